This design comes from an exercise in tuning for small area on the open sky130 flow, not from production work. Only simulation tests tie the RTL to the original design; equivalence was not proved. The runs stand in the order in which they began. Some may have run side by side, so a run need not build on the results above it, and the first need not be the original design. Some runs may be left out. An edit can pass the tests and still lose a function that they never use. The flow treats the clock pin as an ideal source, which a real chip does not have. Power figures rest on the tool's default switching activity, not on a simulated workload.

--- flow/run.sh ---
#!/bin/bash
# synth_recipe.tcl (not shown) runs the flow's synth.tcl, then flattens the netlist and writes it again
# the make line also repeats each setting of config.mk as NAME=value (left out here)
make -C /OpenROAD-flow-scripts/flow DESIGN_CONFIG=/design/flow/config.mk WORK_HOME=/design/flow/orfs CLKGATE_MAP_FILE= SYNTH_SCRIPT=/design/flow/synth_recipe.tcl finish
--- flow/config.mk ---
export PLATFORM = sky130hd
export DESIGN_NAME = crate_mapper
export DESIGN_NICKNAME = crate_mapper
export VERILOG_FILES = /design/flow/design.v
export SDC_FILE = /design/flow/constraint.sdc
export NUM_CORES = 8
export LEC_CHECK = 0
export CAP_MARGIN = 20
export CORE_MARGIN = 2
export CORE_UTILIZATION = 22
export SLEW_MARGIN = 20
--- flow/constraint.sdc ---
create_clock -name core_clock -period 6.0 [get_ports {clk}]
set_input_delay 1.2000 -clock core_clock [delete_from_list [all_inputs] [get_ports {clk}]]
set_output_delay 1.2000 -clock core_clock [all_outputs]
set_load 0.01 [all_outputs]
--- flow/design.v ---
`timescale 1ns/1ns
`default_nettype none
package crate_frame_pkg;
	typedef struct packed
	{
		logic flag;
		logic [11-1:0] marker;
		logic [10-1:0] fiber_id;
		logic [16-1:0] sync;
	} frame_header_t;
	typedef enum logic [1:0]
	{
		IDLE,
		COLLECT,
		EMIT,
		CLEAR
	} seq_state_t;
endpackage
`default_nettype wire
`timescale 1ns/1ns
`default_nettype none
module crate_hit_decoder
(
	input logic [8*16-1:0] channels,
	output logic [18*38-1:0] set_mask
);
	logic [8-1:0] hit_ok;
	logic [8*6-1:0] chan_row;
	logic [8*6-1:0] chan_col;
	genvar g_ch;
	generate
		for (g_ch = 0; g_ch < 8; g_ch++)
		begin : g_chan
			logic [16-1:0] word;
			logic [6-1:0] word_row;
			logic [6-1:0] word_col;
			assign word = channels[g_ch*16 +: 16];
			assign word_col = word[2*6-1:6];
			assign word_row = word[6-1:0];
			assign chan_col[g_ch*6 +: 6] = word_col;
			assign chan_row[g_ch*6 +: 6] = word_row;
			assign hit_ok[g_ch] = word[2*6] &&
				(word_row < 18) &&
				(word_col < 38 - 1);
		end
	endgenerate
	genvar g_r;
	genvar g_c;
	generate
		for (g_r = 0; g_r < 18; g_r++)
		begin : g_row
			assign set_mask[g_r*38] = 1'b0;
			for (g_c = 0; g_c < 38 - 1; g_c++)
			begin : g_col
				logic [8-1:0] chan_hit;
				always_comb
				begin
					for (int ch = 0; ch < 8; ch++)
					begin
						chan_hit[ch] = hit_ok[ch] &&
							(chan_row[ch*6 +: 6] == 6'(g_r)) &&
							(chan_col[ch*6 +: 6] == 6'(g_c));
					end
				end
				assign set_mask[g_r*38 + g_c + 1] = |chan_hit;
			end
		end
	endgenerate
endmodule
`default_nettype wire
`timescale 1ns/1ns
`default_nettype none
module crate_hitmap_accumulator
(
	input logic clk,
	input logic reset,
	input logic collect,
	input logic clear,
	input logic [18*38-1:0] set_mask,
	output logic [18*38-1:0] map
);
	logic [18*38-1:0] map_q;
	always_ff @(posedge clk)
	begin
		if (reset || clear)
		begin
			map_q <= '0;
		end
		else if (collect)
		begin
			map_q <= map_q | set_mask;
		end
	end
	assign map = map_q;
endmodule
`default_nettype wire
`timescale 1ns/1ns
`default_nettype none
module crate_frame_sequencer
(
	input logic clk,
	input logic reset,
	input logic [16-1:0] fiber,
	input logic [18*38-1:0] map,
	output logic collect,
	output logic clear,
	output logic frame_valid,
	output logic [(18+1)*38-1:0] frame
);
	crate_frame_pkg::seq_state_t state;
	crate_frame_pkg::seq_state_t state_next;
	logic [4-1:0] count;
	logic last_sample;
	crate_frame_pkg::frame_header_t header;
	assign last_sample = (count == 4'(16 - 1));
	always_comb
	begin
		state_next = state;
		case (state)
			crate_frame_pkg::IDLE:
			begin
				if (fiber == 16'hAAAA)
				begin
					state_next = crate_frame_pkg::COLLECT;
				end
			end
			crate_frame_pkg::COLLECT:
			begin
				if (last_sample)
				begin
					state_next = crate_frame_pkg::EMIT;
				end
			end
			crate_frame_pkg::EMIT:
			begin
				state_next = crate_frame_pkg::CLEAR;
			end
			crate_frame_pkg::CLEAR:
			begin
				state_next = crate_frame_pkg::IDLE;
			end
			default:
			begin
				state_next = crate_frame_pkg::IDLE;
			end
		endcase
	end
	always_ff @(posedge clk)
	begin
		if (reset)
		begin
			state <= crate_frame_pkg::IDLE;
			count <= '0;
		end
		else
		begin
			state <= state_next;
			if (state == crate_frame_pkg::COLLECT)
			begin
				count <= count + 1'b1;
			end
			else
			begin
				count <= '0;
			end
		end
	end
	always_comb
	begin
		header.flag = 1'b1;
		header.marker = 11'h400;
		header.fiber_id = fiber[10-1:0];
		header.sync = 16'hAAAA;
	end
	always_ff @(posedge clk)
	begin
		if (reset)
		begin
			collect <= 1'b0;
			clear <= 1'b0;
			frame_valid <= 1'b0;
			frame <= '0;
		end
		else
		begin
			collect <= (state_next == crate_frame_pkg::COLLECT);
			clear <= (state_next == crate_frame_pkg::CLEAR);
			frame_valid <= (state == crate_frame_pkg::EMIT);
			if (state == crate_frame_pkg::EMIT)
			begin
				frame <= {header, map};
			end
			else
			begin
				frame <= '0;
			end
		end
	end
endmodule
`default_nettype wire
`timescale 1ns/1ns
`default_nettype none
module crate_mapper
(
	input logic clk,
	input logic reset,
	input logic [16-1:0] fiber,
	input logic [8*16-1:0] channels,
	output logic frame_valid,
	output logic [(18+1)*38-1:0] frame
);
	logic collect;
	logic clear;
	logic [18*38-1:0] set_mask;
	logic [18*38-1:0] map;
	crate_hit_decoder u_decoder
	(
		.channels (channels),
		.set_mask (set_mask)
	);
	crate_hitmap_accumulator u_accumulator
	(
		.clk (clk),
		.reset (reset),
		.collect (collect),
		.clear (clear),
		.set_mask (set_mask),
		.map (map)
	);
	crate_frame_sequencer u_sequencer
	(
		.clk (clk),
		.reset (reset),
		.fiber (fiber),
		.map (map),
		.collect (collect),
		.clear (clear),
		.frame_valid (frame_valid),
		.frame (frame)
	);
endmodule
`default_nettype wire
==> results.txt, run 1 <==
Synthesis:
- The count of yosys warnings during synthesis is 3.
- The count of unique library cells instantiated by Yosys is 105.
- The register bit total from synthesis is 1350.
- In the post-synthesis netlist, the biggest area contributors are sky130_fd_sc_hd__dfxtp_1, sky130_fd_sc_hd__o22ai_1, sky130_fd_sc_hd__and2_1.
- The proportion of netlist area held by the largest area contributor is 0.3521.
- Of all cell types, the one taking the most synthesized area is sky130_fd_sc_hd__dfxtp_1.
- The fraction of registers with async set/reset is 0.
- The most frequently used flop master after synthesis is sky130_fd_sc_hd__dfxtp_1.
- Yosys mapped a number of flops with a built-in enable equal to 0.
- Synthesis handed over a netlist of 9969 instances.
- The area of the mapped netlist is 76750 µm².
- Each instance of the synthesized netlist takes up on average 7.699 µm².
- For this run, the register share of the synthesized area comes to 0.3521.

Floorplanning:
- The die extent in x is 594.6 µm.
- Measured along the y axis, the die boundary spans 594.6 µm.
- The die outline area is 353600 µm².
- The site row count is 216.
- 869 I/O pins were placed.
- The area of the core is 346700 µm².
- The initial core utilization is 0.2213.

Power:
- The worst-case vdd ir drop is 215.5 µV.
- Summed over all cells, the static leakage comes to between 30 and 40 nW.
- The power per standard cell area is around 220 nW/µm².
- The total power after layout is between 0.02 and 0.025 W.

Worst setup path:
- The largest fanout on the critical path is 12.
- The maximum single-stage delay on the critical path is 0.86 ns.
- The critical path in this run is classified as primary input to register.
- The critical path starts at channels[25].
- The launch point of the worst reg-to-reg path is u_sequencer.clear.
- Together, buffers and inverters on the worst path number 2.
- The nature of the critical path endpoint is a register.
- Broken down by cell family, the worst path's largest delay share belongs to simple AND/OR/NAND/NOR gates.
- The startpoint type of the worst setup path is a primary input.
- The worst endpoint required time is about 6.8 ns.
- The slowest stage of the critical path is the sky130_fd_sc_hd__a211oi_1 cell.
- The cell seen most often among critical-path stages is sky130_fd_sc_hd__nand2b_2.
- Traced cell by cell, the critical path runs through clkdlybuf4s50_1, nand2b_2, or3_1, nand2b_2, o22ai_1, a211oi_1, buf_4, nor2_1.
- STA puts the critical path data arrival time at 5.53 ns.

STA:
- The transition at the pin with the smallest max-transition slack is between 1 and 1.5 ns.
- Measured against its own limit, the worst slew margin works out to 0.05697.
- The tightest hold margin is 0.4151 ns.
- Setup repair after global routing left no endpoint under its margin.
- The final setup violation count is 0.
- The final worst clock skew is 0.08886 ns.
- The final period demand of the worst path is about 4.7 ns.
- In the finished design, the share of the clock period the worst path needs comes to 0.7886.
- The hold violation count in the final report came to 0.
- The final total negative setup slack is 0 ns.
- The final count of pins violating max slew came to 0.
- The highest attainable clock frequency is 0.2113 GHz.

Route:
- The detail-routed via count per cell is 6.982.
- After detailed routing, the average wire length per cell comes to slightly above 50 µm.
- The highest routed metal layer is met5.
- The routed layout has ~110k vias.
- The detailed route wirelength on metal3 is 145500 µm.
- In the final routing, the length of wire on met1 measures 306600 µm.
- The final routed DRC violation total is 0.
- The number of routed nets with antenna violations is 0.
- The routed wire length on met2 is slightly below 300000 µm.
- The total iterations of the first detailed-routing run is 13.
- The routed design has 826400 µm of wire.
- The detailed router finished its first iteration with 23974 violations.

Status:
- The run finished with no timing, DRC or antenna violations.

Final layout:
- In the final design database the tool counted 11204 nets.
- The final cell count without fillers is 15913.
- Compared with the post-synthesis result, the final layout area differs by 35.01%.
- The commonest non-fill, non-tap cell in the layout is sky130_fd_sc_hd__dfxtp_1.
- The design area is 103600 µm².
- The proportion of layout cells with a drive suffix above 1 is 0.1681.
- After filler insertion, the fill cell instance count of the layout stands at 37353.
- In the layout the commonest cells are sky130_fd_sc_hd__dfxtp_1, sky130_fd_sc_hd__buf_4, sky130_fd_sc_hd__nand2_1.

CTS:
- Counting the buffers created by CTS gives about 170.
- TritonCTS built the clock tree.
- The clock latency on the worst-skew pair is between 0.9 and 1 ns.
- The clock passes through at most 4 buffers.
- The H-tree depth is 4.
- The number of clock sinks seen by CTS is 1350.
- The clock-pin slew on the worst setup and hold paths is 0.06 ns.
- In this run the post-CTS setup repair buffer count came out at 0.
- After clock tree synthesis, the repair step resized 0 gates.
- The cell sitting at the root of the clock tree is a sky130_fd_sc_hd__clkbuf_16.
- After clock tree synthesis, the flow added hold-fix buffers numbering 0.

Global route:
- The total overflow left after global routing is 0.
- The global-route wire length before repair is 1038000 µm.
- The number of global-route vias before repair is 96897.
- The initial antenna violation count is 167.
- In the global route stage, overall resource usage came out at 0.4412.
- The pin count of the biggest net entering global routing is 196.

Placed design:
- Summed over all nets, the half-perimeter wirelength after detailed placement is 617300 µm.
- The congestion estimate from routability-driven global placement came to 1.179.
- The number of placed instances, taps included, is 15456.
- Input and output buffers added on the ports amount to ~800.
- In this run the cell area measured after placement is 97200 µm².

Min path:
- The worst hold path belongs to the class register to register.
- The hold path startpoint is u_accumulator.map_q[209].

Job:
- The tool flagged a number of max-cap violations equal to 0.
==> layout make-up <==
type / instances / area [µm²] / area share
Multi-Input combinational cell: 7538 / 46350 / 0.4473
Sequential cell: 1350 / 27030 / 0.2609
Timing Repair Buffer: 1976 / 18190 / 0.1756
Tap cell: 4578 / 5728 / 0.05528
Clock buffer: 229 / 4810 / 0.04641
Clock inverter: 71 / 1062 / 0.01025
Antenna cell: 152 / 380.4 / 0.003671
Inverter: 19 / 71.32 / 0.0006883
==> metrics by stage <==
stage | worst slack [ns] | utilization
floorplan | 3.047 | -
global route | 1.665 | 0.2979
global placement | 0.8322 | 0.2802
finish | 1.268 | 0.2988
CTS | 1.763 | 0.2973
detailed placement | 0.8313 | 0.2803
==> Yosys cell counts (all sizes together) (55+ instances only) <==
| cell type | count |
|---|---|
| a2111oi | 108 |
| o32ai | 59 |
| nand3 | 129 |
| nor3 | 255 |
| dfxtp | 1350 |
| o22ai | 834 |
| nor2 | 962 |
| o21ai | 705 |
| buf | 383 |
| nand2 | 978 |
| a22oi | 173 |
| a31oi | 315 |
| o221ai | 111 |
| clkbuf | 714 |
| o2bb2ai | 73 |
| a21oi | 608 |
| and2 | 711 |
| a211oi | 99 |
| a221oi | 268 |
| a222oi | 129 |
| o211ai | 55 |
| nor4 | 229 |
==> state kept, by name (all words and copies together) (netlist names) <==
name,flops
u_sequencer.count,4
u_sequencer.clear,1
u_accumulator.map_q,666
u_sequencer.frame,676
u_sequencer.state,2
u_sequencer.collect,1
==> metal layers <==
metal,global-route usage,vias up
met2,0.5448,12775
met1,0.5181,54358
met5,0.02705,-
met4,0.3536,76
met3,0.2878,3603
li1,-,40298
==> where the power goes <==
group | switching [W] | leakage, nW | internal, W
combinational | 0.00165 | 16.8 | 0.000396
sequential | 0.00000000126 | 10.9 | 0.00896
clock | 0.00487 | 2.86 | 0.00653
==> kinds of logic (layout without fill, tap and decap cells) <==
| logic type | count (synthesis) | after routing | synth area share |
|---|---|---|---|
| compound gates | 3785 | 3785 | 0.3301 |
| flops | 1350 | 1350 | 0.3521 |
| other cells | 1 | 188 | 0.00004886 |
| fa+ha+maj | 1 | 1 | 0.0001630 |
| simple gates | 3714 | 3714 | 0.2542 |
| buf+inv | 1116 | 2295 | 0.06314 |
| xor+xnor | 2 | 2 | 0.0002283 |
==> final timing paths <==
path,end,slack (ns),cells after the start
setup / recovery,u_accumulator.map_q[26],1.27,8
hold / removal,u_sequencer.frame[209],0.42,1
setup reg to reg,u_accumulator.map_q[316],2.93,4
hold reg to reg,u_sequencer.frame[209],0.42,1
==> run 2, diff against run 1 <==
==> flow/design.v (replaced) <==
`timescale 1ns/1ns
`default_nettype none
module crate_mapper
(
	input logic clk,
	input logic reset,
	input logic [16-1:0] fiber,
	input logic [8*16-1:0] channels,
	output logic frame_valid,
	output logic [(18+1)*38-1:0] frame
);
	localparam int NR = 18;
	localparam int NC = 38 - 1;
	localparam int NCH = 8;
	logic [4:0] phase;
	logic collect;
	logic first;
	logic [10-1:0] fiber_id;
	assign collect = (phase >= 5'd1) && (phase <= 5'd16);
	assign first = (phase == 5'd1);
	always_ff @(posedge clk)
	begin
		if (reset)
		begin
			phase <= 5'd0;
		end
		else if (phase == 5'd0)
		begin
			if (fiber == 16'hAAAA)
			begin
				phase <= 5'd1;
			end
		end
		else if (phase == 5'd18)
		begin
			phase <= 5'd0;
		end
		else
		begin
			phase <= phase + 5'd1;
		end
	end
	always_ff @(posedge clk)
	begin
		if (reset || phase != 5'd17)
		begin
			frame_valid <= 1'b0;
			fiber_id <= '0;
		end
		else
		begin
			frame_valid <= 1'b1;
			fiber_id <= fiber[10-1:0];
		end
	end
	logic [NCH*NR-1:0] row_hot;
	logic [NCH*NC-1:0] col_hot;
	genvar g_ch, g_r, g_c;
	generate
		for (g_ch = 0; g_ch < NCH; g_ch++)
		begin : g_chan
			logic [15:0] word;
			logic take;
			logic [1:0] row_s2;
			logic [3:0] row_s1;
			logic [3:0] row_s0;
			logic [2:0] col_s2;
			logic [3:0] col_s1;
			logic [3:0] col_s0;
			assign word = channels[g_ch*16 +: 16];
			assign take = collect && word[12];
			for (g_r = 0; g_r < 4; g_r++)
			begin : g_s
				assign row_s1[g_r] = (word[3:2] == 2'(g_r));
				assign row_s0[g_r] = (word[1:0] == 2'(g_r));
				assign col_s1[g_r] = (word[9:8] == 2'(g_r));
				assign col_s0[g_r] = (word[7:6] == 2'(g_r));
			end
			for (g_r = 0; g_r < 2; g_r++)
			begin : g_rs2
				assign row_s2[g_r] = take && (word[5:4] == 2'(g_r));
			end
			for (g_c = 0; g_c < 3; g_c++)
			begin : g_cs2
				assign col_s2[g_c] = (word[11:10] == 2'(g_c));
			end
			for (g_r = 0; g_r < NR; g_r++)
			begin : g_rd
				crate_line_and u_row
				(
					.a (row_s2[g_r / 16]),
					.b (row_s1[(g_r / 4) % 4]),
					.c (row_s0[g_r % 4]),
					.y (row_hot[g_ch*NR + g_r])
				);
			end
			for (g_c = 0; g_c < NC; g_c++)
			begin : g_cd
				crate_line_and u_col
				(
					.a (col_s2[g_c / 16]),
					.b (col_s1[(g_c / 4) % 4]),
					.c (col_s0[g_c % 4]),
					.y (col_hot[g_ch*NC + g_c])
				);
			end
		end
	endgenerate
	generate
		for (g_r = 0; g_r < NR; g_r++)
		begin : g_row
			assign frame[g_r*38] = 1'b0;
			for (g_c = 0; g_c < NC; g_c++)
			begin : g_col
				logic [NCH-1:0] rh;
				logic [NCH-1:0] ch;
				for (g_ch = 0; g_ch < NCH; g_ch++)
				begin : g_sel
					assign rh[g_ch] = row_hot[g_ch*NR + g_r];
					assign ch[g_ch] = col_hot[g_ch*NC + g_c];
				end
				crate_map_cell u_cell
				(
					.clk (clk),
					.keep (~first),
					.frame_valid (frame_valid),
					.row_hot (rh),
					.col_hot (ch),
					.frame_bit (frame[g_r*38 + g_c + 1])
				);
			end
		end
	endgenerate
	assign frame[721] = frame_valid;
	assign frame[720:710] = frame_valid ? 11'h400 : 11'h000;
	assign frame[709:700] = fiber_id;
	assign frame[699:684] = frame_valid ? 16'hAAAA : 16'h0000;
endmodule
`default_nettype wire
`default_nettype none
module crate_map_cell
(
	input logic clk,
	input logic keep,
	input logic frame_valid,
	input logic [8-1:0] row_hot,
	input logic [8-1:0] col_hot,
	output logic frame_bit
);
	logic q;
	logic [2:0] none;
	crate_and_or3_n u_g0
	(
		.a ({row_hot[2:0]}),
		.b ({col_hot[2:0]}),
		.y_n (none[0])
	);
	crate_and_or3_n u_g1
	(
		.a ({row_hot[5:3]}),
		.b ({col_hot[5:3]}),
		.y_n (none[1])
	);
	crate_and_or3_n u_g2
	(
		.a ({row_hot[7:6], q}),
		.b ({col_hot[7:6], keep}),
		.y_n (none[2])
	);
	always_ff @(posedge clk)
	begin
		q <= ~&none;
	end
	assign frame_bit = q & frame_valid;
endmodule
module crate_line_and
(
	input logic a,
	input logic b,
	input logic c,
	output logic y
);
	assign y = a & b & c;
endmodule
module crate_and_or3_n
(
	input logic [2:0] a,
	input logic [2:0] b,
	output logic y_n
);
	assign y_n = ~|(a & b);
endmodule
`default_nettype wire
==> flow/flow/run.sh (new file) <==
#!/bin/bash
# The standard layout with two changes:
#  - port buffers are the minimum-size buf_1 instead of the delay cells
#    buffer_ports picks by default;
#  - after the floorplan, flow/grid.py places the map cells in a regular grid
#    (one tile per map bit) and fixes them, before the standard placement
#    places everything else around them.
# Each tool's output goes to a log of its own in this folder.
set -euo pipefail
export BUFFER_PORTS_ARGS="-buffer_cell sky130_fd_sc_hd__buf_1"
R=orfs/results/$FLOW_PLATFORM/crate_mapper/base
bash standard.sh floorplan > standard_floorplan.log 2>&1
openroad -python -exit flow/grid.py $R/2_floorplan.odb $R/2_floorplan.odb > grid.log 2>&1
bash standard.sh finish > standard_finish.log 2>&1
==> flow/flow/grid.py (new file) <==
# Places the map cells of crate_mapper in a regular grid before global placement:
# map bit (r, c) gets a tile in row band r and column c, and its six cells
# (flip-flop, three a222oi, nand3, frame and2) are put legally inside the tile and
# marked FIRM so that the placer routes the rest around them.
# usage: openroad -python -exit grid.py IN.odb OUT.odb
import sys, re, bisect
from openroad import Design, Tech
import odb

NR, NC = 18, 37
src, dst = sys.argv[1], sys.argv[2]
tech = Tech()
design = Design(tech)
design.readDb(src)
block = design.getBlock()

rows = sorted(block.getRows(), key=lambda r: r.getOrigin()[1])
site_w = rows[0].getSite().getWidth()
row_h = rows[0].getSite().getHeight()
x0 = rows[0].getOrigin()[0]
nsites = rows[0].getSiteCount()
y0 = rows[0].getOrigin()[1]
nrows = len(rows)

# occupied site intervals per row, from the cells already placed (tap cells)
occ = [[] for _ in rows]
def mark(ri, s, w):
    bisect.insort(occ[ri], (s, s + w))
for inst in block.getInsts():
    if inst.getPlacementStatus() in ("NONE", "UNPLACED"):
        continue
    bb = inst.getBBox()
    ri = (bb.yMin() - y0) // row_h
    s = (bb.xMin() - x0) // site_w
    w = -(-(bb.xMax() - bb.xMin()) // site_w)
    if 0 <= ri < nrows:
        mark(ri, s, w)

def free(ri, s, w):
    if s < 0 or s + w > nsites:
        return False
    iv = occ[ri]
    k = bisect.bisect_left(iv, (s + w, -1))
    if k > 0 and iv[k - 1][1] > s:
        return False
    return True

def find(ri, st, w, span):
    for d in range(span):
        for s in (st - d, st + d):
            if free(ri, s, w):
                return s
    return None

def place(inst, xt, yt):
    w = -(-inst.getMaster().getWidth() // site_w)
    rt = int((yt - y0) // row_h)
    st = int(round((xt - x0) / site_w - w / 2))
    best = None
    for dr in range(0, 12):
        for ri in {rt - dr, rt + dr}:
            if not 0 <= ri < nrows:
                continue
            s = find(ri, st, w, 60)
            if s is None:
                continue
            cost = abs(s - st) * site_w + abs(ri - rt) * row_h
            if best is None or cost < best[0]:
                best = (cost, ri, s)
        if best is not None and best[0] <= dr * row_h:
            break
    if best is None:
        raise SystemExit("no room for " + inst.getName())
    _, ri, s = best
    mark(ri, s, w)
    row = rows[ri]
    inst.setOrient(row.getOrient())
    inst.setLocation(x0 + s * site_w, row.getOrigin()[1])
    inst.setPlacementStatus("FIRM")

def driver(net):
    for it in net.getITerms():
        if it.isOutputSignal():
            return it.getInst()
    return None

def iterm(inst, name):
    for it in inst.getITerms():
        if it.getMTerm().getName() == name:
            return it
    return None

core = block.getCoreArea()
cw = (core.xMax() - core.xMin()) / NC
ch = (core.yMax() - core.yMin()) / NR
pat = re.compile(r"g_row\\?\[(\d+)\\?\]\.g_col\\?\[(\d+)\\?\]\.u_cell\.q")
bits = []
for inst in list(block.getInsts()):
    m = pat.match(inst.getName())
    if not m:
        continue
    r, c = int(m.group(1)), int(m.group(2))
    ff = inst
    nand = driver(iterm(ff, "D").getNet())
    aois = [driver(iterm(nand, p).getNet()) for p in ("A", "B", "C")]
    frame_and = None
    for it in iterm(ff, "Q").getNet().getITerms():
        i = it.getInst()
        if i != ff and i.getMaster().getName().startswith("sky130_fd_sc_hd__and2"):
            frame_and = i
    cells = [ff, nand, frame_and] + aois
    assert all(x is not None for x in cells), inst.getName()
    bits.append((r, c, ff, nand, frame_and, aois))

# Flip-flops gather in groups of eight, four columns wide and two row bands
# high, at the edge the two bands share, so that short clock nets reach them.
GROUP = 4
ff_w = None
for r, c, ff, nand, frame_and, aois in sorted(bits, key=lambda b: (b[0], b[1])):
    if ff_w is None:
        ff_w = ff.getMaster().getWidth()
    g0 = (c // GROUP) * GROUP
    n = min(GROUP, NC - g0)
    gx = core.xMin() + (g0 + n / 2) * cw
    xf = gx + (c - g0 - (n - 1) / 2) * ff_w
    xc = core.xMin() + (c + 0.5) * cw
    yb = core.yMin() + r * ch
    if r % 2 == 0:
        d = -1
        yf = yb + ch - row_h / 2
    else:
        d = 1
        yf = yb + row_h / 2
    place(ff, xf, yf)
    place(aois[0], xc - 4 * site_w, yf + d * row_h)
    place(aois[1], xc + 4 * site_w, yf + d * row_h)
    place(aois[2], xc - 3 * site_w, yf + 2 * d * row_h)
    place(nand, xc + 4 * site_w, yf + 2 * d * row_h)
    place(frame_and, xc, yf + 3 * d * row_h)
print("grid.py: placed", len(bits), "map bits")
design.writeDb(dst)
==> flow/standard.sh (new file) <==
#!/bin/bash
# synth_recipe.tcl (not shown) runs the flow's synth.tcl, then flattens the netlist and writes it again
# the make line also repeats each setting of config.mk as NAME=value (left out here)
make -C /OpenROAD-flow-scripts/flow DESIGN_CONFIG=/design/flow/config.mk WORK_HOME=/design/flow/orfs CLKGATE_MAP_FILE= SYNTH_SCRIPT=/design/flow/synth_recipe.tcl "${@:-finish}"
--- a/flow/config.mk
+++ b/flow/config.mk
@@ -8,4 +8,8 @@
 export CAP_MARGIN = 20
 export CORE_MARGIN = 2
-export CORE_UTILIZATION = 22
+export CORE_UTILIZATION = 30
+export CTS_BUF_LIST = sky130_fd_sc_hd__clkbuf_8
+export CTS_CLUSTER_DIAMETER = 60
+export CTS_CLUSTER_SIZE = 16
 export SLEW_MARGIN = 20
+export SYNTH_HIERARCHICAL = 1
removed: flow/run.sh
==> results.txt, run 2 <==
Final layout:
- The final cell count without fillers came to 7791 (-51%).
- The filler cell count in the final layout is 16055 (-57%).
- The largest registers in the layout are g_row.g_col.u_cell.q x666, fiber_id x10, phase x5.
- In the layout the commonest cells are sky130_fd_sc_hd__a222oi_1, sky130_fd_sc_hd__buf_1, sky130_fd_sc_hd__and2_1.
- More flip-flops sit in one register than any other, and that register is g_row.g_col.u_cell.q.
- The design area was 54100 µm² (-48%).
- The library cell used most frequently in the layout, excluding fill and tap cells, is sky130_fd_sc_hd__a222oi_1.
- The post-synthesis to final-layout area growth is 18.48%.
- The area taken by flip-flops and latches is 13660 µm² (-49%).
- The final standard cell utilization of the core is 0.3570 (+0.05814).
- The number of flip-flops in the largest register is 666 (-1.5%).
- The number of nets in the finished design was 5796 (-48%).
- The proportion of layout cells with a drive suffix above 1 is 0.07074 (-0.09737).
- The combined area of the multi-input logic cells was 32080 µm² (-31%).

Worst setup path:
- The critical path ends at frame[108].
- The startpoint type of the worst setup path is a register.
- The worst endpoint required time was 4.80 ns (-2.00 ns).
- The endpoint identified for the worst register-to-register timing path is g_row[14].g_col[22].u_cell.q.
- The register-to-register setup slack is 1.95 ns (-0.98 ns).
- The logic depth of the worst register-to-register path is 8 (+4).
- In this run the worst setup path begins at frame_valid.
- The largest fanout on the critical path was 161 (+149).
- The worst setup path is captured at an output pin.
- The startpoint-to-endpoint class of the critical path is register to output pin.
- The endpoint arrival time on the critical path is 3.09 ns (-2.44 ns).
- The worst register-to-register path begins at phase[0].

Synthesis:
- The register bit total from synthesis is 682 (-49%).
- The post-synthesis cell count is 4712 (-53%).
- The area of the mapped netlist is 45660 µm² (-41%).
- The count of yosys warnings during synthesis is 8 (+5).
- Sorting the synthesized cells by area gives the leading types as sky130_fd_sc_hd__a222oi_1, sky130_fd_sc_hd__dfxtp_1, sky130_fd_sc_hd__and2_1.
- Counting instances in the post-synthesis netlist gives the leading cell types as sky130_fd_sc_hd__a222oi_1, sky130_fd_sc_hd__and2_1, sky130_fd_sc_hd__dfxtp_1, sky130_fd_sc_hd__nand3_1, sky130_fd_sc_hd__and3_1.
- The average footprint of a synthesized cell is 9.690 µm² (+26%).
- The post-synthesis cell type with the largest combined area is sky130_fd_sc_hd__a222oi_1.
- Among all cell types in the netlist, the one instantiated most often is sky130_fd_sc_hd__a222oi_1.
- The number of enable-type register cells in the synthesized netlist is 0 (unchanged).
- The count of unique library cells instantiated by Yosys is 30 (-71%).
- The proportion of netlist area held by the largest area contributor is 0.4380 (+0.08586).
- The fraction of registers with async set/reset is 0 (unchanged).
- The share of synthesized area occupied by flip-flops and latches was 0.2990 (-0.05312).
- Among all flip-flop cells after synthesis, the most frequent one is sky130_fd_sc_hd__dfxtp_1.

Global route:
- The pin count of the biggest net entering global routing is 224 (+14%).
- The global-route wire length before repair was 471300 µm (-55%).
- The total congestion overflow was 0 (unchanged).
- The overall routing resource usage is 0.4215 (-0.01972).
- The number of global-route vias before repair is 54337 (-44%).
- The initial antenna violation count is 27 (-84%).

STA:
- The share of the clock period used by the worst path is 0.7153 (-0.07330).
- The worst slew slack as a fraction of its limit is -0.03097 (-0.08793).
- The transition at the pin with the smallest max-transition slack is 1.543 ns (+0.1339 ns).
- The tightest hold margin is 0.5183 ns (+0.1032 ns).
- The hold violation count in the final report is 0 (unchanged).
- The final worst clock skew is 0.07878 ns (-0.01008 ns).
- The final period demand of the worst path was 4.292 ns (-0.4398 ns).
- Setup repair after global routing left no endpoint under its margin.
- The highest attainable clock frequency is 0.2330 GHz (+10%).
- The final setup violation count came to 0 (unchanged).
- The final count of pins violating max slew is 10 (+10).

Floorplanning:
- The die outline area is 155300 µm² (-56%).
- The top-level port count was 869 (unchanged).
- The area of the core was 151500 µm² (-56%).
- The die extent in x came to 394.1 µm (-34%).
- The vertical die dimension is 394.1 µm (-34%).
- The site row count is 143 (-34%).
- The initial core utilization is 0.3013 (+0.07996).

Job:
- The number of maximum-capacitance constraint violations is 1 (+1).

Placed design:
- The final weighted congestion in routability-driven placement is 1.086 (-7.9%).
- The final HPWL from detailed placement is 302900 µm (-51%).
- The instance area after placement was 51590 µm² (-47%).
- The total instance count after detailed placement came to 7575 (-51%).
- The count of buffers inserted at the top-level ports is 808 (unchanged).

Route:
- The detail-routed via count per cell is 8.105 (+16%).
- The average routed wire per standard cell came to 45.84 µm (-12%).
- The final routed DRC violation total is 0 (unchanged).
- The total iterations of the first detailed-routing run is 17 (+4).
- The number of routed nets with antenna violations is 0 (unchanged).
- The DRC marker count from the first detailed-route iteration is 26640 (+11%).
- The via total after detailed routing is 63144 (-43%).
- The detailed-route wire length is 357100 µm (-57%).

CTS:
- The CTS tree is done.
- The total clock buffers created by CTS is 96 (-44%).
- The number of clock sinks seen by CTS is 682 (-49%).
- The H-tree depth came to 3 (-1).
- The number of buffers added to fix hold violations after cts was 0 (unchanged).
- The clock latency on the worst-skew pair is 0.87 ns (-0.12 ns).
- The buffer depth of the longest clock path was 3 (-1).
- The clock-pin slew on the worst setup and hold paths was 0.07 ns (about the same).
- In this run the clock root is driven by a sky130_fd_sc_hd__clkbuf_8.
- The post-cts repair resize count came to 0 (unchanged).
- The buffers inserted during post-CTS setup optimization came to 0 (unchanged).

Power:
- The worst-case vdd ir drop came to 156.3 µV (-27%).
- The total leakage power came to 18.77 nW (-39%).
- The power per standard cell area is 186.1 nW/µm² (-14%).

Min path:
- The path class of the lowest-slack min-delay path is register to register.

Status:
- The flow ran to the end, but the layout failed its checks.
- The run did not pass the layout checks because of capacitance limit, slew limit.
==> run 2: cell families (layout without fill, tap and decap cells) <==
logic type      Yosys count  count (layout)  share of synthesized area
xor+xnor                  3               3                  0.0005755
buf+inv                  50            1028                   0.007947
mux                       1               1                  0.0002466
other cells               1              72                 0.00008213
simple gates           1966            1966                     0.2515
compound gates         2005            2005                     0.4396
flops                   682             682                     0.2990
fa+ha+maj                 4               4                   0.001096
==> run 2: worst min-delay path by stage <==
stage	cells past startpoint	slack [ns]	to	from
final	2	0.52	g_row[12].g_col[22].u_cell.q	g_row[12].g_col[22].u_cell.q
after global routing	2	0.51	fiber_id[0]	fiber[0]
after CTS	2	0.47	fiber_id[1]	fiber[1]
after detailed placement	2	0.50	g_row[10].g_col[22].u_cell.q	g_row[10].g_col[22].u_cell.q
after global placement	2	0.50	g_row[10].g_col[22].u_cell.q	g_row[10].g_col[22].u_cell.q
after floorplan	2	0.47	g_row[10].g_col[21].u_cell.q	g_row[10].g_col[21].u_cell.q
==> run 2: critical path, cell delays in order, from the launching register on <==
cell and delay, ns:
sky130_fd_sc_hd__dfxtp_4 0.76, sky130_fd_sc_hd__buf_12 0.35, sky130_fd_sc_hd__buf_12 0.50, sky130_fd_sc_hd__and2_1 0.26, sky130_fd_sc_hd__buf_1 0.24
==> run 2: report_power, final <==
part           internal, W  switching, W  leakage [nW]  total [W]
sequential         0.00460     0.0000406          5.49    0.00464
combinational     0.000165      0.000732          12.1   0.000896
clock              0.00226       0.00228          1.19    0.00453
total              0.00702       0.00305          18.8     0.0101
==> run 2: area by class of cell <==
cell class                 count  area share
multi-input combinational   4015      0.5930
sequential                   682      0.2525
timing repair buffer         849     0.06321
tap                         2030     0.04695
clock buffer                 114     0.02900
clock inverter                63     0.01358
antenna                       36    0.001665
inverter                       2   0.0001388
==> run 2: layer usage <==
| layer | wire length, µm | vias up | track usage |
|---|---|---|---|
| met5 | 58 | - | 0.0006158 |
| met4 | 30230 | 10 | 0.2993 |
| met3 | 57510 | 1338 | 0.1362 |
| met2 | 161600 | 8111 | 0.6895 |
| met1 | 107700 | 28399 | 0.4601 |
| li1 | - | 25286 | - |
==> run 2: modules after synthesis, one instance, submodules excluded <==
module           area [µm²]  cells
crate_and_or3_n       10.01      1
crate_line_and        6.256      1
crate_map_cell        31.28      3
crate_mapper           2077    276
==> run 2: per-stage QoR <==
step                       TNS, ns  total power (W)  setup WS, ns
after detailed placement         0         0.005543         2.240
after floorplan           -5303.03         0.005105        -8.235
after global placement           0         0.005539         2.167
final                            0          0.01007         1.708
after global routing             0          0.01027         1.538
after CTS                        0          0.01001         1.560
==> run 3, diff against run 2 <==
--- a/flow/flow/grid.py
+++ b/flow/flow/grid.py
@@ -9,4 +9,5 @@
 
 NR, NC = 18, 37
+PAD = 1
 src, dst = sys.argv[1], sys.argv[2]
 tech = Tech()
@@ -62,5 +63,7 @@
             if not 0 <= ri < nrows:
                 continue
-            s = find(ri, st, w, 60)
+            s = find(ri, st - PAD, w + 2 * PAD, 60)
+            if s is not None:
+                s += PAD
             if s is None:
                 continue
@@ -73,5 +76,6 @@
         raise SystemExit("no room for " + inst.getName())
     _, ri, s = best
-    mark(ri, s, w)
+    # keep one free site on each side of a map cell
+    mark(ri, s - PAD, w + 2 * PAD)
     row = rows[ri]
     inst.setOrient(row.getOrient())
@@ -132,9 +136,10 @@
         d = 1
         yf = yb + row_h / 2
+    # a few free sites between the cells of a tile leave room for pin access
     place(ff, xf, yf)
-    place(aois[0], xc - 4 * site_w, yf + d * row_h)
-    place(aois[1], xc + 4 * site_w, yf + d * row_h)
-    place(aois[2], xc - 3 * site_w, yf + 2 * d * row_h)
-    place(nand, xc + 4 * site_w, yf + 2 * d * row_h)
+    place(aois[0], xc - 5.5 * site_w, yf + d * row_h)
+    place(aois[1], xc + 5.5 * site_w, yf + d * row_h)
+    place(aois[2], xc - 5 * site_w, yf + 2 * d * row_h)
+    place(nand, xc + 5 * site_w, yf + 2 * d * row_h)
     place(frame_and, xc, yf + 3 * d * row_h)
 print("grid.py: placed", len(bits), "map bits")
--- a/flow/config.mk
+++ b/flow/config.mk
@@ -6,10 +6,11 @@
 export NUM_CORES = 8
 export LEC_CHECK = 0
-export CAP_MARGIN = 20
+export CAP_MARGIN = 35
+export CORE_ASPECT_RATIO = 0.6
 export CORE_MARGIN = 2
 export CORE_UTILIZATION = 30
 export CTS_BUF_LIST = sky130_fd_sc_hd__clkbuf_8
-export CTS_CLUSTER_DIAMETER = 60
-export CTS_CLUSTER_SIZE = 16
-export SLEW_MARGIN = 20
+export CTS_CLUSTER_DIAMETER = 50
+export CTS_CLUSTER_SIZE = 12
+export SLEW_MARGIN = 35
 export SYNTH_HIERARCHICAL = 1
==> results.txt, run 3 <==
Status:
- The flow ran to the end and the layout has no timing, DRC or antenna violations.

CTS:
- The post-cts repair resize count is 0 (unchanged).
- The H-tree depth is 3 (unchanged).
- The clock-pin slew on the worst setup and hold paths was 0.09 ns (+0.02 ns).
- The buffer depth of the longest clock path came to 3 (unchanged).
- The CTS tree is done.
- The number of clock sinks seen by CTS is 682 (unchanged).
- The number of buffers added to fix hold violations after cts is 0 (unchanged).
- Clock tree synthesis selected as its root buffer the cell sky130_fd_sc_hd__clkbuf_8.
- The clock latency on the worst-skew pair is 0.85 ns (-0.02 ns).
- The total clock buffers created by CTS is 97 (+1.0%).
- The buffers inserted during post-CTS setup optimization is 0 (unchanged).

Route:
- The via total after detailed routing was 63082 (-0.098%).
- The DRC marker count from the first detailed-route iteration is 23771 (-11%).
- The final routed DRC violation total came to 0 (unchanged).
- The number of routed nets with antenna violations is 0 (unchanged).
- The average routed wire per standard cell is 44.17 µm (-3.6%).
- The total iterations of the first detailed-routing run is 17 (unchanged).
- The detailed-route wire length came to 346600 µm (-2.9%).
- The detail-routed via count per cell is 8.039 (-0.81%).

Synthesis:
- The most frequently used flop master after synthesis is sky130_fd_sc_hd__dfxtp_1.
- The register bit total from synthesis is 682 (unchanged).
- The fraction of registers with async set/reset is 0 (unchanged).
- The post-synthesis cell type with the largest combined area is sky130_fd_sc_hd__a222oi_1.
- The count of yosys warnings during synthesis is 8 (unchanged).
- The post-synthesis cell count is 4712 (unchanged).
- The proportion of netlist area held by the largest area contributor is 0.4380 (unchanged).
- The share of synthesized area occupied by flip-flops and latches is 0.2990 (unchanged).
- The number of enable-type register cells in the synthesized netlist came to 0 (unchanged).
- By count the netlist is led by sky130_fd_sc_hd__a222oi_1, sky130_fd_sc_hd__and2_1, sky130_fd_sc_hd__dfxtp_1, sky130_fd_sc_hd__nand3_1, sky130_fd_sc_hd__and3_1.
- The area of the mapped netlist is 45660 µm² (unchanged).
- The average footprint of a synthesized cell is 9.690 µm² (unchanged).
- Ranked by total cell area, the synthesized netlist is headed by sky130_fd_sc_hd__a222oi_1, sky130_fd_sc_hd__dfxtp_1, sky130_fd_sc_hd__and2_1.
- By instance count, the leading cell after synthesis is sky130_fd_sc_hd__a222oi_1.
- The count of unique library cells instantiated by Yosys is 30 (unchanged).

STA:
- The final total negative setup slack was 0 ns (unchanged).
- The hold violation count in the final report came to 0 (unchanged).
- The final count of pins violating max slew is 0 (-10).
- The final period demand of the worst path came to 4.234 ns (-0.05779 ns).
- Setup repair after global routing left no endpoint under its margin.
- The highest attainable clock frequency is 0.2362 GHz (+1.4%).
- The transition at the pin with the smallest max-transition slack is 1.129 ns (-0.4140 ns).
- The final setup violation count is 0 (unchanged).
- The share of the clock period used by the worst path was 0.7057 (-0.009632).
- The worst slew slack as a fraction of its limit is 0.2471 (+0.2781).
- The final worst clock skew was 0.03395 ns (-0.04483 ns).
- The tightest hold margin came to 0.5255 ns (+0.007207 ns).

Global route:
- The total congestion overflow is 0 (unchanged).
- The number of global-route vias before repair is 54906 (+1.0%).
- The met2 track utilization from global routing was 0.6222 (-0.06730).
- The pin count of the biggest net entering global routing is 194 (-13%).
- The overall routing resource usage is 0.4107 (-0.01084).
- The global-route wire length before repair was 463100 µm (-1.8%).
- The met1 capacity usage during global routing is 0.5170 (+0.05694).
- The met3 routing resource usage after global routing came to 0.1319 (-0.004299).
- The layer flagged by global routing as most heavily used is met2.
- The initial antenna violation count was 35 (+30%).

Worst setup path:
- The largest fanout on the critical path is 61 (-62%).
- The critical path in this run is classified as register to output pin.
- The logic depth of the worst register-to-register path came to 9 (+1).
- The nature of the critical path endpoint is an output pin.
- The startpoint type of the worst setup path is a register.
- The worst endpoint required time is 4.80 ns (about the same).
- The endpoint arrival time on the critical path is 3.03 ns (-0.06 ns).

Floorplanning:
- The initial core utilization is 0.3033 (+0.001955).
- The top-level port count came to 869 (unchanged).
- The vertical die dimension is 306.2 µm (-22%).
- The die outline area is 155400 µm² (about the same).
- The site row count is 110 (-23%).
- The area of the core came to 150600 µm² (-0.65%).
- The die extent in x is 507.7 µm (+29%).

Final layout:
- Relative to the synthesized area, the layout overhead comes to 20.43%.
- The filler cell count in the final layout is 16956 (+5.6%).
- The number of nets in the finished design was 5849 (+0.91%).
- Leaving out fill and tap cells, the most frequent cell in the layout is sky130_fd_sc_hd__a222oi_1.
- The final cell count without fillers was 7847 (+0.72%).
- The proportion of layout cells with a drive suffix above 1 is 0.08463 (+0.01389).
- g_row.g_col.u_cell.q holds more flip-flops than any other register.
- The largest registers in the layout are g_row.g_col.u_cell.q x666, fiber_id x10, phase x5.
- The final standard cell utilization of the core is 0.3652 (+0.008217).
- The library cells used most frequently in the layout, excluding fill and tap cells, are sky130_fd_sc_hd__a222oi_1, sky130_fd_sc_hd__buf_1, sky130_fd_sc_hd__and2_1.
- The number of flip-flops in the largest register is 666 (unchanged).

Power:
- The power per standard cell area came to 181.9 nW/µm² (-2.2%).
- The worst-case vdd ir drop is 161.7 µV (+3.5%).
- The total power after layout came to 0.01000 W (-0.64%).
- The total leakage power was 18.92 nW (+0.80%).

Placed design:
- The total instance count after detailed placement was 7599 (+0.32%).
- The final HPWL from detailed placement is 293300 µm (-3.1%).
- The count of buffers inserted at the top-level ports is 808 (unchanged).
- The final weighted congestion in routability-driven placement came to 1.054 (-3.0%).

Min path:
- The count of cells along the worst hold path was 2 (unchanged).
- The path class of the tightest hold or removal check is register to register.

Job:
- The number of maximum-capacitance constraint violations is 0 (-1).
==> run 3: kinds of logic after synthesis <==
family | synth area share
flops | 0.2990
compound gates | 0.4396
fa+ha+maj | 0.001096
xor+xnor | 0.0005755
buf+inv | 0.007947
simple gates | 0.2515
other cells | 0.00008213
mux | 0.0002466
==> run 3: worst max-delay path: stages (launching register included) <==
cell and delay (ns):
sky130_fd_sc_hd__dfxtp_4 0.86, sky130_fd_sc_hd__buf_4 0.50, sky130_fd_sc_hd__and2_1 0.20, sky130_fd_sc_hd__buf_1 0.59
==> run 3: Yosys stat by module (local to each module, per instance) <==
module           flops+latches  cell area (µm²)  cells inside  copies in the design
crate_mapper                16             2077           276                     1
crate_map_cell               1            31.28             3                   666
crate_and_or3_n              0            10.01             1                  1998
crate_line_and               0            6.256             1                   440
==> run 3: report_power, final <==
part	switching, W	total [W]	internal, W
Sequential	0.0000424	0.00464	0.00460
Clock	0.00238	0.00439	0.00201
Combinational	0.000788	0.000978	0.000190
==> run 3: per-stage QoR <==
step / setup WS (ns) / area [µm²]
after floorplan: -8.235 / 45810
after global placement: 2.242 / 51820
after detailed placement: 2.357 / 51940
after CTS: 1.716 / 54110
after global routing: 1.553 / 54900
final: 1.766 / 54990
==> run 3: layer usage <==
layer  vias up  routed length, µm  part of all wire
met2      7356             148800              0.43
met5         -                 99           0.00029
li1      25422                  -                 -
met4        18              21660             0.062
met3       829              58540              0.17
met1     29457             117500              0.34
==> run 3: area by class of cell <==
| type | count | area, µm² | area share |
|---|---|---|---|
| Tap cell | 2016 | 2522 | 0.04587 |
| Timing Repair Buffer | 901 | 4120 | 0.07493 |
| Antenna cell | 53 | 132.6 | 0.002412 |
| Clock inverter | 71 | 694.4 | 0.01263 |
| Multi-Input combinational cell | 4015 | 32380 | 0.5888 |
| Clock buffer | 107 | 1473 | 0.02678 |
| Sequential cell | 682 | 13660 | 0.2484 |
| Inverter | 2 | 7.507 | 0.0001365 |
==> run 3: final timing paths <==
kind	start	to	slack, ns
worst max-delay path	frame_valid	frame[320]	1.77
worst min-delay path	g_row[13].g_col[18].u_cell.q	g_row[13].g_col[18].u_cell.q	0.53
worst max register to register	phase[0]	g_row[8].g_col[35].u_cell.q	2.25
worst min register to register	g_row[13].g_col[18].u_cell.q	g_row[13].g_col[18].u_cell.q	0.53
==> run 4, diff against run 3 <==
==> flow/flow/run.sh (replaced) <==
#!/bin/bash
# The standard layout with these changes:
#  - port buffers are the minimum-size buf_1 instead of the delay cells
#    buffer_ports picks by default;
#  - after the floorplan, flow/grid.py places the map cells in a regular grid
#    (one tile per map bit) and fixes them, and gives each group of eight map
#    flip-flops a clock buffer of its own, before the standard placement places
#    everything else around them;
#  - clock tree synthesis builds the tree on the clock net only, from the clock
#    port to those leaf buffers and the other flip-flops.
# Each tool's output goes to a log of its own in this folder.
set -euo pipefail
export BUFFER_PORTS_ARGS="-buffer_cell sky130_fd_sc_hd__buf_1"
export PRE_CTS_TCL=$PWD/flow/undont.tcl
export CTS_ARGS="-sink_clustering_enable -repair_clock_nets -sink_clustering_size 12 -sink_clustering_max_diameter 50 -buf_list sky130_fd_sc_hd__clkbuf_8 -clk_nets clk"
R=orfs/results/$FLOW_PLATFORM/crate_mapper/base
bash standard.sh floorplan > standard_floorplan.log 2>&1
openroad -python -exit flow/grid.py $R/2_floorplan.odb $R/2_floorplan.odb > grid.log 2>&1
bash standard.sh finish > standard_finish.log 2>&1
--- a/flow/flow/grid.py
+++ b/flow/flow/grid.py
@@ -10,4 +10,5 @@
 NR, NC = 18, 37
 PAD = 1
+LEAF_BUF = "sky130_fd_sc_hd__clkbuf_4"
 src, dst = sys.argv[1], sys.argv[2]
 tech = Tech()
@@ -144,3 +145,28 @@
     place(frame_and, xc, yf + 3 * d * row_h)
 print("grid.py: placed", len(bits), "map bits")
+
+# One clock buffer per group of flip-flops, placed between its two rows of
+# flip-flops; clock tree synthesis then only has to reach these leaf buffers.
+clk = block.findNet("clk")
+leaf_master = None
+for lib in block.getDataBase().getLibs():
+    leaf_master = leaf_master or lib.findMaster(LEAF_BUF)
+groups = {}
+for r, c, ff, nand, frame_and, aois in bits:
+    groups.setdefault((r // 2, c // GROUP), []).append(ff)
+for (gr, gc), ffs in sorted(groups.items()):
+    buf = odb.dbInst_create(block, leaf_master, "clk_leaf_%d_%d" % (gr, gc))
+    net = odb.dbNet_create(block, "clk_leaf_net_%d_%d" % (gr, gc))
+    net.setSigType("CLOCK")
+    buf.findITerm("A").connect(clk)
+    buf.findITerm("X").connect(net)
+    for ff in ffs:
+        it = iterm(ff, "CLK")
+        it.disconnect()
+        it.connect(net)
+    xs = [ff.getBBox().xMin() + ff.getBBox().getDX() / 2 for ff in ffs]
+    ys = [ff.getBBox().yMin() + ff.getBBox().getDY() / 2 for ff in ffs]
+    place(buf, sum(xs) / len(xs), sum(ys) / len(ys))
+    buf.setDoNotTouch(True)
+print("grid.py: placed", len(groups), "clock leaf buffers")
 design.writeDb(dst)
==> flow/flow/undont.tcl (new file) <==
# Clock tree synthesis has to connect the clock leaf buffers that grid.py added,
# which stay dont-touch through placement so that no buffer removal takes them out.
foreach inst [[ord::get_db_block] getInsts] {
  if {[string match "clk_leaf_*" [$inst getName]]} {
    $inst setDoNotTouch 0
  }
}
==> results.txt, run 4 <==
Status:
- The flow ran to the end and the layout has no timing, DRC or antenna violations.

Power:
- The total leakage power is 18.58 nW (-1.8%).
- The worst-case vdd ir drop is 209.8 µV (+30%).
- The power per standard cell area is 162.7 nW/µm² (-11%).

Placed design:
- The total instance count after detailed placement is 7689 (+1.2%).
- The count of buffers inserted at the top-level ports is 808 (unchanged).
- The final HPWL from detailed placement is 295200 µm (+0.62%).
- The final weighted congestion in routability-driven placement came to 1.052 (-0.22%).
- The pre-CTS setup slack was 2.507 ns (+0.1497 ns).

Final layout:
- The number of nets in the finished design is 5877 (+0.48%).
- The final standard cell utilization of the core is 0.3588 (-0.006382).
- The filler cell count in the final layout is 17118 (+0.96%).
- The commonest non-fill, non-tap cell in the layout is sky130_fd_sc_hd__a222oi_1.
- The number of flip-flops in the largest register was 666 (unchanged).
- In the layout the commonest cells are sky130_fd_sc_hd__a222oi_1, sky130_fd_sc_hd__buf_1, sky130_fd_sc_hd__and2_1.
- The register bank with the most flops is g_row.g_col.u_cell.q.
- The area taken by flip-flops and latches was 13660 µm² (unchanged).
- The proportion of layout cells with a drive suffix above 1 is 0.07640 (-0.008230).
- The final cell count without fillers is 7808 (-0.50%).
- The largest registers in the layout are g_row.g_col.u_cell.q x666, fiber_id x10, phase x5.
- Relative to the synthesized area, the layout overhead comes to 18.32%.
- The combined area of the multi-input logic cells is 32390 µm² (about the same).

Synthesis:
- In the synthesized netlist the dominant register cell turns out to be sky130_fd_sc_hd__dfxtp_1.
- The post-synthesis cell type with the largest combined area is sky130_fd_sc_hd__a222oi_1.
- By area the synthesized netlist is led by sky130_fd_sc_hd__a222oi_1, sky130_fd_sc_hd__dfxtp_1, sky130_fd_sc_hd__and2_1.
- The most frequent cell after synthesis is sky130_fd_sc_hd__a222oi_1.
- The register bit total from synthesis came to 682 (unchanged).
- The average footprint of a synthesized cell is 9.690 µm² (unchanged).
- The share of synthesized area occupied by flip-flops and latches is 0.2990 (unchanged).
- The number of enable-type register cells in the synthesized netlist was 0 (unchanged).
- The count of yosys warnings during synthesis is 8 (unchanged).
- The fraction of registers with async set/reset is 0 (unchanged).
- The post-synthesis cell count is 4712 (unchanged).
- Counting instances in the post-synthesis netlist gives the leading cell types as sky130_fd_sc_hd__a222oi_1, sky130_fd_sc_hd__and2_1, sky130_fd_sc_hd__dfxtp_1, sky130_fd_sc_hd__nand3_1, sky130_fd_sc_hd__and3_1.
- The area of the mapped netlist is 45660 µm² (unchanged).
- The proportion of netlist area held by the largest area contributor is 0.4380 (unchanged).
- The count of unique library cells instantiated by Yosys is 30 (unchanged).

CTS:
- The clock latency on the worst-skew pair was 1.00 ns (+0.15 ns).
- The post-cts repair resize count is 0 (unchanged).
- The number of buffers added to fix hold violations after cts is 0 (unchanged).
- The clock-pin slew on the worst setup and hold paths is 0.07 ns (-0.02 ns).
- The buffers inserted during post-CTS setup optimization came to 0 (unchanged).
- TritonCTS built the clock tree.

STA:
- The share of the clock period used by the worst path came to 0.7081 (+0.002448).
- The highest attainable clock frequency is 0.2354 GHz (-0.35%).
- The final period demand of the worst path was 4.249 ns (+0.01469 ns).
- The final worst slack was 1.751 ns (-0.01469 ns).
- The final worst clock skew is 0.08049 ns (+0.04654 ns).
- The final setup violation count is 0 (unchanged).
- Setup repair after global routing left no endpoint under its margin.
- The transition at the pin with the smallest max-transition slack came to 1.240 ns (+0.1109 ns).
- The hold violation count in the final report is 0 (unchanged).
- The final count of pins violating max slew is 0 (unchanged).
- The worst slew slack as a fraction of its limit is 0.1694 (-0.07769).

Floorplanning:
- The area of the core is 150600 µm² (unchanged).
- The vertical die dimension is 306.2 µm (unchanged).
- The site row count was 110 (unchanged).
- The top-level port count is 869 (unchanged).
- The die extent in x is 507.7 µm (unchanged).
- The die outline area is 155400 µm² (unchanged).
- The initial core utilization came to 0.3033 (unchanged).

Global route:
- The pin count of the biggest net entering global routing was 182 (-6.2%).
- The global-route wire length before repair is 460100 µm (-0.64%).
- The number of global-route vias before repair came to 54258 (-1.2%).
- The total congestion overflow is 0 (unchanged).
- The initial antenna violation count came to 38 (+8.6%).
- The overall routing resource usage was 0.4089 (-0.001798).

Job:
- The number of maximum-capacitance constraint violations is 0 (unchanged).

Min path:
- The worst hold path belongs to the class primary input to register.

Route:
- The via total after detailed routing is 62518 (-0.89%).
- The number of routed nets with antenna violations came to 0 (unchanged).
- The DRC marker count from the first detailed-route iteration was 23469 (-1.3%).
- The final routed DRC violation total came to 0 (unchanged).
- The detail-routed via count per cell is 8.007 (-0.40%).
- The detailed-route wire length is 344300 µm (-0.66%).
- The average routed wire per standard cell is 44.10 µm (-0.17%).
- The total iterations of the first detailed-routing run is 17 (unchanged).

Worst setup path:
- The nature of the critical path endpoint is an output pin.
- The worst endpoint required time is 4.80 ns (about the same).
- The endpoint arrival time on the critical path is 3.05 ns (+0.02 ns).
- The largest fanout on the critical path came to 149 (+140%).
- STA classifies the critical path startpoint as a register.
- The startpoint-to-endpoint class of the critical path is register to output pin.
-- run 4: cell types whose count changed in the layout (fill, tap and decap cells not counted), moves of 5 or more --
cell | before | now
sky130_fd_sc_hd__and3_1 | 248 | 264
sky130_fd_sc_hd__and3_2 | 119 | 99
sky130_fd_sc_hd__bufinv_16 | 6 | 0
sky130_fd_sc_hd__clkbuf_4 | 0 | 90
sky130_fd_sc_hd__clkbuf_8 | 107 | 40
sky130_fd_sc_hd__clkinv_2 | 8 | 0
sky130_fd_sc_hd__clkinv_4 | 7 | 0
sky130_fd_sc_hd__clkinvlp_4 | 12 | 0
sky130_fd_sc_hd__diode_2 | 53 | 46
sky130_fd_sc_hd__inv_1 | 11 | 20
sky130_fd_sc_hd__inv_6 | 19 | 0
sky130_fd_sc_hd__inv_8 | 8 | 0
sky130_fd_sc_hd__nor2b_1 | 67 | 62
-- run 4: path summary, 6_finish.rpt --
check	start	to	slack (ns)	cells after the start
worst min-delay path	fiber[3]	fiber_id[3]	0.51	2
worst max register to register	phase[0]	g_row[6].g_col[36].u_cell.q	2.19	8
worst max-delay path	frame_valid	frame[247]	1.75	4
worst min register to register	g_row[11].g_col[14].u_cell.q	g_row[11].g_col[14].u_cell.q	0.53	2
-- run 4: logic make-up (layout without fill, tap and decap cells) --
family,Yosys count,after routing,synth area share
compound gates,2005,2005,0.4396
simple gates,1966,1966,0.2515
flops,682,682,0.2990
buf+inv,50,1049,0.007947
fa+ha+maj,4,4,0.001096
xor+xnor,3,3,0.0005755
other cells,1,82,0.00008213
mux,1,1,0.0002466
-- run 4: final cells by class, without the clock buffers --
| cell class | instances | share of cell area |
|---|---|---|
| clock inverter | 20 | 0.001390 |
| tap | 2016 | 0.04669 |
| sequential | 682 | 0.2528 |
| multi-input combinational | 4015 | 0.5995 |
| antenna | 46 | 0.002131 |
| inverter | 2 | 0.0001390 |
| buffer | 90 | 0.01251 |
| timing repair buffer | 897 | 0.07459 |
-- run 4: metal layers --
| metal | vias to the layer above | track usage | part of all wire |
|---|---|---|---|
| met2 | 7058 | 0.6232 | 0.43 |
| met4 | 26 | 0.2105 | 0.061 |
| met1 | 29198 | 0.5213 | 0.34 |
| li1 | 25436 | - | - |
| met5 | - | 0 | 0.00047 |
| met3 | 800 | 0.1199 | 0.16 |
-- run 4: Yosys stat by module (local to each module, per instance) --
module	flip-flops and latches	cell area, µm²	copies in the design	cells
crate_and_or3_n	0	10.01	1998	1
crate_mapper	16	2077	1	276
crate_line_and	0	6.256	440	1
crate_map_cell	1	31.28	666	3
-- run 4: where the power goes --
part / switching (W) / internal, W / total [W]
clock: 0.00188 / 0.00130 / 0.00318
combinational: 0.000782 / 0.000193 / 0.000975
sequential: 0.0000423 / 0.00460 / 0.00464
total: 0.00270 / 0.00609 / 0.00879
-- run 4: metrics by stage --
stage / cell area [µm²] / setup TNS (ns) / hold WS, ns / total power, W
after floorplan: 45810 / -5303.03 / 0.4689 / 0.005105
after global placement: 52480 / 0 / 0.5055 / 0.006975
after detailed placement: 52610 / 0 / 0.5055 / 0.006990
after CTS: 53240 / 0 / 0.4620 / 0.008717
after global routing: 53960 / 0 / 0.4708 / 0.008986
final: 54030 / 0 / 0.5058 / 0.008792
-- run 4: critical path, cell delays in order, from the launching register on --
cell and delay (ns):
sky130_fd_sc_hd__dfxtp_4 0.68, sky130_fd_sc_hd__buf_12 0.28, sky130_fd_sc_hd__buf_12 0.45, sky130_fd_sc_hd__and2_1 0.23, sky130_fd_sc_hd__buf_1 0.37
==> run 5, diff against run 4 <==
==> flow/config.mk (replaced) <==
export PLATFORM = sky130hd
export DESIGN_NAME = crate_mapper
export DESIGN_NICKNAME = crate_mapper
export VERILOG_FILES = /design/flow/design.v
export SDC_FILE = /design/flow/constraint.sdc
export NUM_CORES = 8
export LEC_CHECK = 0
export CAP_MARGIN = 30
export CORE_ASPECT_RATIO = 0.9
export CORE_MARGIN = 2
export CORE_UTILIZATION = 30
export SLEW_MARGIN = 30
export SYNTH_HIERARCHICAL = 1
==> results.txt, run 5 <==
Status:
- The run finished with no timing, DRC or antenna violations.

Worst setup path:
- Among all stages on the critical path, the largest delay is contributed by sky130_fd_sc_hd__dfxtp_4.
- The nature of the critical path endpoint is an output pin.
- The critical path buffer and inverter count is 5 (+2).
- The cell seen most often among critical-path stages is sky130_fd_sc_hd__buf_16.
- The maximum single-stage delay on the critical path is 0.41 ns (-0.27 ns).
- The startpoint type of the worst setup path is a register.
- The worst endpoint required time is 4.80 ns (about the same).
- The startpoint-to-endpoint class of the critical path is register to output pin.
- The endpoint arrival time on the critical path is 3.18 ns (+0.13 ns).
- Walking the worst path, the cells encountered are buf_16, buf_16, buf_12, buf_4, and2_1, buf_1.
- The largest fanout on the critical path is 89 (-40%).
- In this design, the largest share of critical-path delay is due to buffers and inverters.

Floorplanning:
- The die outline area is 155300 µm² (about the same).
- The area of the core is 150800 µm² (+0.18%).
- The site row count came to 135 (+23%).
- The initial core utilization is 0.3027 (-0.0005408).
- The top-level port count is 869 (unchanged).
- The vertical die dimension was 374.1 µm (+22%).
- The die extent in x is 415.2 µm (-18%).

Power:
- The worst-case vdd ir drop is 124.5 µV (-41%).
- The power per standard cell area is 164.6 nW/µm² (+1.2%).
- The total leakage power is 18.55 nW (-0.14%).

Synthesis:
- The share of synthesized area occupied by flip-flops and latches is 0.2990 (unchanged).
- The average footprint of a synthesized cell was 9.690 µm² (unchanged).
- By area the synthesized netlist is led by sky130_fd_sc_hd__a222oi_1, sky130_fd_sc_hd__dfxtp_1, sky130_fd_sc_hd__and2_1.
- The post-synthesis cell type with the largest combined area is sky130_fd_sc_hd__a222oi_1.
- The post-synthesis cell count came to 4712 (unchanged).
- The count of unique library cells instantiated by Yosys is 30 (unchanged).
- The area of the mapped netlist is 45660 µm² (unchanged).
- The fraction of registers with async set/reset came to 0 (unchanged).
- The register bit total from synthesis is 682 (unchanged).
- The count of yosys warnings during synthesis was 8 (unchanged).
- The number of enable-type register cells in the synthesized netlist is 0 (unchanged).
- The most frequently used flop master after synthesis is sky130_fd_sc_hd__dfxtp_1.
- The proportion of netlist area held by the largest area contributor is 0.4380 (unchanged).
- The most frequent cell after synthesis is sky130_fd_sc_hd__a222oi_1.
- By count the netlist is led by sky130_fd_sc_hd__a222oi_1, sky130_fd_sc_hd__and2_1, sky130_fd_sc_hd__dfxtp_1, sky130_fd_sc_hd__nand3_1, sky130_fd_sc_hd__and3_1.

Route:
- The total iterations of the first detailed-routing run is 20 (+3).
- The detail-routed via count per cell is 8.191 (+2.3%).
- The average routed wire per standard cell came to 46.23 µm (+4.8%).
- The via total after detailed routing is 63605 (+1.7%).
- The detailed-route wire length is 358900 µm (+4.2%).
- The final routed DRC violation total was 0 (unchanged).
- The number of routed nets with antenna violations is 0 (unchanged).
- The DRC marker count from the first detailed-route iteration is 23067 (-1.7%).

Final layout:
- The final standard cell utilization of the core was 0.3544 (-0.004439).
- The final cell count without fillers is 7765 (-0.55%).
- The number of flip-flops in the largest register came to 666 (unchanged).
- The design area came to 53450 µm² (-1.1%).
- The filler cell count in the final layout was 17183 (+0.38%).
- The proportion of layout cells with a drive suffix above 1 is 0.07757 (+0.001167).
- The library cells used most frequently in the layout, excluding fill and tap cells, are sky130_fd_sc_hd__a222oi_1, sky130_fd_sc_hd__buf_1, sky130_fd_sc_hd__and2_1.
- From synthesis to final layout, the design area changed by 17.07%.
- The register bank with the most flops is g_row.g_col.u_cell.q.
- The number of nets in the finished design came to 5859 (-0.31%).
- The largest registers in the layout are g_row.g_col.u_cell.q x666, fiber_id x10, phase x5.
- The commonest non-fill, non-tap cell in the layout is sky130_fd_sc_hd__a222oi_1.

Global route:
- The number of global-route vias before repair came to 56517 (+4.2%).
- The total congestion overflow is 0 (unchanged).
- The global-route wire length before repair came to 480300 µm (+4.4%).
- The pin count of the biggest net entering global routing is 224 (+23%).
- The initial antenna violation count was 34 (-11%).
- The overall routing resource usage is 0.4282 (+0.01931).

Placed design:
- The count of buffers inserted at the top-level ports was 808 (unchanged).
- The instance area after placement was 52490 µm² (-0.23%).
- The final HPWL from detailed placement is 305500 µm (+3.5%).
- The final weighted congestion in routability-driven placement is 1.055 (+0.31%).
- The total instance count after detailed placement is 7643 (-0.60%).
- The pre-CTS setup slack came to 2.332 ns (-0.1752 ns).

STA:
- The share of the clock period used by the worst path was 0.7303 (+0.02216).
- The final worst clock skew is 0.06086 ns (-0.01962 ns).
- The worst slew slack as a fraction of its limit is 0.2177 (+0.04826).
- The final total negative setup slack is 0 ns (unchanged).
- The final count of pins violating max slew came to 0 (unchanged).
- The final period demand of the worst path is 4.382 ns (+0.1329 ns).
- The final setup violation count is 0 (unchanged).
- Setup repair after global routing left no endpoint under its margin.
- The hold violation count in the final report was 0 (unchanged).
- The final worst slack is 1.618 ns (-0.1329 ns).
- The transition at the pin with the smallest max-transition slack was 1.171 ns (-0.06919 ns).
- The highest attainable clock frequency is 0.2282 GHz (-3.0%).

CTS:
- The post-cts repair resize count was 0 (unchanged).
- The clock latency on the worst-skew pair came to 0.87 ns (-0.13 ns).
- The buffers inserted during post-CTS setup optimization is 0 (unchanged).
- TritonCTS built the clock tree.
- The clock-pin slew on the worst setup and hold paths is 0.08 ns (about the same).
- The number of buffers added to fix hold violations after cts was 0 (unchanged).

Min path:
- The min-delay analysis places its worst path in the category register to register.

Job:
- The number of maximum-capacitance constraint violations is 0 (unchanged).
run 5: cell count changes in the layout (fill, tap and decap cells not counted), moves of 5 or more:
cell / previous run / this run
sky130_fd_sc_hd__and3_4: 77 / 1
sky130_fd_sc_hd__and3_2: 99 / 173
sky130_fd_sc_hd__nor2b_2: 17 / 32
sky130_fd_sc_hd__nor2b_1: 62 / 48
sky130_fd_sc_hd__nor2_2: 1 / 14
sky130_fd_sc_hd__buf_4: 68 / 56
sky130_fd_sc_hd__nor2_1: 39 / 29
sky130_fd_sc_hd__buf_16: 12 / 3
sky130_fd_sc_hd__diode_2: 46 / 55
sky130_fd_sc_hd__clkbuf_8: 40 / 45
run 5: layer usage:
layer,GRT usage,wire (µm),share of wire
met1,0.4807,113600,0.32
met3,0.1260,51860,0.14
met2,0.6762,160100,0.45
met5,0,62,0.00017
met4,0.3437,33320,0.093
run 5: cell families (layout without fill, tap and decap cells):
kind of cell	after synthesis	after routing	share of synthesized area
buffers and inverters	50	1027	0.007947
muxes	1	1	0.0002466
adders and majority gates	4	4	0.001096
DFF	682	682	0.2990
and+or+nand+nor	1966	1966	0.2515
AOI/OAI and AO/OA	2005	2005	0.4396
xor gates and xnor gates	3	3	0.0005755
other	1	91	0.00008213
run 5: modules after synthesis, one instance, submodules excluded:
module | flops+latches | cells inside | times used
crate_map_cell | 1 | 3 | 666
crate_and_or3_n | 0 | 1 | 1998
crate_line_and | 0 | 1 | 440
crate_mapper | 16 | 276 | 1
run 5: per-stage QoR:
step                hold slack [ns]  total power (W)
floorplan                    0.4689         0.005105
global placement             0.5033         0.006947
detailed placement           0.5033         0.006955
CTS                          0.5223         0.008756
global route                 0.5431         0.009056
finish                       0.5231         0.008800
run 5: power by group:
part / total [W] / switching, W / internal (W) / leakage (nW)
clock network: 0.00324 / 0.00187 / 0.00137 / 0.817
registers: 0.00464 / 0.0000406 / 0.00460 / 5.49
logic: 0.000927 / 0.000751 / 0.000176 / 12.2
run 5: final cells by class, without the clock buffers:
type,count,area (µm²),share of cell area
multi-input cells,4015,32150,0.6014
flip-flops and latches,682,13660,0.2556
repair buffers,875,3662,0.06851
well taps,1986,2485,0.04649
plain buffers,90,675.6,0.01264
diodes,55,137.6,0.002575
clock inverters,15,56.30,0.001053
inverters,2,7.507,0.0001404
run 5: worst paths after layout:
check	startpoint	endpoint	slack, ns	cells after the start
max	frame_valid	frame[206]	1.62	6
min	g_row[6].g_col[6].u_cell.q	g_row[6].g_col[6].u_cell.q	0.52	2
max reg2reg	phase[0]	g_row[1].g_col[36].u_cell.q	2.44	9
min reg2reg	g_row[6].g_col[6].u_cell.q	g_row[6].g_col[6].u_cell.q	0.52	2
run 5: worst min-delay path, cell delays in order (launching register included):
cell	delay (ns)
sky130_fd_sc_hd__dfxtp_1	0.33
sky130_fd_sc_hd__a222oi_1	0.09
sky130_fd_sc_hd__nand3_1	0.08
==> run 6, diff against run 5 <==
--- a/flow/config.mk
+++ b/flow/config.mk
@@ -9,5 +9,5 @@
 export CORE_ASPECT_RATIO = 0.9
 export CORE_MARGIN = 2
-export CORE_UTILIZATION = 30
+export CORE_UTILIZATION = 38
 export SLEW_MARGIN = 30
 export SYNTH_HIERARCHICAL = 1
==> results.txt, run 6 <==
Power:
- The internal cell power is 0.006142 W (about the same).
- The total power after layout was 0.008790 W (-0.12%).
- The worst-case vdd ir drop is 146.4 µV (+18%).
- The fraction of power consumed by the clock network is 0.371 (+0.003).
- The total leakage power is 18.48 nW (-0.42%).
- The net switching fraction of the power is 0.3013 (-0.0008746).
- The combinational fraction of design power came to 0.101 (-0.004).
- The power per standard cell area was 166.9 nW/µm² (+1.4%).
- The sequential cell fraction of total power is 0.528 (about the same).
- The power spent charging and discharging nets is 0.002648 W (-0.41%).

STA:
- The highest attainable clock frequency is 0.2361 GHz (+3.5%).
- The final worst clock skew came to 0.07702 ns (+0.01616 ns).
- The hold violation count in the final report is 0 (unchanged).
- The final period demand of the worst path is 4.235 ns (-0.1467 ns).
- Setup repair after global routing left no endpoint under its margin.
- The final setup violation count is 0 (unchanged).
- The final worst slack was 1.765 ns (+0.1466 ns).
- The transition at the pin with the smallest max-transition slack came to 1.133 ns (-0.03833 ns).
- The share of the clock period used by the worst path is 0.7058 (-0.02444).
- The final count of pins violating max slew is 0 (unchanged).
- The worst slew slack as a fraction of its limit is 0.2433 (+0.02561).

Synthesis:
- The proportion of netlist area held by the largest area contributor is 0.4380 (unchanged).
- The count of yosys warnings during synthesis is 8 (unchanged).
- The commonest cells after synthesis are sky130_fd_sc_hd__a222oi_1, sky130_fd_sc_hd__and2_1, sky130_fd_sc_hd__dfxtp_1, sky130_fd_sc_hd__nand3_1, sky130_fd_sc_hd__and3_1.
- The area of the mapped netlist was 45660 µm² (unchanged).
- The register bit total from synthesis is 682 (unchanged).
- The fraction of registers with async set/reset was 0 (unchanged).
- The share of synthesized area occupied by flip-flops and latches was 0.2990 (unchanged).
- The average footprint of a synthesized cell was 9.690 µm² (unchanged).
- By area the synthesized netlist is led by sky130_fd_sc_hd__a222oi_1, sky130_fd_sc_hd__dfxtp_1, sky130_fd_sc_hd__and2_1.
- Among all cell types in the netlist, the one instantiated most often is sky130_fd_sc_hd__a222oi_1.
- The number of enable-type register cells in the synthesized netlist was 0 (unchanged).
- The count of unique library cells instantiated by Yosys is 30 (unchanged).
- The most frequently used flop master after synthesis is sky130_fd_sc_hd__dfxtp_1.
- Of all cell types, the one taking the most synthesized area is sky130_fd_sc_hd__a222oi_1.
- The post-synthesis cell count is 4712 (unchanged).

Worst setup path:
- The signal on the critical path passes through buf_16, buf_12, and2_1, buf_1.
- The maximum single-stage delay on the critical path is 0.63 ns (+0.22 ns).
- The critical path buffer and inverter count is 3 (-2).
- The worst endpoint required time is 4.80 ns (about the same).
- The endpoint arrival time on the critical path is 3.04 ns (-0.14 ns).
- The nature of the critical path endpoint is an output pin.
- The cell family with the largest share of critical-path delay is buffers and inverters.
- The register-to-register setup slack is 1.92 ns (-0.52 ns).
- The count of cell instances traversed by the critical path was 4 (-2).
- The logic depth of the worst register-to-register path is 8 (-1).
- The largest fanout on the critical path is 213 (+140%).
- The startpoint-to-endpoint class of the critical path is register to output pin.
- The worst setup path is launched from a register.
- The critical path's slowest cell is sky130_fd_sc_hd__buf_12.

Placed design:
- The pre-CTS setup slack was 2.101 ns (-0.2310 ns).
- The total instance count after detailed placement is 7218 (-5.6%).
- The final HPWL from detailed placement is 271500 µm (-11%).
- The final weighted congestion in routability-driven placement is 1.104 (+4.7%).
- The count of buffers inserted at the top-level ports is 808 (unchanged).

CTS:
- The number of buffers added to fix hold violations after cts came to 0 (unchanged).
- The CTS tree is done.
- The clock-pin slew on the worst setup and hold paths is 0.09 ns (about the same).
- The buffers inserted during post-CTS setup optimization came to 0 (unchanged).
- The clock latency on the worst-skew pair is 0.90 ns (+0.03 ns).
- The post-cts repair resize count is 0 (unchanged).

Route:
- The average routed wire per standard cell is 44.52 µm (-3.7%).
- The detail-routed via count per cell is 8.798 (+7.4%).
- The total iterations of the first detailed-routing run was 22 (+10%).
- The number of routed nets with antenna violations was 0 (unchanged).
- The DRC marker count from the first detailed-route iteration was 24758 (+7.3%).
- The final routed DRC violation total came to 0 (unchanged).
- The detailed-route wire length came to 325500 µm (-9.3%).
- The via total after detailed routing is 64319 (+1.1%).

Final layout:
- The filler cell count in the final layout was 13169 (-23%).
- The number of nets in the finished design is 5828 (-0.53%).
- The area growth from synthesis to layout is 15.32%.
- Ranked by flip-flop count, first place goes to g_row.g_col.u_cell.q.
- The proportion of layout cells with a drive suffix above 1 was 0.06768 (-0.009884).
- The number of flip-flops in the largest register was 666 (unchanged).
- The largest registers in the layout are g_row.g_col.u_cell.q x666, fiber_id x10, phase x5.
- The library cells used most frequently in the layout, excluding fill and tap cells, are sky130_fd_sc_hd__a222oi_1, sky130_fd_sc_hd__buf_1, sky130_fd_sc_hd__and2_1.
- The final cell count without fillers is 7311 (-5.8%).
- The commonest non-fill, non-tap cell in the layout is sky130_fd_sc_hd__a222oi_1.

Floorplanning:
- The vertical die dimension was 332.9 µm (-11%).
- The site row count is 120 (-11%).
- The area of the core is 119100 µm² (-21%).
- The initial core utilization is 0.3835 (+0.08078).
- The die outline area is 123000 µm² (-21%).
- The top-level port count is 869 (unchanged).
- The die extent in x is 369.4 µm (-11%).

Global route:
- The overall routing resource usage came to 0.4878 (+0.05957).
- The initial antenna violation count is 28 (-18%).
- The pin count of the biggest net entering global routing was 224 (unchanged).
- The total congestion overflow is 0 (unchanged).
- The global-route wire length before repair is 444000 µm (-7.6%).
- The number of global-route vias before repair was 56836 (+0.56%).

Min path:
- The count of cells along the worst hold path is 2 (unchanged).
- The path class of the lowest-slack min-delay path is register to register.

Status:
- The run finished with no timing, DRC or antenna violations.

Job:
- The number of maximum-capacitance constraint violations came to 0 (unchanged).
-- run 6: cell counts after synthesis --
Identical to the previous run, type by type.
-- run 6: Yosys stat by module (local to each module, per instance) --
| module | area, µm² | flops+latches | cells |
|---|---|---|---|
| crate_line_and | 6.256 | 0 | 1 |
| crate_map_cell | 31.28 | 1 | 3 |
| crate_and_or3_n | 10.01 | 0 | 1 |
| crate_mapper | 2077 | 16 | 276 |
-- run 6: power by group through the flow --
stage | sequential [W] | clock [W] | combinational (W)
finish | 0.00464 | 0.00326 | 0.000888
global route | 0.00464 | 0.00350 | 0.000878
CTS | 0.00463 | 0.00326 | 0.000798
detailed placement | 0.00474 | 0.00138 | 0.000797
global placement | 0.00474 | 0.00138 | 0.000780
floorplan | 0.00470 | 0 | 0.000402
-- run 6: cell families (layout without fill, tap and decap cells) --
group | Yosys count | count (layout) | share of synthesized area
compound gates | 2005 | 2005 | 0.4396
xor+xnor | 3 | 3 | 0.0005755
fa+ha+maj | 4 | 4 | 0.001096
buf+inv | 50 | 1006 | 0.007947
flops | 682 | 682 | 0.2990
mux | 1 | 1 | 0.0002466
other cells | 1 | 58 | 0.00008213
simple gates | 1966 | 1966 | 0.2515
-- run 6: worst register-to-register path, delay by kind of cell (launching register included) --
kind | cells | cell delay, ns
compound gates | 2 | 1.11
buf+inv | 1 | 0.11
simple gates | 4 | 2.25
flops | 1 | 0.37
fa+ha+maj | 1 | 0.20
-- run 6: path summary, 6_finish.rpt --
| path | start | end |
|---|---|---|
| setup / recovery | frame_valid | frame[124] |
| hold / removal | g_row[7].g_col[25].u_cell.q | g_row[7].g_col[25].u_cell.q |
| setup reg to reg | phase[0] | g_row[17].g_col[23].u_cell.q |
| hold reg to reg | g_row[7].g_col[25].u_cell.q | g_row[7].g_col[25].u_cell.q |
-- run 6: area by class of cell, without the clock buffers --
class | count | area (µm²) | area share
flip-flops and latches | 682 | 13660 | 0.2594
inverters | 2 | 7.507 | 0.0001426
diodes | 22 | 55.05 | 0.001045
clock inverters | 23 | 86.33 | 0.001640
repair buffers | 846 | 3432 | 0.06518
well taps | 1586 | 1984 | 0.03768
multi-input cells | 4015 | 32140 | 0.6103
plain buffers | 90 | 675.6 | 0.01283
-- run 6: through the flow --
| stage | area (µm²) | setup TNS, ns | util | hold slack [ns] |
|---|---|---|---|---|
| final | 52660 | 0 | 0.4423 | 0.5234 |
| after global routing | 52620 | 0 | 0.4419 | 0.5438 |
| after CTS | 52450 | 0 | 0.4405 | 0.5233 |
| after detailed placement | 51740 | 0 | 0.4346 | 0.5044 |
| after global placement | 51630 | 0 | 0.4336 | 0.5044 |
| after floorplan | 45810 | -5303.03 | - | 0.4689 |
-- run 6: metal layers --
layer / global-route usage / up-vias / part of all wire
li1: - / 25286 / -
met1: 0.5415 / 29327 / 0.31
met4: 0.3965 / 28 / 0.093
met2: 0.7387 / 8038 / 0.43
met3: 0.1891 / 1640 / 0.17
met5: 0.002355 / - / 0.00055
==> run 7, diff against run 6 <==
--- a/flow/config.mk
+++ b/flow/config.mk
@@ -6,8 +6,8 @@
 export NUM_CORES = 8
 export LEC_CHECK = 0
-export CAP_MARGIN = 30
+export CAP_MARGIN = 26
 export CORE_ASPECT_RATIO = 0.9
 export CORE_MARGIN = 2
 export CORE_UTILIZATION = 38
-export SLEW_MARGIN = 30
+export SLEW_MARGIN = 26
 export SYNTH_HIERARCHICAL = 1
==> results.txt, run 7 <==
Route:
- The number of routed nets with antenna violations was 0 (unchanged).
- The DRC marker count from the first detailed-route iteration came to 24421 (-1.4%).
- The detailed-route wire length is 327100 µm (+0.50%).
- The final routed DRC violation total is 0 (unchanged).
- The total iterations of the first detailed-routing run was 21 (-4.5%).
- The detail-routed via count per cell is 8.820 (+0.25%).
- The via total after detailed routing came to 64550 (+0.36%).
- The average routed wire per standard cell is 44.69 µm (+0.39%).

Status:
- The run finished with no timing, DRC or antenna violations.

Final layout:
- The proportion of layout cells with a drive suffix above 1 is 0.06647 (-0.001216).
- The final cell count without fillers is 7319 (+0.11%).
- Leaving out fill and tap cells, the most frequent cells in the layout are sky130_fd_sc_hd__a222oi_1, sky130_fd_sc_hd__buf_1, sky130_fd_sc_hd__and2_1.
- In the final layout, the registers with the most flip-flops are g_row.g_col.u_cell.q x666, fiber_id x10, phase x5.
- The combined area of the multi-input logic cells is 32130 µm² (about the same).
- The register bank with the most flops is g_row.g_col.u_cell.q.
- The post-synthesis to final-layout area growth came to 15.29% (about the same).
- The number of flip-flops in the largest register was 666 (unchanged).
- The number of nets in the finished design came to 5827 (-0.017%).
- The area taken by flip-flops and latches is 13660 µm² (unchanged).
- The filler cell count in the final layout is 13196 (+0.21%).
- The commonest non-fill, non-tap cell in the layout is sky130_fd_sc_hd__a222oi_1.

Global route:
- The total congestion overflow was 0 (unchanged).
- The number of global-route vias before repair is 56847 (+0.019%).
- The initial antenna violation count is 29 (+3.6%).
- The global-route wire length before repair is 447000 µm (+0.69%).
- The met3 routing resource usage after global routing is 0.1790 (-0.01013).
- The overall routing resource usage is 0.4917 (+0.003942).
- The met2 track utilization from global routing is 0.7426 (+0.003984).
- The pin count of the biggest net entering global routing is 224 (unchanged).
- The met1 capacity usage during global routing is 0.5580 (+0.01646).
- The global routing's busiest layer is met2.

STA:
- Setup repair after global routing left no endpoint under its margin.
- The final period demand of the worst path is 4.547 ns (+0.3120 ns).
- The final setup violation count came to 0 (unchanged).
- The hold violation count in the final report came to 0 (unchanged).
- The highest attainable clock frequency is 0.2199 GHz (-6.9%).
- The tightest hold margin was 0.5251 ns (+0.001691 ns).
- The transition at the pin with the smallest max-transition slack came to 1.259 ns (+0.1265 ns).
- The final worst clock skew came to 0.07662 ns (-0.0004022 ns).
- The final total negative setup slack was 0 ns (unchanged).
- The share of the clock period used by the worst path is 0.7578 (+0.05200).
- The final count of pins violating max slew is 0 (unchanged).
- The worst slew slack as a fraction of its limit came to 0.1588 (-0.08451).

Floorplanning:
- The area of the core is 119100 µm² (unchanged).
- The vertical die dimension is 332.9 µm (unchanged).
- The die extent in x is 369.4 µm (unchanged).
- The die outline area is 123000 µm² (unchanged).
- The top-level port count is 869 (unchanged).
- The site row count is 120 (unchanged).
- The initial core utilization is 0.3835 (unchanged).

Synthesis:
- The number of enable-type register cells in the synthesized netlist is 0 (unchanged).
- The most frequently used flop master after synthesis is sky130_fd_sc_hd__dfxtp_1.
- The count of yosys warnings during synthesis is 8 (unchanged).
- The most frequent cell after synthesis is sky130_fd_sc_hd__a222oi_1.
- The average footprint of a synthesized cell is 9.690 µm² (unchanged).
- The share of synthesized area occupied by flip-flops and latches is 0.2990 (unchanged).
- The area of the mapped netlist is 45660 µm² (unchanged).
- Sorting the synthesized cells by area gives the leading types as sky130_fd_sc_hd__a222oi_1, sky130_fd_sc_hd__dfxtp_1, sky130_fd_sc_hd__and2_1.
- The post-synthesis cell count is 4712 (unchanged).
- Counting instances in the post-synthesis netlist gives the leading cell types as sky130_fd_sc_hd__a222oi_1, sky130_fd_sc_hd__and2_1, sky130_fd_sc_hd__dfxtp_1, sky130_fd_sc_hd__nand3_1, sky130_fd_sc_hd__and3_1.
- The post-synthesis cell type with the largest combined area is sky130_fd_sc_hd__a222oi_1.
- The proportion of netlist area held by the largest area contributor is 0.4380 (unchanged).
- The register bit total from synthesis is 682 (unchanged).
- The count of unique library cells instantiated by Yosys is 30 (unchanged).
- The fraction of registers with async set/reset is 0 (unchanged).

Power:
- The total power after layout is 0.008795 W (about the same).
- The power per standard cell area is 167.1 nW/µm² (about the same).
- The total leakage power is 18.47 nW (about the same).
- The worst-case vdd ir drop was 147.1 µV (+0.48%).

Worst setup path:
- The worst setup path is captured at an output pin.
- The endpoint arrival time on the critical path came to 3.35 ns (+0.31 ns).
- Traced cell by cell, the critical path runs through buf_12, and2_1, buf_1.
- The maximum single-stage delay on the critical path is 0.99 ns (+0.36 ns).
- The startpoint-to-endpoint class of the critical path is register to output pin.
- The startpoint type of the worst setup path is a register.
- The critical path buffer and inverter count is 2 (-1).
- The worst endpoint required time came to 4.80 ns (about the same).
- The logic depth of the worst register-to-register path is 8 (unchanged).
- On the critical path the largest part of the delay comes from buffers and inverters.
- The count of cell instances traversed by the critical path is 3 (-1).
- The register-to-register setup slack is 1.99 ns (+0.07 ns).
- The critical path's slowest cell is sky130_fd_sc_hd__dfxtp_4.
- The largest fanout on the critical path came to 213 (unchanged).

Placed design:
- The final weighted congestion in routability-driven placement is 1.104 (unchanged).
- The count of buffers inserted at the top-level ports is 808 (unchanged).
- The total instance count after detailed placement is 7217 (-0.014%).
- The final HPWL from detailed placement is 271500 µm (about the same).

CTS:
- The clock latency on the worst-skew pair is 0.90 ns (about the same).
- The number of buffers added to fix hold violations after cts was 0 (unchanged).
- The CTS tree is done.
- The clock-pin slew on the worst setup and hold paths came to 0.08 ns (about the same).
- The buffers inserted during post-CTS setup optimization is 0 (unchanged).
- The post-cts repair resize count is 0 (unchanged).

Min path:
- The path class of the lowest-slack min-delay path is register to register.
- The count of cells along the worst hold path is 2 (unchanged).

Job:
- The number of maximum-capacitance constraint violations is 0 (unchanged).
==> run 7: cell count changes in the layout (fill, tap and decap cells not counted), sizes merged <==
cell and delta:
diode +9, buf -1
==> run 7: per-stage QoR <==
step                      worst slack, ns  utilization  cell area (µm²)
final                               1.453       0.4421            52640
after floorplan                    -8.235            -            45810
after detailed placement            2.085       0.4341            51690
after global placement              2.079       0.4336            51630
after global routing                1.317       0.4416            52580
after CTS                           1.555       0.4401            52400
==> run 7: metal layers <==
layer,part of all wire,up-vias
li1,-,25305
met2,0.43,8311
met1,0.31,29312
met4,0.090,30
met3,0.17,1592
met5,0.00068,-
==> run 7: logic make-up (layout without fill, tap and decap cells) <==
| kind of cell | Yosys count | after routing | share of synthesized area |
|---|---|---|---|
| compound gates | 2005 | 2005 | 0.4396 |
| fa+ha+maj | 4 | 4 | 0.001096 |
| buf+inv | 50 | 1005 | 0.007947 |
| mux | 1 | 1 | 0.0002466 |
| xor+xnor | 3 | 3 | 0.0005755 |
| other cells | 1 | 67 | 0.00008213 |
| simple gates | 1966 | 1966 | 0.2515 |
| flops | 682 | 682 | 0.2990 |
==> run 7: final timing paths <==
check / start / end
worst max-delay path: frame_valid / frame[163]
worst max register to register: phase[0] / g_row[17].g_col[36].u_cell.q
worst min-delay path: g_row[0].g_col[36].u_cell.q / g_row[0].g_col[36].u_cell.q
worst min register to register: g_row[0].g_col[36].u_cell.q / g_row[0].g_col[36].u_cell.q
==> run 7: per-module statistics from Yosys, one instance, submodules excluded <==
module	flip-flops and latches	times used
crate_and_or3_n	0	1998
crate_line_and	0	440
crate_mapper	16	1
crate_map_cell	1	666
==> run 7: final cells by class, without the clock buffers <==
type,instances,share of cell area
multi-input cells,4015,0.6103
flip-flops and latches,682,0.2595
repair buffers,845,0.06460
well taps,1586,0.03770
plain buffers,90,0.01283
clock inverters,23,0.001640
diodes,31,0.001474
inverters,2,0.0001426
==> run 7: report_power, final <==
group | switching [W] | internal (W) | leakage, nW
clock network | 0.00189 | 0.00138 | 0.857
registers | 0.0000412 | 0.00460 | 5.49
logic | 0.000721 | 0.000169 | 12.1
==> run 7: worst register-to-register path: cells and delay by family (launching register included) <==
kind | cells | cell delay [ns]
compound gates | 2 | 1.05
flops | 1 | 0.38
buf+inv | 1 | 0.12
simple gates | 4 | 2.20
fa+ha+maj | 1 | 0.20
==> run 8, diff against run 7 <==
--- a/flow/config.mk
+++ b/flow/config.mk
@@ -6,8 +6,8 @@
 export NUM_CORES = 8
 export LEC_CHECK = 0
-export CAP_MARGIN = 26
-export CORE_ASPECT_RATIO = 0.9
+export CAP_MARGIN = 30
+export CORE_ASPECT_RATIO = 0.8
 export CORE_MARGIN = 2
-export CORE_UTILIZATION = 38
-export SLEW_MARGIN = 26
+export CORE_UTILIZATION = 42
+export SLEW_MARGIN = 30
 export SYNTH_HIERARCHICAL = 1
==> results.txt, run 8 <==
Status:
- The flow ran to the end and the layout has no timing, DRC or antenna violations.

Worst setup path:
- The startpoint type of the worst setup path is a register.
- The endpoint arrival time on the critical path was 3.15 ns (-0.20 ns).
- The logic depth of the worst register-to-register path is 8 (unchanged).
- The capture point of the worst reg-to-reg path is g_row[1].g_col[36].u_cell.q.
- The register-to-register setup slack is 2.18 ns (+0.19 ns).
- The critical path goes through buf_12, buf_12, buf_12, and2_1, buf_1.
- In this run the critical register-to-register path is launched from phase[0].
- The worst endpoint required time is 4.80 ns (about the same).
- The critical path's slowest cell is sky130_fd_sc_hd__buf_12.
- The maximum single-stage delay on the critical path is 0.53 ns (-0.46 ns).
- The nature of the critical path endpoint is an output pin.
- The largest fanout on the critical path is 165 (-23%).
- The worst setup path is of the register to output pin kind.
- Among the stages of the critical path, the cell type that occurs most often is sky130_fd_sc_hd__buf_12.
- The start point of the critical path is frame_valid.

STA:
- The final period demand of the worst path came to 4.353 ns (-0.1938 ns).
- The transition at the pin with the smallest max-transition slack is 1.239 ns (-0.02008 ns).
- The final count of pins violating max slew is 0 (unchanged).
- Setup repair after global routing left no endpoint under its margin.
- The tightest hold margin is 0.5121 ns (-0.01301 ns).
- The worst slew slack as a fraction of its limit is 0.1722 (+0.01341).
- The final worst slack was 1.647 ns (+0.1938 ns).
- The share of the clock period used by the worst path is 0.7255 (-0.03230).
- The final setup violation count is 0 (unchanged).
- The hold violation count in the final report is 0 (unchanged).
- The final worst clock skew is 0.04699 ns (-0.02963 ns).
- The highest attainable clock frequency is 0.2297 GHz (+4.5%).

Floorplanning:
- The initial core utilization is 0.4224 (+0.03888).
- The top-level port count is 869 (unchanged).
- The area of the core is 108100 µm² (-9.2%).
- The die extent in x is 372.6 µm (+0.88%).
- The site row count is 108 (-10%).
- The die outline area is 111400 µm² (-9.4%).
- The vertical die dimension came to 298.9 µm (-10%).

Final layout:
- The library cells used most frequently in the layout, excluding fill and tap cells, are sky130_fd_sc_hd__a222oi_1, sky130_fd_sc_hd__buf_1, sky130_fd_sc_hd__and2_1.
- The design area is 52400 µm² (-0.47%).
- Counting flops per register, the top entry is g_row.g_col.u_cell.q.
- The library cell used most frequently in the layout, excluding fill and tap cells, is sky130_fd_sc_hd__a222oi_1.
- The post-synthesis to final-layout area growth is 14.75%.
- The number of flip-flops in the largest register came to 666 (unchanged).
- The number of nets in the finished design is 5829 (+0.034%).
- The proportion of layout cells with a drive suffix above 1 is 0.06794 (+0.001475).
- In the final layout, the registers with the most flip-flops are g_row.g_col.u_cell.q x666, fiber_id x10, phase x5.

Global route:
- The total congestion overflow is 0 (unchanged).
- The global-route wire length before repair is 434500 µm (-2.8%).
- The number of global-route vias before repair is 56015 (-1.5%).
- The overall routing resource usage is 0.5152 (+0.02351).
- The pin count of the biggest net entering global routing is 212 (-5.4%).
- The initial antenna violation count is 24 (-17%).

Synthesis:
- The post-synthesis cell count is 4712 (unchanged).
- The count of unique library cells instantiated by Yosys is 30 (unchanged).
- The number of enable-type register cells in the synthesized netlist was 0 (unchanged).
- The commonest cells after synthesis are sky130_fd_sc_hd__a222oi_1, sky130_fd_sc_hd__and2_1, sky130_fd_sc_hd__dfxtp_1, sky130_fd_sc_hd__nand3_1, sky130_fd_sc_hd__and3_1.
- The proportion of netlist area held by the largest area contributor is 0.4380 (unchanged).
- The area of the mapped netlist is 45660 µm² (unchanged).
- The average footprint of a synthesized cell was 9.690 µm² (unchanged).
- For this run, the leading register cell type out of synthesis is sky130_fd_sc_hd__dfxtp_1.
- Of all cell types, the one taking the most synthesized area is sky130_fd_sc_hd__a222oi_1.
- The fraction of registers with async set/reset is 0 (unchanged).
- After synthesis, the cell types taking the most area are sky130_fd_sc_hd__a222oi_1, sky130_fd_sc_hd__dfxtp_1, sky130_fd_sc_hd__and2_1.
- The register bit total from synthesis came to 682 (unchanged).
- The count of yosys warnings during synthesis is 8 (unchanged).
- The most frequent cell after synthesis is sky130_fd_sc_hd__a222oi_1.
- The share of synthesized area occupied by flip-flops and latches is 0.2990 (unchanged).

Placed design:
- The count of buffers inserted at the top-level ports was 808 (unchanged).
- The final weighted congestion in routability-driven placement was 1.086 (-1.6%).
- The pre-CTS setup slack is 2.351 ns (+0.2661 ns).
- The instance area after placement came to 51620 µm² (-0.14%).
- The final HPWL from detailed placement is 261900 µm (-3.5%).

CTS:
- The clock-pin slew on the worst setup and hold paths is 0.08 ns (about the same).
- The number of buffers added to fix hold violations after cts is 0 (unchanged).
- The CTS tree is done.
- The buffers inserted during post-CTS setup optimization is 0 (unchanged).
- The clock latency on the worst-skew pair came to 0.96 ns (+0.06 ns).
- The post-cts repair resize count is 0 (unchanged).

Route:
- The total iterations of the first detailed-routing run is 22 (+4.8%).
- The final routed DRC violation total came to 0 (unchanged).
- The average routed wire per standard cell is 43.69 µm (-2.2%).
- The detail-routed via count per cell came to 8.998 (+2.0%).
- The via total after detailed routing is 64392 (-0.24%).
- The detailed-route wire length came to 312600 µm (-4.4%).
- The number of routed nets with antenna violations came to 0 (unchanged).
- The DRC marker count from the first detailed-route iteration is 25367 (+3.9%).

Power:
- The total leakage power is 18.40 nW (-0.33%).
- The worst-case vdd ir drop is 201.5 µV (+37%).
- The power per standard cell area is 165.7 nW/µm² (-0.83%).

Min path:
- For hold timing, the worst endpoint is g_row[14].g_col[36].u_cell.q.
- The hold path startpoint is g_row[14].g_col[36].u_cell.q.
- The path class of the lowest-slack min-delay path is register to register.
- The count of cells along the worst hold path came to 2 (unchanged).

Job:
- The number of maximum-capacitance constraint violations is 0 (unchanged).
run 8: worst max path at each step:
stage,slack (ns),endpoint
floorplan,-8.24,g_row[0].g_col[10].u_cell.q
global placement,2.08,g_row[15].g_col[35].u_cell.q
detailed placement,2.35,g_row[1].g_col[27].u_cell.q
CTS,1.78,frame[20]
global route,1.57,frame[130]
finish,1.65,frame[130]
run 8: critical path: cells and delay by family, from the launching register on:
kind                   cells  cell delay [ns]
and+or+nand+nor            1             0.22
buffers and inverters      4             1.46
DFF                        1             0.46
run 8: kinds of logic after synthesis:
kind of cell | synth area share
XOR/XNOR | 0.0005755
other | 0.00008213
adder cells (fa/ha/maj) | 0.001096
buffers and inverters | 0.007947
multiplexers | 0.0002466
AO/OA/AOI/OAI | 0.4396
flip-flops | 0.2990
AND/OR/NAND/NOR | 0.2515
run 8: Yosys stat by module, one instance, submodules excluded:
module	copies in the design	cell area (µm²)
crate_mapper	1	2077
crate_map_cell	666	31.28
crate_and_or3_n	1998	10.01
crate_line_and	440	6.256
run 8: where the power goes:
group | switching (W) | total (W) | internal, W
clock network | 0.00184 | 0.00313 | 0.00129
registers | 0.0000412 | 0.00464 | 0.00460
logic | 0.000740 | 0.000912 | 0.000172
total | 0.00262 | 0.00868 | 0.00606
run 8: cell type report, without the clock buffers:
cell class,count,area [µm²]
Fill cell,12040,55710
Multi-Input combinational cell,4015,32140
Sequential cell,682,13660
Timing Repair Buffer,850,3433
Tap cell,1430,1789
Buffer,90,675.6
Antenna cell,30,75.07
Clock inverter,17,63.81
Inverter,2,7.507
run 8: per-layer routing:
metal	GRT usage	vias to the layer above	routed length (µm)
met2	0.7862	8199	133100
li1	-	25332	-
met1	0.5882	29205	98370
met5	0.003354	-	250
met3	0.1946	1634	53360
met4	0.3841	22	27580
run 8: through the flow:
| stage | cells | TNS (ns) | power (W) | utilization |
|---|---|---|---|---|
| final | 7156 | 0 | 0.008681 | 0.4847 |
| after global routing | 7128 | 0 | 0.008865 | 0.4840 |
| after CTS | 7123 | 0 | 0.008548 | 0.4832 |
| after detailed placement | 7066 | 0 | 0.006933 | 0.4775 |
| after global placement | 7062 | 0 | 0.006918 | 0.4758 |
| after floorplan | 4747 | -5303.03 | 0.005105 | - |
==> run 9, diff against run 8 <==
--- a/flow/config.mk
+++ b/flow/config.mk
@@ -6,8 +6,8 @@
 export NUM_CORES = 8
 export LEC_CHECK = 0
-export CAP_MARGIN = 30
+export CAP_MARGIN = 26
 export CORE_ASPECT_RATIO = 0.8
 export CORE_MARGIN = 2
 export CORE_UTILIZATION = 42
-export SLEW_MARGIN = 30
+export SLEW_MARGIN = 26
 export SYNTH_HIERARCHICAL = 1
==> results.txt, run 9 <==
Status:
- The run finished with no timing, DRC or antenna violations.

Placed design:
- The final weighted congestion in routability-driven placement is 1.086 (unchanged).
- The total instance count after detailed placement is 7067 (+0.014%).
- The final HPWL from detailed placement is 261800 µm (about the same).
- The count of buffers inserted at the top-level ports is 808 (unchanged).
- The pre-CTS setup slack is 2.274 ns (-0.07665 ns).

CTS:
- The number of buffers added to fix hold violations after cts came to 0 (unchanged).
- The clock-pin slew on the worst setup and hold paths is 0.09 ns (about the same).
- The post-cts repair resize count is 0 (unchanged).
- TritonCTS built the clock tree.
- The buffers inserted during post-CTS setup optimization came to 0 (unchanged).
- The clock latency on the worst-skew pair is 0.94 ns (-0.02 ns).

Floorplanning:
- The initial core utilization is 0.4224 (unchanged).
- The vertical die dimension is 298.9 µm (unchanged).
- The area of the core is 108100 µm² (unchanged).
- The die outline area came to 111400 µm² (unchanged).
- The top-level port count was 869 (unchanged).
- The die extent in x came to 372.6 µm (unchanged).
- The site row count is 108 (unchanged).

Worst setup path:
- Traced cell by cell, the critical path runs through buf_16, buf_12, and2_1, buf_1.
- The endpoint arrival time on the critical path is 3.22 ns (+0.07 ns).
- The maximum single-stage delay on the critical path is 0.70 ns (+0.17 ns).
- The kind of cell with the highest combined delay along the critical path is buffers and inverters.
- The largest fanout on the critical path is 165 (unchanged).
- The start point of the critical path is frame_valid.
- In this run the critical register-to-register path is launched from phase[0].
- The startpoint-to-endpoint class of the critical path is register to output pin.
- The startpoint type of the worst setup path is a register.
- STA classifies the critical path endpoint as an output pin.
- The worst endpoint required time is 4.80 ns (about the same).
- The critical path buffer and inverter count is 3 (-1).
- Among all stages on the critical path, the largest delay is contributed by sky130_fd_sc_hd__dfxtp_4.

STA:
- The final worst clock skew was 0.05710 ns (+0.01010 ns).
- The hold violation count in the final report is 0 (unchanged).
- The highest attainable clock frequency is 0.2263 GHz (-1.5%).
- The final count of pins violating max slew was 0 (unchanged).
- The worst slew slack as a fraction of its limit came to 0.1955 (+0.02332).
- The transition at the pin with the smallest max-transition slack is 1.202 ns (-0.03688 ns).
- The final period demand of the worst path is 4.419 ns (+0.06566 ns).
- Setup repair after global routing left no endpoint under its margin.
- The final worst slack is 1.581 ns (-0.06566 ns).
- The share of the clock period used by the worst path is 0.7365 (+0.01094).
- The final setup violation count is 0 (unchanged).

Final layout:
- The number of flip-flops in the largest register was 666 (unchanged).
- The commonest non-fill, non-tap cell in the layout is sky130_fd_sc_hd__a222oi_1.
- The post-synthesis to final-layout area growth is 14.59%.
- In the final layout, the registers with the most flip-flops are g_row.g_col.u_cell.q x666, fiber_id x10, phase x5.
- The final cell count without fillers was 7138 (-0.25%).
- The register bank with the most flops is g_row.g_col.u_cell.q.
- The number of nets in the finished design is 5828 (-0.017%).
- The area taken by flip-flops and latches was 13660 µm² (unchanged).
- The filler cell count in the final layout came to 12053 (+0.11%).
- The proportion of layout cells with a drive suffix above 1 is 0.06620 (-0.001744).
- The combined area of the multi-input logic cells came to 32120 µm² (about the same).
- The library cells used most frequently in the layout, excluding fill and tap cells, are sky130_fd_sc_hd__a222oi_1, sky130_fd_sc_hd__buf_1, sky130_fd_sc_hd__and2_1.

Min path:
- The hold path startpoint is fiber[5].
- The path class of the lowest-slack min-delay path is primary input to register.

Synthesis:
- For this run, the leading register cell type out of synthesis is sky130_fd_sc_hd__dfxtp_1.
- The count of yosys warnings during synthesis came to 8 (unchanged).
- The count of unique library cells instantiated by Yosys was 30 (unchanged).
- sky130_fd_sc_hd__a222oi_1 takes more of the synthesized area than any other cell.
- The most frequent cell after synthesis is sky130_fd_sc_hd__a222oi_1.
- The proportion of netlist area held by the largest area contributor is 0.4380 (unchanged).
- The number of enable-type register cells in the synthesized netlist is 0 (unchanged).
- The share of synthesized area occupied by flip-flops and latches is 0.2990 (unchanged).
- The post-synthesis cell count was 4712 (unchanged).
- Sorting the synthesized cells by area gives the leading types as sky130_fd_sc_hd__a222oi_1, sky130_fd_sc_hd__dfxtp_1, sky130_fd_sc_hd__and2_1.
- The fraction of registers with async set/reset was 0 (unchanged).
- The commonest cells after synthesis are sky130_fd_sc_hd__a222oi_1, sky130_fd_sc_hd__and2_1, sky130_fd_sc_hd__dfxtp_1, sky130_fd_sc_hd__nand3_1, sky130_fd_sc_hd__and3_1.
- The register bit total from synthesis is 682 (unchanged).
- The area of the mapped netlist came to 45660 µm² (unchanged).
- The average footprint of a synthesized cell is 9.690 µm² (unchanged).

Global route:
- The overall routing resource usage is 0.5188 (+0.003585).
- The global-route wire length before repair is 436300 µm (+0.43%).
- The number of global-route vias before repair is 56079 (+0.11%).
- The total congestion overflow is 0 (unchanged).
- The initial antenna violation count was 24 (unchanged).
- The pin count of the biggest net entering global routing was 212 (unchanged).

Route:
- The average routed wire per standard cell is 43.99 µm (+0.69%).
- The detail-routed via count per cell is 9.046 (+0.53%).
- The via total after detailed routing is 64573 (+0.28%).
- The detailed-route wire length is 314000 µm (+0.44%).
- The DRC marker count from the first detailed-route iteration is 24957 (-1.6%).
- The number of routed nets with antenna violations came to 0 (unchanged).
- The total iterations of the first detailed-routing run is 40 (+82%).
- The final routed DRC violation total came to 0 (unchanged).

Job:
- The number of maximum-capacitance constraint violations is 0 (unchanged).

Power:
- The total leakage power is 18.40 nW (about the same).
- The worst-case vdd ir drop is 210.0 µV (+4.2%).
- The power per standard cell area is 166.0 nW/µm² (+0.19%).
run 9: cell count changes in the layout (fill, tap and decap cells not counted), sizes merged:
cell,previous run,this run
buf,850,849
diode,30,13
run 9: logic make-up after synthesis:
kind of cell | count (synthesis) | share of synthesized area
and+or+nand+nor | 1966 | 0.2515
AOI/OAI and AO/OA | 2005 | 0.4396
muxes | 1 | 0.0002466
adders and majority gates | 4 | 0.001096
xor gates and xnor gates | 3 | 0.0005755
other | 1 | 0.00008213
DFF | 682 | 0.2990
buffers and inverters | 50 | 0.007947
run 9: worst paths after layout:
check	to	cells past startpoint	slack, ns
min	fiber_id[5]	2	0.50
max	frame[20]	4	1.58
min reg2reg	g_row[3].g_col[36].u_cell.q	2	0.51
max reg2reg	g_row[0].g_col[36].u_cell.q	8	2.03
run 9: per-stage QoR:
step | setup TNS [ns] | hold WS, ns | cell area [µm²] | utilization | power (W)
after floorplan | -5303.03 | 0.4689 | 45810 | - | 0.005105
after global placement | 0 | 0.5033 | 51440 | 0.4758 | 0.006918
after detailed placement | 0 | 0.5033 | 51590 | 0.4772 | 0.006932
after CTS | 0 | 0.4831 | 52210 | 0.4829 | 0.008555
after global routing | 0 | 0.4952 | 52300 | 0.4838 | 0.008888
final | 0 | 0.4961 | 52320 | 0.4840 | 0.008686
run 9: layout make-up, without the clock buffers:
cell class	instances	share of cell area
multi-input combinational	4015	0.6139
sequential	682	0.2611
timing repair buffer	849	0.06538
tap	1430	0.03420
buffer	90	0.01291
clock inverter	17	0.001220
antenna	13	0.0006217
inverter	2	0.0001435
run 9: metal layers:
metal | routed length, µm | GRT usage | vias to the layer above
li1 | - | - | 25293
met1 | 100200 | 0.6044 | 29425
met2 | 134000 | 0.7894 | 8190
met3 | 52580 | 0.1809 | 1653
met4 | 27210 | 0.3847 | 12
met5 | 74 | 0.001677 | -
run 9: where the power goes:
part | total, W | leakage [nW] | internal, W | switching (W)
Clock | 0.00313 | 0.791 | 0.00130 | 0.00184
Sequential | 0.00464 | 5.49 | 0.00460 | 0.0000411
Combinational | 0.000915 | 12.1 | 0.000172 | 0.000743
Total | 0.00869 | 18.4 | 0.00606 | 0.00262
run 9: worst register-to-register path: cells and delay by family (launching register included):
kind | cells | cell delay (ns)
adders and majority gates | 1 | 0.21
DFF | 1 | 0.38
AOI/OAI and AO/OA | 2 | 0.67
and+or+nand+nor | 4 | 2.48
buffers and inverters | 1 | 0.12
run 9: modules after synthesis, one instance, submodules excluded:
module / flip-flops and latches / times used / cells inside
crate_and_or3_n: 0 / 1998 / 1
crate_line_and: 0 / 440 / 1
crate_map_cell: 1 / 666 / 3
crate_mapper: 16 / 1 / 276

==> port drivers added, routing unchanged <==
The flow's constraints put no driver on any port. The routed layouts listed below were extracted and timed again, unchanged, in two steps.
Step 1 assumes that a clkbuf_16 drives the clock port and a buf_2 every other input.
Step 2 adds t to the input delays and takes it off the output delays; t is the mean of the earliest and latest rising clock arrival at the registers after step 1. Input paths then give back, and output paths get back, about the clock's delay inside the block.
a / b / c = no drivers / after step 1 / after step 2; a / b = the first two.
run	shift t [ns]	setup slack, ns	hold slack, ns	slew at the worst register clock pin (ns)	cell pins on the clock port's net
run 1	1.054	1.268 / 1.355 / 0.301	0.415 / 0.415 / 0.415	0.07 / 0.07	1
run 2	0.933	1.708 / 1.613 / 1.798	0.518 / 0.456 / 0.518	0.09 / 0.09	1
run 3	0.925	1.766 / 1.678 / 2.178	0.526 / 0.519 / 0.526	0.09 / 0.09	1
run 4	1.042	1.751 / 1.659 / 2.119	0.506 / 0.443 / 0.527	0.09 / 0.09	2
run 5	0.942	1.618 / 1.533 / 2.054	0.523 / 0.503 / 0.523	0.09 / 0.09	2
run 6	0.927	1.765 / 1.677 / 1.917	0.523 / 0.523 / 0.523	0.10 / 0.10	2
run 7	0.936	1.453 / 1.361 / 1.987	0.525 / 0.525 / 0.525	0.09 / 0.09	2
run 8	1.015	1.647 / 1.560 / 2.144	0.512 / 0.465 / 0.512	0.09 / 0.09	2
run 9	1.011	1.581 / 1.494 / 2.033	0.496 / 0.434 / 0.514	0.09 / 0.09	2
The setup slack of run 1, which loses most, moves by +0.087 ns with the drivers and by -0.967 ns with both steps.
